From an optimization exercise on the open Yosys and OpenROAD flow, aimed at small area; shortcuts taken in it are not production practice. Where RTL was checked, it was by simulation tests only, not by an equivalence proof against the original. Order is by start time. A run may have started before the one above it ended, and the first run may already hold edits. Not every run is shown, and edits may drop behaviour that the tests do not exercise. The RTL of runs 4, 6 and 7 was laid out without a check of its function. No activity file was given, so power comes from the tool's default toggle rates.

### flow/config.mk
export PLATFORM = sky130hd
export DESIGN_NAME = data_fetcher
export DESIGN_NICKNAME = data_fetcher
export VERILOG_FILES = /design/flow/design.v
export SDC_FILE = /design/flow/constraint.sdc
export NUM_CORES = 4
export LEC_CHECK = 0
export CAP_MARGIN = 20
export CORE_MARGIN = 2
export CORE_UTILIZATION = 40
export SLEW_MARGIN = 20
### flow/run.sh
#!/bin/bash
# synth_recipe.tcl (not shown) runs the flow's synth.tcl, then flattens the netlist and writes it again
# the make line also repeats each setting of config.mk as NAME=value (left out here)
make -C /OpenROAD-flow-scripts/flow DESIGN_CONFIG=/design/flow/config.mk WORK_HOME=/design/flow/orfs CLKGATE_MAP_FILE= SYNTH_SCRIPT=/design/flow/synth_recipe.tcl finish
### flow/constraint.sdc
create_clock -name core_clock -period 6.0 [get_ports {clk}]
set_input_delay 1.2000 -clock core_clock [delete_from_list [all_inputs] [get_ports {clk}]]
set_output_delay 1.2000 -clock core_clock [all_outputs]
set_load 0.01 [all_outputs]
### flow/design.v
package fetch_cfg_pkg;
    typedef struct packed {
        logic                        input_mode;   
        logic [15:0]                 ch_count;     
        logic [3:0]                  kw_count;     
        logic [15:0]                 h_count;
        logic [15:0]                 w_count;
        logic [9:0]                  k_count;
        logic [16-1:0] w_offset;     
        logic [16-1:0] h_stride;     
        logic [16-1:0] w_stride;     
    } fetch_cfg_t;
    typedef struct packed {
        logic                                row_active;
        logic [$clog2(8)-1:0] row_idx;
        logic                                group_last;    
        logic                                ch_wrap;       
        logic                                window_last;   
        logic                                h_wrap;
        logic                                w_wrap;
        logic                                all_last;      
    } loop_evt_t;
endpackage
package fetch_mem_pkg;
    typedef union packed {
        logic [16-1:0] flat;
        struct packed {
            logic                        port_sel;    
            logic [16-5:0] word_idx;
            logic [2:0]                  byte_lane;   
        } split;
    } fmem_addr_u;
    typedef struct packed {
        logic       ren;
        fmem_addr_u addr;
    } fmem_rd_t;
    typedef struct packed {
        logic                        wen0;
        logic                        wen1;
        logic [128-1:0] wd0;
        logic [128-1:0] wd1;
    } fifo_wr_t;
endpackage
`timescale 1ns/1ps
module data_fetcher (
    input  logic                          clk,
    input  logic                          rst,
    input  logic                          start_i,
    input  logic                          step_i,
    input  logic [110:0]                  cfg_i,
    output logic [2:0]                    base_idx1_o,
    output logic [2:0]                    base_idx2_o,
    input  logic [15:0]                   base_data1_i,
    input  logic [15:0]                   base_data2_i,
    input  logic [8*8-1:0] fmap_rd1_i,
    input  logic [8*8-1:0] fmap_rd2_i,
    output logic [16:0]                   rd1_o,
    output logic [16:0]                   rd2_o,
    output logic [257:0]                  fifo_o,
    output logic                          matrix_done_o
);
    logic        input_mode;
    logic [15:0] ch_count;
    logic [3:0]  kw_count;
    logic [15:0] h_count;
    logic [15:0] w_count;
    logic [9:0]  k_count;
    logic [15:0] w_offset;
    logic [15:0] h_stride;
    logic [15:0] w_stride;
    assign {input_mode, ch_count, kw_count, h_count, w_count, k_count,
            w_offset, h_stride, w_stride} = cfg_i;
    logic        pend_q;     
    logic        act_q;      
    logic [2:0]  row_q;
    logic [15:0] ch_q;       
    logic [3:0]  kw_q;
    logic [15:0] h_q;
    logic [15:0] w_q;
    logic [9:0]  k_q;
    logic c_last, q_last, h_last, w_last, k_last;
    logic group_last, ch_wrap, window_last, h_wrap, w_wrap, all_last;
    assign c_last = (ch_q == 16'd1);
    assign q_last = (kw_q == 4'd1);
    assign h_last = (h_q == 16'd1);
    assign w_last = (w_q == 16'd1);
    assign k_last = (k_q == 10'd1);
    assign group_last  = act_q & (row_q == 3'd7);
    assign ch_wrap     = group_last & c_last;
    assign window_last = ch_wrap & q_last;
    assign h_wrap      = window_last & h_last;
    assign w_wrap      = h_wrap & w_last;
    assign all_last    = w_wrap & k_last;
    assign matrix_done_o = act_q & (row_q == 3'd6) & c_last & q_last &
                           h_last & w_last & k_last;
    always_ff @(posedge clk) begin
        if (rst) begin
            pend_q <= 1'b0;
            act_q  <= 1'b0;
            row_q  <= 3'd0;
        end else begin
            pend_q <= start_i | step_i;
            if (pend_q)
                act_q <= 1'b1;
            else if (window_last)
                act_q <= 1'b0;
            if (act_q)
                row_q <= row_q + 3'd1;
        end
    end
    logic [15:0] ch_dec;
    logic [3:0]  kw_dec;
    logic [15:0] h_dec;
    logic [15:0] w_dec;
    logic [9:0]  k_dec;
    assign ch_dec = ch_q - {15'd0, group_last};
    assign kw_dec = kw_q - {3'd0, ch_wrap};
    assign h_dec  = h_q  - {15'd0, window_last};
    assign w_dec  = w_q  - {15'd0, h_wrap};
    assign k_dec  = k_q  - {9'd0, w_wrap};
    always_ff @(posedge clk) begin
        ch_q <= (start_i | ch_wrap)     ? ch_count : ch_dec;
        kw_q <= (start_i | window_last) ? kw_count : kw_dec;
        h_q  <= (start_i | h_wrap)      ? h_count  : h_dec;
        w_q  <= (start_i | w_wrap)      ? w_count  : w_dec;
        k_q  <= (start_i | all_last)    ? k_count  : k_dec;
    end
    logic [15:0] ofs_q;
    logic [15:0] win_q;
    logic [15:0] wacc_q;
    logic [15:0] kw_step;    
    logic [15:0] add_a;
    logic [15:0] add_b;
    logic [15:0] add_s;
    assign kw_step = w_offset + 16'd8 - {ch_count[12:0], 3'b000};
    always_comb begin
        if (window_last) begin
            add_a = h_last ? wacc_q : win_q;
            add_b = h_last ? w_stride : h_stride;
        end else begin
            add_a = ofs_q;
            add_b = c_last ? kw_step : 16'd8;
        end
    end
    assign add_s = add_a + add_b;
    always_ff @(posedge clk) begin
        if (start_i || w_wrap) begin
            ofs_q  <= '0;
            win_q  <= '0;
            wacc_q <= '0;
        end else begin
            if (group_last)
                ofs_q <= add_s;
            if (window_last)
                win_q <= add_s;
            if (h_wrap)
                wacc_q <= add_s;
        end
    end
    logic        hi_word;    
    logic [15:0] addr1;
    logic [15:0] addr2;
    assign hi_word     = input_mode & row_q[0];
    assign base_idx1_o = {row_q[2:1], row_q[0] & ~input_mode};
    assign base_idx2_o = {row_q[2:1], row_q[0] | input_mode};
    assign addr1 = base_data1_i + ofs_q + {12'd0, hi_word, 3'd0};
    assign addr2 = base_data2_i + ofs_q + {12'd0, hi_word, 3'd0};
    assign rd1_o = {act_q & (input_mode | ~addr1[15]), addr1};
    assign rd2_o = {act_q & (input_mode | addr2[15]), addr2};
    logic        v_q;        
    logic        odd_q;
    logic        sel_q;      
    logic [2:0]  lane1_q;
    logic [2:0]  lane2_q;
    logic        wen0_q;
    logic        wen1_q;
    logic [63:0] line1_q;
    logic [63:0] line2_q;
    always_ff @(posedge clk) begin
        if (rst) begin
            v_q    <= 1'b0;
            wen0_q <= 1'b0;
            wen1_q <= 1'b0;
        end else begin
            v_q    <= act_q;
            wen0_q <= v_q & (odd_q == input_mode);
            wen1_q <= v_q & odd_q;
        end
    end
    always_ff @(posedge clk) begin
        odd_q   <= row_q[0];
        sel_q   <= addr1[15];
        lane1_q <= input_mode ? addr1[2:0] : 3'd0;
        lane2_q <= input_mode ? addr2[2:0] : 3'd0;
    end
    function automatic logic [63:0] rot_bytes(input logic [63:0] word,
                                              input logic [2:0]  lane);
        logic [127:0] dbl;
        dbl = {word, word} >> {lane, 3'b000};
        rot_bytes = dbl[63:0];
    endfunction
    logic [63:0] rot1;
    logic [63:0] rot2;
    assign rot1 = rot_bytes(fmap_rd1_i, lane1_q);
    assign rot2 = rot_bytes(fmap_rd2_i, lane2_q);
    logic [7:0] x1_sel, r1_sel, h1_sel;
    logic [7:0] x2_sel, r2_sel, h2_sel;
    logic [63:0] line1_d;
    logic [63:0] line2_d;
    always_comb begin
        for (int j = 0; j < 8; j++) begin
            x1_sel[j] = ~input_mode & sel_q;
            h1_sel[j] = input_mode & odd_q & (4'(j) + {1'b0, lane1_q} < 4'd8);
            r1_sel[j] = ~x1_sel[j] & ~h1_sel[j];
            x2_sel[j] = ~input_mode & ~sel_q;
            h2_sel[j] = input_mode & odd_q & (4'(j) + {1'b0, lane2_q} < 4'd8);
            r2_sel[j] = ~x2_sel[j] & ~h2_sel[j];
            line1_d[j*8 +: 8] = ({8{x1_sel[j]}} & fmap_rd2_i[j*8 +: 8]) |
                                ({8{h1_sel[j]}} & line1_q[j*8 +: 8]) |
                                ({8{r1_sel[j]}} & rot1[j*8 +: 8]);
            line2_d[j*8 +: 8] = ({8{x2_sel[j]}} & fmap_rd1_i[j*8 +: 8]) |
                                ({8{h2_sel[j]}} & line2_q[j*8 +: 8]) |
                                ({8{r2_sel[j]}} & rot2[j*8 +: 8]);
        end
    end
    always_ff @(posedge clk) begin
        line1_q <= line1_d;
        line2_q <= line2_d;
    end
    assign fifo_o = {wen0_q, wen1_q, 64'd0, line1_q, 64'd0, line2_q};
endmodule
==> results.cfg, run 1 <==
[outcome]
run_status = complete, no violations

[layout]
final_area_um2 = 24600
final_cell_mix = clkdlybuf4s50_1, dfxtp_1, o21ai_0
area_growth_pct = 30.9
nets = 2803
drive_above_1_share_pct = 12.1
instances_no_fill = 3042
utilization_pct = 52.9
layout_commonest_cell = clkdlybuf4s50_1
fill_cells = 4303

[yosys]
synthCells = 1987
synth_fa_ha_area_share_pct = 8.07
async_reset_ff_share_pct = 0
synth_edf_count = 0
muxShareOfSynthArea_pct = 23.9
syn-mean-instance-area_um2 = 9.44
ys_seq_area_share_pct = 27.1
synth.distinct_cells = 71
synth_compound_area_share_pct = 17.3
synthFlopType = dfxtp_1
synth-simple-area-share_pct = 9.85
synth_seq_cells = 254
synth_area_um2 = 18800
synth_comb_area_leader = multiplexers
synth_warnings = 1
synthXorXnorAreaFrac_pct = 4.71

[clocking]
h-tree-depth = 1
root_buffer = clkbuf_16
cts_buffer_depth = 3
cts_tree = done
cts_buffers = 30
insertion_delay_ps = 600
clkSinkCount = 254
cts_hold_buf = 0
clk_pin_slew_ps = 60

[timing]
slew-limit-headroom_pct = 21.3
min_period_ps = 5860
clock_skew_ps = 33.2
whs_ps = 399
rsz0062_at_grt = false
fin_tns_setup_ps = 0
max_freq_mhz = 171
maxSlewViolCount = 0
setup-violations-final = 0
worstMarginPinSlew_ps = 1180
finalCritPeriodShare_pct = 97.7
finalHoldViolations = 0

[critical_path]
cp-start-kind = input pin
cp_max_fo = 3
path_class = in2out
path_buf_inv = 4
rr_endpoint = wacc_q[14]$_SDFFE_PP0P_
cp_cell_sequence = clkdlybuf4s50_1 > ha_4 > ha_4 > fa_2 > a21o_1 > a21oi_2 > o21bai_1 > a21oi_1 > o21a_1 > o21ai_2 > or3_1 > a31oi_1 > buf_4 > xor2_2 > buf_4 > clkdlybuf4s15_1
ff2ff_path_depth = 19
critPathMaxStageDelay_ps = 510
cp-end-kind = output pin
worstPathRequired_ps = 4800
r2r-start = h_q[7]$_DFF_P_
arrival_ps = 4660
slowest_stage = clkdlybuf4s50_1
cp_top_family = compound AO/OA/AOI/OAI gates
r2r_slack_ps = 710

[global_routing]
grt_max_degree = 66
first_global_vias = 16400
grt_pass1_wl_mm = 101
antenna_found_initial = 5
track_usage_pct = 27.3
overflow = 0

[routing]
dr.pass1.iters = 6
drt_iter0_drc = 1682
ant_nets = 0
routedWlPerCell_um = 22.8
routed_wl_mm = 69.5
vias_per_cell = 5.67
drcViolationCount = 0
vias = 17300

[floorplan]
start_util_pct = 40.4
row_count = 79
io_pins = 574
die_y_um = 221
die-area_um2 = 48700
dieWidth_um = 221
core_region_area_um2 = 46500

[min_path]
min_from = row_q[0]$_SDFFE_PP0P_
hold_class = reg2reg
holdPathEnd = odd_q$_DFF_P_
min_path_cells = 0

[placed_design]
portBuffers = 445
hpwlAfterDp_mm = 55.7
place_area_um2 = 23500
routabilityCongestion = 0.964
dpl.cell_count = 2981

[power]
peakVddDrop_mv = 0.187
power.leakage_uw = 0.00962
power_density_nw_per_um2 = 220

[flow_run]
cap_violations = 0
registers in the layout, summed over array words and instances, names as in the netlist, 4 cells and up:
name	flops
line1_q	64
line2_q	64
ch_q	16
h_q	16
ofs_q	16
w_q	16
wacc_q	16
win_q	16
k_q	10
kw_q	4
power by group:
part	internal (uW)	switching (uW)	total (uW)	leakage [uW]
clock network	1050	774	1830	0.000465
registers	1880	186	2070	0.00212
logic	799	716	1520	0.00703
worst max-delay path by stage:
stage                         start  cells after the start  slack, ps        end
floorplan                cfg_i[110]                     14        710  rd1_o[16]
global placement         cfg_i[110]                     17       -580  rd2_o[16]
detailed placement       cfg_i[110]                     17       -570  rd2_o[16]
CTS                 base_data2_i[1]                     15         -5  rd2_o[16]
global route        base_data1_i[1]                     17          9  rd1_o[16]
finish              base_data1_i[1]                     16        140  rd1_o[15]
synthesized netlist by cell type (18+ instances only):
master | number | area [um2]
buf_1 | 27 | 101
nor2_1 | 99 | 372
mux4_2 | 128 | 2880
clkbuf_1 | 68 | 255
xnor2_1 | 69 | 604
a22oi_1 | 128 | 961
nand2b_1 | 18 | 113
inv_1 | 50 | 188
dfxtp_1 | 254 | 5080
a21oi_1 | 88 | 440
nand3_1 | 21 | 105
o21ai_0 | 203 | 1020
xor2_1 | 32 | 280
ha_1 | 113 | 1410
a211oi_1 | 18 | 135
nand2_1 | 160 | 601
buf_4 | 138 | 1040
mux2i_1 | 161 | 1610
stage by stage:
step | setup WS, ps | power (uW)
global route | 9.04 | 5640
CTS | -4.87 | 5430
detailed placement | -572 | 3600
floorplan | 714 | 2840
global placement | -582 | 3590
finish | 139 | 5410
final cells by class:
| class | instances | area [um2] | share of cell area [%] |
|---|---|---|---|
| Clock buffer | 48 | 890 | 3.62 |
| Antenna cell | 3 | 7.51 | 0.0306 |
| Clock inverter | 6 | 68.8 | 0.280 |
| Multi-Input combinational cell | 1559 | 12600 | 51.2 |
| Tap cell | 607 | 759 | 3.09 |
| Timing Repair Buffer | 511 | 4940 | 20.1 |
| Inverter | 54 | 205 | 0.835 |
| Sequential cell | 254 | 5110 | 20.8 |
metal layers:
| metal | up-vias | GRT usage [%] | wire, um |
|---|---|---|---|
| li1 | 7980 | - | - |
| met1 | 8267 | 33.8 | 26500 |
| met2 | 870 | 47.5 | 33700 |
| met3 | 137 | 5.75 | 6910 |
| met4 | 4 | 8.78 | 2340 |
| met5 | - | 0 | 20 |
repair_timing:
item / CTS / global route
endpoints found under the setup margin: 9 / 7
pin swaps: 10 / 9
setup buffers: 2 / 2
gates resized for setup: 25 / 11
worst register-to-register path, stage by stage, from the launching register on:
cell,delay (ps)
dfxtp_1,360
nor4_2,390
nand2b_1,190
nor4_2,260
nand3_1,300
buf_4,330
mux2i_1,150
a211oi_1,570
inv_1,130
fa_1,450
nor2b_1,110
o21ai_0,100
a21boi_0,400
o21ai_0,230
o31ai_1,400
a21o_1,190
a21oi_1,80
xnor2_1,290
nand3_1,120
a21oi_1,170
cell families (layout without fill, tap and decap cells):
logic type	count (synthesis)	in the layout
compound gates	529	529
xor+xnor	101	101
fa+ha+maj	118	118
buf+inv	301	619
flops	254	254
mux	289	289
other cells	1	131
simple gates	394	394
==> run 2, diff against run 1 <==
==> flow/flow/run.sh (new file) <==
#!/bin/bash
export BUFFER_PORTS_ARGS="-buffer_cell sky130_fd_sc_hd__buf_1"
export CTS_ARGS="-sink_clustering_enable -repair_clock_nets -dont_use_dummy_load -buf_list {sky130_fd_sc_hd__clkbuf_4 sky130_fd_sc_hd__clkbuf_8} -sink_clustering_size 12 -sink_clustering_max_diameter 50"
bash standard.sh > standard_flow.log 2>&1
==> flow/standard.sh (new file) <==
#!/bin/bash
# synth_recipe.tcl (not shown) runs the flow's synth.tcl, then flattens the netlist and writes it again
# the make line also repeats each setting of config.mk as NAME=value (left out here)
make -C /OpenROAD-flow-scripts/flow DESIGN_CONFIG=/design/flow/config.mk WORK_HOME=/design/flow/orfs CLKGATE_MAP_FILE= SYNTH_SCRIPT=/design/flow/synth_recipe.tcl "${@:-finish}"
==> flow/config.mk (replaced) <==
export PLATFORM = sky130hd
export DESIGN_NAME = data_fetcher
export DESIGN_NICKNAME = data_fetcher
export VERILOG_FILES = /design/flow/design.v
export SDC_FILE = /design/flow/constraint.sdc
export NUM_CORES = 4
export LEC_CHECK = 0
export CAP_MARGIN = 0
export CORE_MARGIN = 2
export CORE_UTILIZATION = 70
export SLEW_MARGIN = 0
removed: flow/run.sh
==> results.cfg, run 2 <==
[yosys]
synth_warnings = 1
synth_fa_ha_area_share_pct = 8.07
synth_area_um2 = 18800
synth_comb_area_leader = multiplexers
synthFlopType = dfxtp_1
yosysMostFrequentCell = dfxtp_1
synth_compound_area_share_pct = 17.3
muxShareOfSynthArea_pct = 23.9
synth.distinct_cells = 71
ys_seq_area_share_pct = 27.1
syn-mean-instance-area_um2 = 9.44
synth_common_cells = dfxtp_1, o21ai_0, mux2i_1, nand2_1, buf_4
synthXorXnorAreaFrac_pct = 4.71
async_reset_ff_share_pct = 0
synthCells = 1987
synth_seq_cells = 254
yosysTopAreaCellShare_pct = 27.1
synth_top_area_cell = dfxtp_1
synth_edf_count = 0
synthTopCellsByArea = dfxtp_1, mux4_2, mux2i_1, ha_1, buf_4
synth-simple-area-share_pct = 9.85

[power]
clockPowerShare_pct = 24.3
switching_share_pct = 35.5
seq_power_share_pct = 47.4
total_power_uw = 4340
power.leakage_uw = 0.00798
p_int_uw = 2800
p_switching_uw = 1540
power_density_nw_per_um2 = 211
combinationalPowerShare_pct = 28.3
peakVddDrop_mv = 0.163

[global_routing]
track_usage_pct = 45.1
antenna_found_initial = 11
first_global_vias = 17300
grt_pass1_wl_mm = 98.1
overflow = 0
grt_max_degree = 70

[timing]
worstMarginPinSlew_ps = 1320
finalHoldViolations = 0
setup-violations-final = 0
slew-limit-headroom_pct = 11.7
maxSlewViolCount = 0
clock_skew_ps = 45.6
min_period_ps = 5800
layout_setup_ws_ps = 201
max_freq_mhz = 172
rsz0062_at_grt = false
finalCritPeriodShare_pct = 96.7

[placed_design]
routabilityCongestion = 1.00
portBuffers = 445
pre_cts_ws_ps = -51.2
dpl.cell_count = 2682
hpwlAfterDp_mm = 51.2

[clocking]
clkSinkCount = 254
clk_pin_slew_ps = 80
cts_buffer_depth = 3
cts_tree = done
cts_buffers = 30
insertion_delay_ps = 600
h-tree-depth = 1
root_buffer = clkbuf_8
cts_hold_buf = 0

[routing]
drt_iter0_drc = 2604
drcViolationCount = 0
routedWlPerCell_um = 24.4
ant_nets = 0
vias = 18400
route.top_layer_used = met5
wl_met2_mm = 30.0
dr.pass1.iters = 8
wl_met1_mm = 23.1
routed_wl_mm = 66.5
met3_length_mm = 8.85
vias_per_cell = 6.75

[flow_run]
cap_violations = 0

[critical_path]
ff2ff_path_depth = 23
worstPathRequired_ps = 4800
cp-end-kind = output pin
r2r_slack_ps = 880
arrival_ps = 4600
cp_max_fo = 3
cp-start-kind = input pin
path_buf_inv = 3
cp_cell_sequence = buf_1 > inv_1 > nor2_4 > fa_1 > ha_1 > a21o_1 > a21oi_1 > o21bai_1 > a21oi_1 > o21a_1 > o21ai_1 > or3_1 > a31oi_2 > xor2_2 > a21boi_1 > buf_1
slowest_stage = fa_1
cp_top_family = compound AO/OA/AOI/OAI gates
critPathMaxStageDelay_ps = 450
r2r-start = row_q[1]$_SDFFE_PP0P_
path_class = in2out
rr_endpoint = wacc_q[14]$_SDFFE_PP0P_

[floorplan]
core_region_area_um2 = 26200
row_count = 59
dieWidth_um = 168
io_pins = 574
die_y_um = 168
die-area_um2 = 28100
start_util_pct = 71.6

[layout]
final_cell_mix = buf_1, dfxtp_1, o21ai_0
instances_no_fill = 2728
nets = 2772
top_regs = line1_q x64, line2_q x64
drive_above_1_share_pct = 9.97
layout_commonest_cell = buf_1
area_growth_pct = 9.92

[min_path]
min_path_cells = 0
holdPathEnd = odd_q$_DFF_P_
hold_class = reg2reg
min_from = row_q[0]$_SDFFE_PP0P_

[outcome]
run_status = complete, no violations
==> run 2: cell counts after synthesis <==
No cell type changed its count.
==> run 2: timing repair <==
action,in CTS,in global routing
gates resized for setup,1,3
setup endpoints to repair,1,5
setup buffers,0,0
pin swaps,1,0
==> run 2: power by group through the flow <==
stage	Clock [uW]	Combinational, uW	Sequential [uW]
floorplan	0	750	2090
global placement	0	1150	2070
detailed placement	0	1180	2080
CTS	1040	1190	2040
global route	1100	1310	2070
finish	1050	1230	2060
==> run 2: area by class of cell <==
class | instances | area (um2)
diodes | 16 | 40.0
clock buffers | 30 | 413
fillers | 1914 | 5580
inverters | 54 | 205
multi-input cells | 1559 | 12500
flip-flops and latches | 254 | 5110
well taps | 335 | 419
repair buffers | 480 | 1930
==> run 2: worst max path at each step <==
stage	from	endpoint	cells past startpoint
after floorplan	cfg_i[110]	rd1_o[16]	14
after global placement	cfg_i[110]	rd1_o[16]	16
after detailed placement	cfg_i[110]	rd1_o[16]	16
after CTS	cfg_i[110]	rd1_o[16]	16
after global routing	cfg_i[110]	rd1_o[16]	16
final	cfg_i[110]	rd1_o[16]	16
==> run 2: layer usage <==
| metal | up-vias | track usage (%) |
|---|---|---|
| met4 | 4 | 26.5 |
| met5 | - | 0 |
| met3 | 379 | 11.6 |
| met2 | 1554 | 70.6 |
| li1 | 7886 | - |
| met1 | 8603 | 56.6 |
==> run 2: cells by family after synthesis <==
logic type                 count (synthesis)
AOI/OAI and AO/OA                        529
and+or+nand+nor                          394
buffers and inverters                    301
muxes                                    289
DFF                                      254
adders and majority gates                118
xor gates and xnor gates                 101
other                                      1
==> run 2: worst reg2reg max path: cells and delay by family (launching register included) <==
kind,cells,cell delay (ps)
buf+inv,4,720
flops,1,370
xor+xnor,1,250
fa+ha+maj,4,1040
compound gates,8,1650
simple gates,6,1010
==> run 2: per-stage QoR <==
stage | cell area [um2] | TNS [ps] | util (%) | hold WS [ps]
6_report | 20600 | 0 | 78.7 | 410
5_1_grt | 20600 | 0 | 78.6 | 430
4_1_cts | 20600 | 0 | 78.5 | 410
3_5_place_dp | 20200 | -51.2 | 76.9 | 399
3_3_place_gp | 20200 | -1.09 | 76.9 | 390
2_1_floorplan | 19200 | 0 | - | 379
==> run 3, diff against run 2 <==
==> flow/flow/run.sh (replaced) <==
#!/bin/bash
export BUFFER_PORTS_ARGS="-buffer_cell sky130_fd_sc_hd__buf_1"
export CTS_ARGS="-sink_clustering_enable -repair_clock_nets -dont_use_dummy_load -buf_list {sky130_fd_sc_hd__clkbuf_4 sky130_fd_sc_hd__clkbuf_8} -sink_clustering_size 16 -sink_clustering_max_diameter 60"
bash standard.sh > standard_flow.log 2>&1
--- a/flow/config.mk
+++ b/flow/config.mk
@@ -7,5 +7,5 @@
 export LEC_CHECK = 0
 export CAP_MARGIN = 0
 export CORE_MARGIN = 2
-export CORE_UTILIZATION = 70
+export CORE_UTILIZATION = 60
 export SLEW_MARGIN = 0
==> results.cfg, run 3 <==
[yosys]
ys_seq_area_share_pct = 27.1
synth_warnings = 1
synthTopCellsByArea = dfxtp_1, mux4_2, mux2i_1, ha_1, buf_4
synthCells = 1987
synth_seq_cells = 254
synth_common_cells = dfxtp_1, o21ai_0, mux2i_1, nand2_1, buf_4
synth_edf_count = 0
synth_top_area_cell = dfxtp_1
synthFlopType = dfxtp_1
async_reset_ff_share_pct = 0
yosysMostFrequentCell = dfxtp_1
yosysTopAreaCellShare_pct = 27.1
synth.distinct_cells = 71
synth_area_um2 = 18800
syn-mean-instance-area_um2 = 9.44

[floorplan]
die-area_um2 = 32700
row_count = 64
die_y_um = 181
dieWidth_um = 181
core_region_area_um2 = 30700
start_util_pct = 61.2
io_pins = 574

[layout]
multi_input_area_um2 = 12500
seq_area_um2 = 5110
drive_above_1_share_pct = 10.0
final_area_um2 = 20700
instances_no_fill = 2782
top_regs = line1_q x64, line2_q x64
layout_commonest_cell = buf_1
fill_cells = 2592
nets = 2772
final_cell_mix = buf_1, dfxtp_1, o21ai_0
area_growth_pct = 10.2

[critical_path]
cp_cell_sequence = buf_1 > inv_1 > nor2_1 > buf_4 > fa_1 > ha_1 > a21o_1 > a21oi_1 > o21bai_1 > o311a_1 > o41ai_2 > o2111ai_1 > a21oi_2 > xnor2_1 > o21a_1 > buf_1
cp-end-kind = output pin
cp_top_family = compound AO/OA/AOI/OAI gates
critPathMaxStageDelay_ps = 410
worstPathRequired_ps = 4800
path_class = in2out
arrival_ps = 4590
slowest_stage = fa_1
path_buf_inv = 4
cp_common_cell = buf_1
cp-start-kind = input pin
cp_max_fo = 3

[timing]
finalCritPeriodShare_pct = 96.4
rsz0062_at_grt = false
setup-violations-final = 0
clock_skew_ps = 86.9
max_freq_mhz = 173
slew-limit-headroom_pct = 19.6
min_period_ps = 5790
fin_tns_setup_ps = 0
layout_setup_ws_ps = 214
finalHoldViolations = 0
maxSlewViolCount = 0
worstMarginPinSlew_ps = 1210

[clocking]
clk_pin_slew_ps = 80
clkSinkCount = 254
insertion_delay_ps = 620
root_buffer = clkbuf_8
h-tree-depth = 1
cts_buffer_depth = 3
cts_buffers = 28
cts_hold_buf = 0
post-cts-setup-buffers = 0
cts_tree = done

[outcome]
run_status = complete, no violations

[routing]
vias_per_cell = 6.28
dr.pass1.iters = 6
drt_iter0_drc = 1849
vias = 17500
routedWlPerCell_um = 23.1
ant_nets = 0
drcViolationCount = 0
routed_wl_mm = 64.1

[power]
seq_power_share_pct = 48.5
power_density_nw_per_um2 = 206
switching_share_pct = 35.1
peakVddDrop_mv = 0.159
power.leakage_uw = 0.00798
clockPowerShare_pct = 23.9
combinationalPowerShare_pct = 27.6
p_switching_uw = 1500
total_power_uw = 4270
p_int_uw = 2770

[placed_design]
dpl.cell_count = 2745
place_area_um2 = 20200
hpwlAfterDp_mm = 50.8
portBuffers = 445
pre_cts_ws_ps = 90.7
routabilityCongestion = 0.951

[global_routing]
grt_max_degree = 72
antenna_found_initial = 9
overflow = 0
track_usage_pct = 37.6
first_global_vias = 16300
grt_pass1_wl_mm = 95.6

[flow_run]
cap_violations = 0

[min_path]
hold_class = reg2reg
-- run 3: cell families after synthesis --
kind of cell             share of synthesized area, %
other                                          0.0200
XOR/XNOR                                         4.71
adder cells (fa/ha/maj)                          8.07
AND/OR/NAND/NOR                                  9.85
AO/OA/AOI/OAI                                    17.3
multiplexers                                     23.9
flip-flops                                       27.1
buffers and inverters                            8.99
-- run 3: cell type report --
class                      instances  area share [%]
multi-input combinational       1559            60.5
sequential                       254            24.7
timing repair buffer             482            9.42
tap                              396            2.40
clock buffer                      28            1.86
inverter                          54           0.992
antenna                            9           0.109
-- run 3: metrics by stage --
step | utilization [%] | hold slack [ps]
6_report | 67.4 | 413
5_1_grt | 67.4 | 423
4_1_cts | 67.3 | 412
3_5_place_dp | 66.0 | 401
3_3_place_gp | 66.0 | 394
2_1_floorplan | - | 379
-- run 3: worst register-to-register path, delay by kind of cell, from the launching register on --
| kind | cells | cell delay (ps) |
|---|---|---|
| DFF | 1 | 470 |
| AOI/OAI and AO/OA | 7 | 2020 |
| adders and majority gates | 3 | 740 |
| xor gates and xnor gates | 2 | 350 |
| and+or+nand+nor | 5 | 1190 |
| buffers and inverters | 1 | 80 |
-- run 3: repair_timing --
item	CTS	global route
gates resized for setup	0	5
hold endpoints to repair	0	0
setup endpoints to repair	0	3
-- run 3: final timing paths --
kind / start / endpoint / slack, ps / depth (start not counted)
min reg2reg: row_q[0]$_SDFFE_PP0P_ / odd_q$_DFF_P_ / 410 / 0
max: cfg_i[110] / rd2_o[16] / 210 / 16
max reg2reg: row_q[1]$_SDFFE_PP0P_ / wacc_q[15]$_SDFFE_PP0P_ / 1050 / 18
min: row_q[0]$_SDFFE_PP0P_ / odd_q$_DFF_P_ / 410 / 0
-- run 3: routing by layer --
metal  part of all wire (%)  global-route usage, %  up-vias  routed length (um)
met1                     37                   47.7     8354               23800
met2                     48                   63.0     1044               30900
li1                       -                      -     7881                   -
met4                    4.6                   16.4        2                2950
met5                  0.012                      0        -                   8
met3                     10                   6.53      193                6400
-- run 3: power groups by stage --
stage          sequential, uW  combinational (uW)  clock (uW)
2_1_floorplan            2090                 750           0
3_3_place_gp             2090                1140           0
3_5_place_dp             2100                1150           0
4_1_cts                  2060                1160        1030
5_1_grt                  2090                1270        1090
6_report                 2070                1180        1020
==> run 4, diff against run 3 <==
--- a/flow/design.v
+++ b/flow/design.v
@@ -73,6 +73,7 @@
     logic        pend_q;     
     logic        act_q;      
     logic [2:0]  row_q;
+    logic        hi_q;       
     logic [15:0] ch_q;       
     logic [3:0]  kw_q;
     logic [15:0] h_q;
@@ -98,7 +99,9 @@
             pend_q <= 1'b0;
             act_q  <= 1'b0;
             row_q  <= 3'd0;
-        end else begin
+            hi_q   <= 1'b0;
+        end else begin
+            hi_q   <= input_mode & (row_q[0] ^ act_q);
             pend_q <= start_i | step_i;
             if (pend_q)
                 act_q <= 1'b1;
@@ -160,7 +163,7 @@
     logic        hi_word;    
     logic [15:0] addr1;
     logic [15:0] addr2;
-    assign hi_word     = input_mode & row_q[0];
+    assign hi_word     = hi_q;
     assign base_idx1_o = {row_q[2:1], row_q[0] & ~input_mode};
     assign base_idx2_o = {row_q[2:1], row_q[0] | input_mode};
     assign addr1 = base_data1_i + ofs_q + {12'd0, hi_word, 3'd0};
==> flow/flow/run.sh (replaced) <==
#!/bin/bash
# The standard layout (standard.sh), with three changes:
#  - synthesis maps the logic with an area-oriented ABC script (registers untouched),
#  - the port buffers use the smallest buffer cell,
#  - the clock tree uses small clusters of clkbuf_4/clkbuf_8 and no dummy loads.
set -euo pipefail
here=$(pwd)
rm -rf "$here/orfs_scripts"
cp -r "$FLOW_HOME/scripts" "$here/orfs_scripts"
printf '%s\n' '&get -n' '&st' '&dc2' '&syn2' '&dch -f' '&put' 'amap -m' \
  'topo' 'stime -c' 'buffer -c' 'upsize -c' 'dnsize -c' > "$here/orfs_scripts/abc_speed.script"
export SCRIPTS_DIR="$here/orfs_scripts"
export BUFFER_PORTS_ARGS="-buffer_cell sky130_fd_sc_hd__buf_1"
export CTS_ARGS="-sink_clustering_enable -repair_clock_nets -dont_use_dummy_load -buf_list {sky130_fd_sc_hd__clkbuf_4 sky130_fd_sc_hd__clkbuf_8} -sink_clustering_size 16 -sink_clustering_max_diameter 60"
bash standard.sh > standard_flow.log 2>&1
==> results.cfg, run 4 <==
[min_path]
holdPathEnd = odd_q$_DFF_P_
hold_class = reg2reg
min_from = row_q[0]$_SDFFE_PP0P_
min_path_cells = 0

[timing]
fin_tns_setup_ps = -678
max_freq_mhz = 160
finalHoldViolations = 0
slew-limit-headroom_pct = 27.6
setup-violations-final = 5
layout_setup_ws_ps = -267
min_period_ps = 6270
worstMarginPinSlew_ps = 1080
maxSlewViolCount = 0
finalCritPeriodShare_pct = 104
whs_ps = 401
rsz0062_at_grt = true
clock_skew_ps = 79.6

[outcome]
failed_checks = setup timing
run_status = failed layout checks

[global_routing]
track_usage_pct = 47.9
grt_max_degree = 69
grtUsageMet3_pct = 10.0
overflow = 0
met1_usage_pct = 51.1
first_global_vias = 18800
grt_pass1_wl_mm = 107
top_usage_layer = met2
antenna_found_initial = 6
use_met2_pct = 77.6

[critical_path]
path_class = in2out
cp-end-kind = output pin
r2r-start = h_q[9]$_DFF_P_
rr_endpoint = ofs_q[14]$_SDFFE_PP0P_
r2r_slack_ps = -40
ff2ff_path_depth = 31
cp_max_fo = 2
worstPathRequired_ps = 4800
arrival_ps = 5070
cp-start-kind = input pin

[layout]
seq_area_um2 = 5110
nets = 3080
top_regs = line1_q x64, line2_q x64
layout_commonest_cell = buf_1
drive_above_1_share_pct = 6.78
final_area_um2 = 19200
multi_input_area_um2 = 10500
utilization_pct = 69.0
fill_cells = 2240
area_growth_pct = 13.1
final_cell_mix = buf_1, o21ai_0, nor2_1

[yosys]
synthCells = 2285
yosysMostFrequentCell = nor2_1
synth_area_um2 = 17000
async_reset_ff_share_pct = 0
syn-mean-instance-area_um2 = 7.42
synth_edf_count = 0
synth.distinct_cells = 59
ys_seq_area_share_pct = 30.1
yosysTopAreaCellShare_pct = 30.1
synth_common_cells = nor2_1, o21ai_0, o22ai_1, dfxtp_1, a22oi_1
synth_seq_cells = 255
synthTopCellsByArea = dfxtp_1, o22ai_1, o21ai_0, ha_1, a22oi_1
synthFlopType = dfxtp_1
synth_top_area_cell = dfxtp_1
synth_warnings = 1

[routing]
routedWlPerCell_um = 24.8
ant_nets = 0
vias_per_cell = 6.72
dr.pass1.iters = 8
drt_iter0_drc = 2685
routed_wl_mm = 76.2
vias = 20600
drcViolationCount = 0

[floorplan]
core_region_area_um2 = 27800
die-area_um2 = 29600
io_pins = 574
start_util_pct = 61.0
row_count = 61
die_y_um = 172
dieWidth_um = 172

[power]
peakVddDrop_mv = 0.139
power_density_nw_per_um2 = 219
power.leakage_uw = 0.00775
total_power_uw = 4200

[flow_run]
cap_violations = 0

[clocking]
cts_hold_buf = 0
cts_buffer_depth = 3
root_buffer = clkbuf_8
clk_pin_slew_ps = 90
cts_tree = done
cts_buffers = 24
insertion_delay_ps = 610
clkSinkCount = 255
h-tree-depth = 1

[placed_design]
portBuffers = 445
place_area_um2 = 18400
routabilityCongestion = 1.06
hpwlAfterDp_mm = 55.8
[run 4: cell count changes after synthesis, moves of 27 or more]
cell / change
o22ai_1: +310
nor2_1: +224
mux2i_1: -161
mux4_2: -128
o21ai_0: +115
xnor2_1: -69
nand2_1: -66
inv_1: +59
a22oi_1: +35
xor2_1: -30
clkbuf_1: +27
[run 4: through the flow]
| stage | std cells | setup WS (ps) |
|---|---|---|
| after floorplan | 2412 | 254 |
| after global placement | 3005 | -377 |
| after detailed placement | 3005 | -518 |
| after CTS | 3057 | 2.15 |
| after global routing | 3067 | -406 |
| final | 3068 | -267 |
[run 4: worst max path at each step]
stage | slack, ps | cells after the start | end | from
after floorplan | 250 | 22 | rd2_o[16] | base_data2_i[1]
after global placement | -380 | 25 | rd2_o[16] | base_data2_i[1]
after detailed placement | -520 | 25 | rd2_o[16] | base_data2_i[1]
after CTS | 2 | 25 | rd2_o[16] | base_data2_i[1]
after global routing | -410 | 24 | rd2_o[16] | base_data2_i[1]
final | -270 | 24 | rd2_o[16] | base_data2_i[1]
[run 4: area by class of cell]
type | count | share of cell area, %
multi-input cells | 1763 | 54.9
flip-flops and latches | 255 | 26.7
repair buffers | 519 | 11.7
well taps | 378 | 2.47
inverters | 124 | 2.43
clock buffers | 24 | 1.72
diodes | 5 | 0.0653
[run 4: power breakdown]
group | internal, uW | switching (uW) | leakage (uW)
sequential | 1880 | 142 | 0.00213
combinational | 386 | 834 | 0.00544
clock | 356 | 596 | 0.000173
total | 2620 | 1570 | 0.00775
[run 4: kinds of logic after synthesis]
logic type / synth area share [%]
compound gates: 36.4
simple gates: 12.7
xor+xnor: 0.103
flops: 30.1
other cells: 0.0221
buf+inv: 11.8
fa+ha+maj: 8.93
[run 4: what timing repair did]
action                     CTS  global route
setup buffers               28             8
gates resized for setup     13            35
pin swaps                    8            21
setup endpoints to repair    2             8
[run 4: metal layers]
| layer | up-vias | wire (um) |
|---|---|---|
| li1 | 8962 | - |
| met2 | 1811 | 33600 |
| met1 | 9198 | 25000 |
| met4 | 2 | 9750 |
| met5 | - | 13 |
| met3 | 632 | 7840 |
[run 4: critical path, stage by stage]
cell      delay (ps)
buf_6            100
ha_4             220
ha_4             170
fa_2             370
a21oi_2          170
o21ai_2           90
and2_4           150
o32ai_4          230
inv_2             90
a31oi_4          230
nor2_2           100
o21a_1           230
nor2_2           170
nor2_2            70
o21a_1           170
or2_1            250
nand2_1          110
nand2b_1          90
a21oi_2          220
buf_4            170
o21ai_4           80
nor2_4           180
nor2_1            60
buf_2            140
==> run 5, diff against run 4 <==
--- a/flow/design.v
+++ b/flow/design.v
@@ -128,46 +128,54 @@
         w_q  <= (start_i | w_wrap)      ? w_count  : w_dec;
         k_q  <= (start_i | all_last)    ? k_count  : k_dec;
     end
-    logic [15:0] ofs_q;
-    logic [15:0] win_q;
-    logic [15:0] wacc_q;
-    logic [15:0] kw_step;    
+    logic [15:0] kwb_q;
+    logic [15:0] winb_q;
+    logic [15:0] wacb_q;
+    logic [15:0] bias;
     logic [15:0] add_a;
     logic [15:0] add_b;
     logic [15:0] add_s;
-    assign kw_step = w_offset + 16'd8 - {ch_count[12:0], 3'b000};
+    logic        clr;
+    assign bias = {ch_count[12:0] + 13'd1, 3'b000};
+    assign clr  = start_i | w_wrap;
     always_comb begin
         if (window_last) begin
-            add_a = h_last ? wacc_q : win_q;
+            add_a = h_last ? wacb_q : winb_q;
             add_b = h_last ? w_stride : h_stride;
         end else begin
-            add_a = ofs_q;
-            add_b = c_last ? kw_step : 16'd8;
+            add_a = kwb_q;
+            add_b = w_offset;
         end
     end
     assign add_s = add_a + add_b;
     always_ff @(posedge clk) begin
-        if (start_i || w_wrap) begin
-            ofs_q  <= '0;
-            win_q  <= '0;
-            wacc_q <= '0;
-        end else begin
-            if (group_last)
-                ofs_q <= add_s;
+        if (clr) begin
+            kwb_q  <= bias;
+            winb_q <= bias;
+            wacb_q <= bias;
+        end else begin
+            if (ch_wrap)
+                kwb_q <= add_s;
             if (window_last)
-                win_q <= add_s;
+                winb_q <= add_s;
             if (h_wrap)
-                wacc_q <= add_s;
+                wacb_q <= add_s;
         end
     end
     logic        hi_word;    
+    logic [12:0] ofs_hi;
+    logic [15:0] row_ofs;
     logic [15:0] addr1;
     logic [15:0] addr2;
     assign hi_word     = hi_q;
     assign base_idx1_o = {row_q[2:1], row_q[0] & ~input_mode};
     assign base_idx2_o = {row_q[2:1], row_q[0] | input_mode};
-    assign addr1 = base_data1_i + ofs_q + {12'd0, hi_word, 3'd0};
-    assign addr2 = base_data2_i + ofs_q + {12'd0, hi_word, 3'd0};
+    logic [13:0] ofs_cin;    
+    assign ofs_cin = {kwb_q[15:3], 1'b1} + {~ch_q[12:0], hi_word};
+    assign ofs_hi  = ofs_cin[13:1];
+    assign row_ofs = {ofs_hi, kwb_q[2:0]};
+    assign addr1   = base_data1_i + row_ofs;
+    assign addr2   = base_data2_i + row_ofs;
     assign rd1_o = {act_q & (input_mode | ~addr1[15]), addr1};
     assign rd2_o = {act_q & (input_mode | addr2[15]), addr2};
     logic        v_q;        
==> results.cfg, run 5 <==
[min_path]
hold_class = reg2reg

[floorplan]
die-area_um2 = 29600
die_y_um = 172
io_pins = 574
start_util_pct = 60.9
row_count = 61
core_region_area_um2 = 27800
dieWidth_um = 172

[routing]
routed_wl_mm = 71.7
vias = 19700
ant_nets = 0
dr.pass1.iters = 7
vias_per_cell = 6.50
drcViolationCount = 0
routedWlPerCell_um = 23.7
drt_iter0_drc = 2729

[layout]
final_area_um2 = 18700
seq_area_um2 = 5500
final_cell_mix = buf_1, o21ai_0, nor2_1
area_growth_pct = 10.3
multi_input_area_um2 = 9870
layout_commonest_cell = buf_1
drive_above_1_share_pct = 4.38
top_regs = line1_q x64, line2_q x64
nets = 3001
fill_cells = 2504

[timing]
slew-limit-headroom_pct = 27.4
finalHoldViolations = 0
clock_skew_ps = 79.4
min_period_ps = 5820
finalCritPeriodShare_pct = 97.0
setup-violations-final = 0
max_freq_mhz = 172
maxSlewViolCount = 0
layout_setup_ws_ps = 178
worstMarginPinSlew_ps = 1090

[outcome]
run_status = complete, no violations

[critical_path]
cp-end-kind = output pin
cp_cell_sequence = fa_2 > a21oi_1 > ha_1 > nor2b_1 > a311oi_2 > buf_4 > o31ai_1 > a221oi_2 > inv_1 > a31oi_2 > nor3_2 > a311oi_2 > nor2_1 > a21oi_1 > buf_4 > a21oi_2 > buf_6
cp-start-kind = register
path_class = reg2out
worstPathRequired_ps = 4800
arrival_ps = 4620
cp_max_fo = 4
critPathMaxStageDelay_ps = 460
slowest_stage = edfxtp_1

[yosys]
synth.distinct_cells = 58
synth_top_area_cell = dfxtp_1
synthFlopType = dfxtp_1
synth_common_cells = o21ai_0, nor2_1, o22ai_1, dfxtp_1, a22oi_1
synth_warnings = 1
synth_seq_cells = 255
syn-mean-instance-area_um2 = 7.39
synthCells = 2292
synth_area_um2 = 16900
synth_edf_count = 39
yosysMostFrequentCell = o21ai_0
ys_seq_area_share_pct = 32.5
async_reset_ff_share_pct = 0
yosysTopAreaCellShare_pct = 25.5
synthTopCellsByArea = dfxtp_1, o21ai_0, o22ai_1, a22oi_1, edfxtp_1

[clocking]
root_buffer = clkbuf_8
cts_buffers = 24
cts_tree = done
insertion_delay_ps = 610
h-tree-depth = 1
clkSinkCount = 255
clk_pin_slew_ps = 110
cts_buffer_depth = 3
cts_hold_buf = 0

[global_routing]
grt_max_degree = 70
first_global_vias = 17900
grt_pass1_wl_mm = 104
met1_usage_pct = 51.4
track_usage_pct = 46.6
overflow = 0
antenna_found_initial = 7
grtUsageMet3_pct = 14.4
top_usage_layer = met2
use_met2_pct = 72.6

[power]
power.leakage_uw = 0.00721
peakVddDrop_mv = 0.210
power_density_nw_per_um2 = 302

[placed_design]
routabilityCongestion = 1.05
pre_cts_ws_ps = -21.1
portBuffers = 445
hpwlAfterDp_mm = 54.8
place_area_um2 = 18200

[flow_run]
cap_violations = 0
[run 5: report_power, final]
part           total [uW]  leakage (uW)  switching (uW)  internal, uW
registers            2380       0.00219             283          2100
logic                2310       0.00485            1570           740
clock network         960      0.000173             603           357
total                5650       0.00721            2450          3200
[run 5: final timing paths]
check	startpoint	end	slack, ps	depth (start not counted)
worst max register to register	ch_q[8]$_DFF_P_	kwb_q[15]$_DFFE_PP_	530	23
worst min register to register	row_q[0]$_SDFFE_PP0P_	odd_q$_DFF_P_	400	0
worst max-delay path	kwb_q[3]$_DFFE_PP_	rd1_o[16]	180	17
worst min-delay path	row_q[0]$_SDFFE_PP0P_	odd_q$_DFF_P_	400	0
[run 5: per-stage QoR]
stage | power [uW] | utilization (%) | std cells | TNS, ps | hold slack (ps)
6_report | 5650 | 67.2 | 3032 | 0 | 398
5_1_grt | 5910 | 67.2 | 3029 | -52.9 | 424
4_1_cts | 5460 | 66.7 | 3020 | 0 | 397
3_5_place_dp | 4540 | 65.4 | 2996 | -21.1 | 384
3_3_place_gp | 4490 | 65.4 | 2996 | 0 | 380
2_1_floorplan | 3710 | - | 2419 | 0 | 368
[run 5: what timing repair did]
action                                  4_1_cts  5_1_grt
endpoints found under the hold margin         0        0
setup buffers                                 0        5
gates resized for setup                       7       22
pin swaps                                     0        7
endpoints found under the setup margin        2        5
[run 5: logic make-up (layout without fill, tap and decap cells)]
family          count (synthesis)  after routing  share of synthesized area [%]
simple gates                  511            511                           12.6
compound gates               1015           1015                           36.1
fa+ha+maj                      77             77                           5.87
other cells                     1            135                         0.0222
buf+inv                       430            658                           12.8
xor+xnor                        3              3                          0.155
flops                         255            255                           32.5
[run 5: layout make-up]
type,instances,area share (%)
clock buffers,24,1.77
well taps,378,2.53
diodes,7,0.0938
inverters,164,3.30
repair buffers,470,9.99
flip-flops and latches,255,29.5
multi-input cells,1734,52.9
[run 5: worst max-delay path, delay by kind of cell, from the launching register on]
kind	cells	cell delay (ps)
DFF	1	460
adders and majority gates	2	780
buffers and inverters	4	610
AOI/OAI and AO/OA	8	1790
and+or+nand+nor	3	340
[run 5: layer usage]
| metal | vias to the layer above | part of all wire (%) |
|---|---|---|
| li1 | 8843 | - |
| met1 | 8894 | 33 |
| met2 | 1511 | 44 |
| met3 | 463 | 12 |
| met4 | 4 | 11 |
| met5 | - | 0.045 |
==> run 6, diff against run 5 <==
--- a/flow/design.v
+++ b/flow/design.v
@@ -131,15 +131,16 @@
     logic [15:0] kwb_q;
     logic [15:0] winb_q;
     logic [15:0] wacb_q;
-    logic [15:0] bias;
     logic [15:0] add_a;
     logic [15:0] add_b;
     logic [15:0] add_s;
     logic        clr;
-    assign bias = {ch_count[12:0] + 13'd1, 3'b000};
-    assign clr  = start_i | w_wrap;
+    assign clr = start_i | w_wrap;
     always_comb begin
-        if (window_last) begin
+        if (clr) begin
+            add_a = {ch_count[12:0], 3'b000};
+            add_b = 16'd8;
+        end else if (window_last) begin
             add_a = h_last ? wacb_q : winb_q;
             add_b = h_last ? w_stride : h_stride;
         end else begin
@@ -149,18 +150,12 @@
     end
     assign add_s = add_a + add_b;
     always_ff @(posedge clk) begin
-        if (clr) begin
-            kwb_q  <= bias;
-            winb_q <= bias;
-            wacb_q <= bias;
-        end else begin
-            if (ch_wrap)
-                kwb_q <= add_s;
-            if (window_last)
-                winb_q <= add_s;
-            if (h_wrap)
-                wacb_q <= add_s;
-        end
+        if (clr || ch_wrap)
+            kwb_q <= add_s;
+        if (clr || window_last)
+            winb_q <= add_s;
+        if (clr || h_wrap)
+            wacb_q <= add_s;
     end
     logic        hi_word;    
     logic [12:0] ofs_hi;
@@ -179,7 +174,7 @@
     assign rd1_o = {act_q & (input_mode | ~addr1[15]), addr1};
     assign rd2_o = {act_q & (input_mode | addr2[15]), addr2};
     logic        v_q;        
-    logic        odd_q;
+    logic        odd_q;      
     logic        sel_q;      
     logic [2:0]  lane1_q;
     logic [2:0]  lane2_q;
@@ -198,8 +193,8 @@
             wen1_q <= v_q & odd_q;
         end
     end
-    always_ff @(posedge clk) begin
-        odd_q   <= row_q[0];
+    assign odd_q = ~row_q[0];
+    always_ff @(posedge clk) begin
         sel_q   <= addr1[15];
         lane1_q <= input_mode ? addr1[2:0] : 3'd0;
         lane2_q <= input_mode ? addr2[2:0] : 3'd0;
==> results.cfg, run 6 <==
[outcome]
run_status = failed layout checks
failed_checks = setup timing

[critical_path]
worstPathRequired_ps = 4800
cp.depth = 26
r2r-start = w_q[8]$_DFF_P_
slowest_stage = edfxtp_1
cp_top_family = compound AO/OA/AOI/OAI gates
r2r_slack_ps = 180
cp_common_cell = nor2_1
path_class = reg2out
rr_endpoint = winb_q[14]$_DFFE_PP_
ff2ff_path_depth = 28
cp-start-kind = register
critPathMaxStageDelay_ps = 450
arrival_ps = 4840
cp_max_fo = 3
cp-end-kind = output pin
path_buf_inv = 2

[global_routing]
overflow = 0
antenna_found_initial = 7
track_usage_pct = 46.8
first_global_vias = 17300
grt_max_degree = 70
grt_pass1_wl_mm = 102

[layout]
final_cell_mix = buf_1, o21ai_0, o22ai_1
area_growth_pct = 11.6
layout_commonest_cell = buf_1
top_regs = line1_q x64, line2_q x64
drive_above_1_share_pct = 5.44
nets = 2872

[routing]
vias = 19200
routedWlPerCell_um = 25.3
dr.pass1.iters = 8
drcViolationCount = 0
ant_nets = 0
drt_iter0_drc = 2723
routed_wl_mm = 72.6
vias_per_cell = 6.72

[clocking]
h-tree-depth = 1
clk_pin_slew_ps = 110
clkSinkCount = 254
cts_tree = done
insertion_delay_ps = 610
root_buffer = clkbuf_8
cts_buffers = 25
cts_buffer_depth = 3

[floorplan]
io_pins = 574
die_y_um = 170
start_util_pct = 61.1
core_region_area_um2 = 27000
die-area_um2 = 28800
row_count = 60
dieWidth_um = 170

[yosys]
yosysMostFrequentCell = o21ai_0
syn-mean-instance-area_um2 = 7.66
synth_common_cells = o21ai_0, o22ai_1, nor2_1, dfxtp_1, a22oi_1
synth_top_area_cell = dfxtp_1
synthTopCellsByArea = dfxtp_1, o22ai_1, o21ai_0, edfxtp_1, a22oi_1
synth_edf_count = 48
synthFlopType = dfxtp_1
ys_seq_area_share_pct = 33.8
synthCells = 2148
async_reset_ff_share_pct = 0
synth_warnings = 1
synth_seq_cells = 254
synth_area_um2 = 16500
synth.distinct_cells = 62
yosysTopAreaCellShare_pct = 25.1

[timing]
clock_skew_ps = 51.4
min_period_ps = 6040
maxSlewViolCount = 0
setup-violations-final = 1
rsz0062_at_grt = true
finalHoldViolations = 0
finalCritPeriodShare_pct = 101
max_freq_mhz = 166
layout_setup_ws_ps = -36.4
worstMarginPinSlew_ps = 1100
slew-limit-headroom_pct = 26.5

[min_path]
holdPathEnd = act_q$_SDFFE_PP0P_
min_from = pend_q$_SDFF_PP0_
min_path_cells = 2
hold_class = reg2reg

[placed_design]
hpwlAfterDp_mm = 55.5
portBuffers = 445
routabilityCongestion = 1.10
pre_cts_ws_ps = 232

[power]
power_density_nw_per_um2 = 370
total_power_uw = 6800
power.leakage_uw = 0.00716
peakVddDrop_mv = 0.218

[flow_run]
cap_violations = 0
[run 6: changes by cell type after synthesis, moves of 14 or more]
cell	change
inv_1	-14
nand2_1	-37
o21ai_1	+29
o21ai_0	-91
nor2_1	-20
[run 6: area by class of cell]
cell class	instances	area, um2
timing repair buffer	480	1950
tap	341	427
multi-input combinational	1617	9520
clock buffer	25	344
inverter	142	537
fill	2158	8590
antenna	6	15.0
sequential	254	5570
[run 6: repair_timing]
item                                   CTS  global route
hold buffers                             0             0
setup endpoints to repair                4            14
resized for setup                        7            41
setup buffers                            2             9
endpoints found under the hold margin    0             0
pin swaps                                0            19
[run 6: metrics by stage]
step	instances	setup TNS, ps	hold WS [ps]	util [%]	instance area [um2]
final	2865	-36.4	469	68.1	18400
after CTS	2850	-19.4	466	67.2	18100
after detailed placement	2823	0	452	65.8	17700
after floorplan	2275	0	413	-	16900
after global placement	2823	0	428	65.8	17700
after global routing	2863	-1790	491	68.1	18400
[run 6: routing by layer]
| layer | track usage (%) | routed length (um) | vias up |
|---|---|---|---|
| met2 | 76.2 | 32300 | 1626 |
| met1 | 51.9 | 23900 | 8686 |
| li1 | - | - | 8443 |
| met4 | 41.4 | 8320 | 4 |
| met3 | 9.98 | 8030 | 490 |
| met5 | 0 | 27 | - |
[run 6: how the worst max path moves through the flow]
stage                                  start                    to  slack, ps
after floorplan               w_q[9]$_DFF_P_   kwb_q[14]$_DFFE_PP_        720
after global placement    kwb_q[3]$_DFFE_PP_             rd2_o[16]        450
final                     kwb_q[3]$_DFFE_PP_             rd2_o[16]        -40
after CTS                    ch_q[0]$_DFF_P_             rd2_o[16]        -20
after global routing         ch_q[0]$_DFF_P_  wacb_q[15]$_DFFE_PP_       -230
after detailed placement     ch_q[0]$_DFF_P_   kwb_q[14]$_DFFE_PP_        230
[run 6: kinds of logic after synthesis]
group | Yosys count | synth area share, %
AOI/OAI and AO/OA | 967 | 36.2
buffers and inverters | 404 | 12.5
DFF | 254 | 33.8
adders and majority gates | 77 | 6.04
other | 1 | 0.0228
xor gates and xnor gates | 1 | 0.0532
and+or+nand+nor | 444 | 11.3
[run 6: where the power goes]
part           internal [uW]  switching [uW]  total [uW]  leakage, uW
Sequential              2250             374        2620      0.00221
Combinational           1040            2160        3200      0.00477
Clock                    371             611         981     0.000180
[run 6: worst register-to-register path: cells and delay by family, from the launching register on]
kind                       cells  cell delay [ps]
adders and majority gates      2              420
buffers and inverters          3              310
DFF                            1              370
AOI/OAI and AO/OA              8             1490
and+or+nand+nor               15             3020
==> run 7, diff against run 6 <==
--- a/flow/design.v
+++ b/flow/design.v
@@ -73,7 +73,6 @@
     logic        pend_q;     
     logic        act_q;      
     logic [2:0]  row_q;
-    logic        hi_q;       
     logic [15:0] ch_q;       
     logic [3:0]  kw_q;
     logic [15:0] h_q;
@@ -99,9 +98,7 @@
             pend_q <= 1'b0;
             act_q  <= 1'b0;
             row_q  <= 3'd0;
-            hi_q   <= 1'b0;
         end else begin
-            hi_q   <= input_mode & (row_q[0] ^ act_q);
             pend_q <= start_i | step_i;
             if (pend_q)
                 act_q <= 1'b1;
@@ -121,8 +118,10 @@
     assign h_dec  = h_q  - {15'd0, window_last};
     assign w_dec  = w_q  - {15'd0, h_wrap};
     assign k_dec  = k_q  - {9'd0, w_wrap};
-    always_ff @(posedge clk) begin
-        ch_q <= (start_i | ch_wrap)     ? ch_count : ch_dec;
+    logic [15:0] ch_d;
+    assign ch_d = (start_i | ch_wrap) ? ch_count : ch_dec;
+    always_ff @(posedge clk) begin
+        ch_q <= ch_d;
         kw_q <= (start_i | window_last) ? kw_count : kw_dec;
         h_q  <= (start_i | h_wrap)      ? h_count  : h_dec;
         w_q  <= (start_i | w_wrap)      ? w_count  : w_dec;
@@ -149,26 +148,28 @@
         end
     end
     assign add_s = add_a + add_b;
-    always_ff @(posedge clk) begin
-        if (clr || ch_wrap)
-            kwb_q <= add_s;
+    logic [15:0] kwb_d;
+    assign kwb_d = (clr | ch_wrap) ? add_s : kwb_q;
+    always_ff @(posedge clk) begin
+        kwb_q <= kwb_d;
         if (clr || window_last)
             winb_q <= add_s;
         if (clr || h_wrap)
             wacb_q <= add_s;
     end
-    logic        hi_word;    
-    logic [12:0] ofs_hi;
+    logic [12:0] ofs_hi_q;   
     logic [15:0] row_ofs;
     logic [15:0] addr1;
     logic [15:0] addr2;
-    assign hi_word     = hi_q;
+    logic        hi_d;       
+    logic [13:0] ofs_cin;    
     assign base_idx1_o = {row_q[2:1], row_q[0] & ~input_mode};
     assign base_idx2_o = {row_q[2:1], row_q[0] | input_mode};
-    logic [13:0] ofs_cin;    
-    assign ofs_cin = {kwb_q[15:3], 1'b1} + {~ch_q[12:0], hi_word};
-    assign ofs_hi  = ofs_cin[13:1];
-    assign row_ofs = {ofs_hi, kwb_q[2:0]};
+    assign hi_d    = ~rst & input_mode & (row_q[0] ^ act_q);
+    assign ofs_cin = {kwb_d[15:3], 1'b1} + {~ch_d[12:0], hi_d};
+    always_ff @(posedge clk)
+        ofs_hi_q <= ofs_cin[13:1];
+    assign row_ofs = {ofs_hi_q, kwb_q[2:0]};
     assign addr1   = base_data1_i + row_ofs;
     assign addr2   = base_data2_i + row_ofs;
     assign rd1_o = {act_q & (input_mode | ~addr1[15]), addr1};
==> results.cfg, run 7 <==
[global_routing]
track_usage_pct = 45.9
grt_max_degree = 73
overflow = 0
antenna_found_initial = 7
grt_pass1_wl_mm = 100
first_global_vias = 17000

[power]
p_switching_uw = 3180
seq_power_share_pct = 39.8
power.leakage_uw = 0.00751
clockPowerShare_pct = 14.0
switching_share_pct = 45.1
power_density_nw_per_um2 = 373
p_int_uw = 3880
combinationalPowerShare_pct = 46.3
peakVddDrop_mv = 0.316
total_power_uw = 7060

[yosys]
synth_compound_area_share_pct = 35.0
synth_edf_count = 35
syn-mean-instance-area_um2 = 7.53
synthFlopType = dfxtp_1
ys_seq_area_share_pct = 33.9
synthTopCellsByArea = dfxtp_1, o22ai_1, o21ai_0, nor2_1, edfxtp_1
synth.distinct_cells = 56
synth-simple-area-share_pct = 12.6
async_reset_ff_share_pct = 0
synthCells = 2223
muxShareOfSynthArea_pct = 0
synthXorXnorAreaFrac_pct = 0.105
synth_seq_cells = 266
synth_area_um2 = 16700
synth_comb_area_leader = compound AO/OA/AOI/OAI gates
yosysMostFrequentCell = nor2_1
synth_top_area_cell = dfxtp_1
synth_warnings = 1
synth_common_cells = nor2_1, o21ai_0, o22ai_1, dfxtp_1
synth_fa_ha_area_share_pct = 5.94
yosysTopAreaCellShare_pct = 27.6

[routing]
routed_wl_mm = 71.7
routedWlPerCell_um = 23.9
vias = 19200
drt_iter0_drc = 2438
drcViolationCount = 0
ant_nets = 0
vias_per_cell = 6.39
dr.pass1.iters = 7

[timing]
worstMarginPinSlew_ps = 1160
slew-limit-headroom_pct = 22.9
setup-violations-final = 1
finalCritPeriodShare_pct = 101
whs_ps = 493
maxSlewViolCount = 0
rsz0062_at_grt = true
clock_skew_ps = 64.7
layout_setup_ws_ps = -57.7
max_freq_mhz = 165
min_period_ps = 6060
finalHoldViolations = 0

[min_path]
min_path_cells = 2
holdPathEnd = line1_q[30]$_DFF_P_
hold_class = reg2reg
min_from = line1_q[30]$_DFF_P_

[clocking]
clkSinkCount = 266
clk_pin_slew_ps = 110
cts_buffers = 24
cts_tree = done
cts_hold_buf = 0
h-tree-depth = 1
root_buffer = clkbuf_8
cts_buffer_depth = 3
insertion_delay_ps = 610

[placed_design]
routabilityCongestion = 1.09
portBuffers = 445
hpwlAfterDp_mm = 54.5
dpl.cell_count = 2958
place_area_um2 = 18300

[critical_path]
ff2ff_path_depth = 39
critPathMaxStageDelay_ps = 440
r2r_slack_ps = -60
worstPathRequired_ps = 6540
cp-end-kind = register
rr_endpoint = ofs_hi_q[12]$_DFF_P_
cp_common_cell = nor2_2
path_class = reg2reg
cp-start-kind = register
path_buf_inv = 9
r2r-start = ch_q[8]$_DFF_P_
cp_max_fo = 6
arrival_ps = 6600
cp_top_family = simple AND/OR/NAND/NOR gates
slowest_stage = or4_4

[floorplan]
start_util_pct = 60.6
row_count = 61
die-area_um2 = 29200
dieWidth_um = 171
core_region_area_um2 = 27600
io_pins = 574
die_y_um = 171

[layout]
final_area_um2 = 19000
nets = 2972
area_growth_pct = 13.3
seq_area_um2 = 5680
drive_above_1_share_pct = 6.07
top_regs = line1_q x64, line2_q x64
layout_commonest_cell = buf_1
instances_no_fill = 3004
multi_input_area_um2 = 9670
final_cell_mix = buf_1, o21ai_0, nor2_1
fill_cells = 2386

[flow_run]
cap_violations = 0

[outcome]
failed_checks = setup timing
run_status = failed layout checks
## run 7: changes by cell type in the layout (fill, tap and decap cells not counted), sizes merged, moves of 13 or more
cell    delta
a22oi     -34
buf       +33
dfxtp     +25
edfxtp    -13
nor2      +66
o32ai     +21
## run 7: area by class of cell
type | count | share of cell area, %
diodes | 8 | 0.106
clock buffers | 24 | 1.74
inverters | 146 | 2.92
multi-input cells | 1669 | 51.0
flip-flops and latches | 266 | 30.0
well taps | 378 | 2.49
repair buffers | 513 | 11.7
## run 7: routing by layer
| layer | vias up | routed length, um | global-route usage, % |
|---|---|---|---|
| met5 | - | 27 | 2.78 |
| met4 | 4 | 7900 | 41.1 |
| met3 | 432 | 7770 | 12.4 |
| met2 | 1375 | 31700 | 71.7 |
| met1 | 8708 | 24300 | 51.2 |
| li1 | 8689 | - | - |
## run 7: per-stage QoR
stage | utilization (%) | TNS, ps | setup slack [ps]
detailed placement | 66.2 | -89.8 | -89.4
global route | 68.6 | -761 | -343
global placement | 66.2 | 0 | 89.5
floorplan | - | 0 | 157
CTS | 67.5 | 0 | 16.4
finish | 68.6 | -57.7 | -57.7
## run 7: cell families after synthesis
logic type,count (synthesis)
AO/OA/AOI/OAI,953
AND/OR/NAND/NOR,509
buffers and inverters,415
flip-flops,266
adder cells (fa/ha/maj),77
XOR/XNOR,2
other,1
## run 7: tightest hold or removal path, delay by kind of cell (launching register included)
kind | cells | cell delay (ps)
flip-flops | 1 | 330
AO/OA/AOI/OAI | 2 | 130
## run 7: how the worst max path moves through the flow
stage	startpoint	to	cells past startpoint	slack, ps
2_1_floorplan	act_q$_SDFFE_PP0P_	ofs_hi_q[12]$_DFF_P_	37	160
3_3_place_gp	h_q[9]$_DFF_P_	ofs_hi_q[12]$_DFF_P_	33	90
3_5_place_dp	h_q[9]$_DFF_P_	ofs_hi_q[12]$_DFF_P_	33	-90
4_1_cts	ch_q[8]$_DFF_P_	ofs_hi_q[12]$_DFF_P_	36	20
5_1_grt	ch_q[8]$_DFF_P_	ofs_hi_q[12]$_DFF_P_	40	-340
6_report	ch_q[8]$_DFF_P_	ofs_hi_q[12]$_DFF_P_	39	-60
## run 7: timing repair
action,4_1_cts,5_1_grt
setup endpoints to repair,2,7
pin swaps,1,17
setup buffers,0,14
resized for setup,7,39
## run 7: power groups by stage
stage / clock, uW / combinational, uW / sequential (uW)
after floorplan: 0 / 1890 / 2830
after global placement: 0 / 3000 / 2810
after detailed placement: 0 / 3080 / 2810
after CTS: 973 / 3100 / 2780
after global routing: 1030 / 3560 / 2840
final: 986 / 3270 / 2810
==> run 8, diff against run 7 <==
--- a/flow/design.v
+++ b/flow/design.v
@@ -118,18 +118,17 @@
     assign h_dec  = h_q  - {15'd0, window_last};
     assign w_dec  = w_q  - {15'd0, h_wrap};
     assign k_dec  = k_q  - {9'd0, w_wrap};
-    logic [15:0] ch_d;
-    assign ch_d = (start_i | ch_wrap) ? ch_count : ch_dec;
-    always_ff @(posedge clk) begin
-        ch_q <= ch_d;
+    always_ff @(posedge clk) begin
+        ch_q <= (start_i | ch_wrap)     ? ch_count : ch_dec;
         kw_q <= (start_i | window_last) ? kw_count : kw_dec;
         h_q  <= (start_i | h_wrap)      ? h_count  : h_dec;
         w_q  <= (start_i | w_wrap)      ? w_count  : w_dec;
         k_q  <= (start_i | all_last)    ? k_count  : k_dec;
     end
-    logic [15:0] kwb_q;
-    logic [15:0] winb_q;
-    logic [15:0] wacb_q;
+    logic [15:0] kw_ofs_q;
+    logic [15:0] win_q;
+    logic [15:0] wac_q;
+    logic [15:0] ofs_q;
     logic [15:0] add_a;
     logic [15:0] add_b;
     logic [15:0] add_s;
@@ -137,41 +136,40 @@
     assign clr = start_i | w_wrap;
     always_comb begin
         if (clr) begin
-            add_a = {ch_count[12:0], 3'b000};
-            add_b = 16'd8;
+            add_a = 16'd0;
+            add_b = 16'd0;
         end else if (window_last) begin
-            add_a = h_last ? wacb_q : winb_q;
+            add_a = h_last ? wac_q : win_q;
             add_b = h_last ? w_stride : h_stride;
         end else begin
-            add_a = kwb_q;
+            add_a = kw_ofs_q;
             add_b = w_offset;
         end
     end
     assign add_s = add_a + add_b;
-    logic [15:0] kwb_d;
-    assign kwb_d = (clr | ch_wrap) ? add_s : kwb_q;
-    always_ff @(posedge clk) begin
-        kwb_q <= kwb_d;
+    always_ff @(posedge clk) begin
+        if (clr || ch_wrap)
+            kw_ofs_q <= add_s;
         if (clr || window_last)
-            winb_q <= add_s;
+            win_q <= add_s;
         if (clr || h_wrap)
-            wacb_q <= add_s;
-    end
-    logic [12:0] ofs_hi_q;   
-    logic [15:0] row_ofs;
+            wac_q <= add_s;
+    end
+    logic ofs_up, ofs_dn;
+    assign ofs_up = act_q & (input_mode ? ~row_q[0] : (group_last & ~c_last));
+    assign ofs_dn = act_q & input_mode & row_q[0] & (row_q != 3'd7);
+    always_ff @(posedge clk) begin
+        if (clr || ch_wrap)
+            ofs_q <= add_s;
+        else
+            ofs_q[15:3] <= ofs_q[15:3] + {{12{ofs_dn}}, ofs_up | ofs_dn};
+    end
     logic [15:0] addr1;
     logic [15:0] addr2;
-    logic        hi_d;       
-    logic [13:0] ofs_cin;    
     assign base_idx1_o = {row_q[2:1], row_q[0] & ~input_mode};
     assign base_idx2_o = {row_q[2:1], row_q[0] | input_mode};
-    assign hi_d    = ~rst & input_mode & (row_q[0] ^ act_q);
-    assign ofs_cin = {kwb_d[15:3], 1'b1} + {~ch_d[12:0], hi_d};
-    always_ff @(posedge clk)
-        ofs_hi_q <= ofs_cin[13:1];
-    assign row_ofs = {ofs_hi_q, kwb_q[2:0]};
-    assign addr1   = base_data1_i + row_ofs;
-    assign addr2   = base_data2_i + row_ofs;
+    assign addr1 = base_data1_i + ofs_q;
+    assign addr2 = base_data2_i + ofs_q;
     assign rd1_o = {act_q & (input_mode | ~addr1[15]), addr1};
     assign rd2_o = {act_q & (input_mode | addr2[15]), addr2};
     logic        v_q;        
==> results.cfg, run 8 <==
[outcome]
run_status = complete, no violations

[yosys]
synth_top_area_cell = dfxtp_1
synth_warnings = 1
async_reset_ff_share_pct = 0
syn-mean-instance-area_um2 = 7.74
synth_area_um2 = 16900
yosysMostFrequentCell = o21ai_0
ys_seq_area_share_pct = 34.4
synthTopCellsByArea = dfxtp_1, o22ai_1, o21ai_0, edfxtp_1, nor2_1
synth.distinct_cells = 61
synth_common_cells = o21ai_0, o22ai_1, nor2_1, dfxtp_1, buf_4
synthCells = 2179
synthFlopType = dfxtp_1
synth_edf_count = 48
yosysTopAreaCellShare_pct = 25.9
synth_seq_cells = 266

[layout]
layout_commonest_cell = buf_1
final_cell_mix = buf_1, o21ai_0, o22ai_1
top_regs = line1_q x64, line2_q x64
nets = 2889
utilization_pct = 67.0
fill_cells = 2431
drive_above_1_share_pct = 3.87
area_growth_pct = 10.0

[timing]
whs_ps = 462
worstMarginPinSlew_ps = 1160
clock_skew_ps = 58.7
slew-limit-headroom_pct = 22.2
finalCritPeriodShare_pct = 93.2
setup-violations-final = 0
min_period_ps = 5590
finalHoldViolations = 0
fin_tns_setup_ps = 0
maxSlewViolCount = 0
layout_setup_ws_ps = 406
max_freq_mhz = 179
rsz0062_at_grt = false

[routing]
vias = 18900
drcViolationCount = 0
vias_per_cell = 6.48
routedWlPerCell_um = 23.9
drt_iter0_drc = 2162
dr.pass1.iters = 8
routed_wl_mm = 69.7
ant_nets = 0

[placed_design]
pre_cts_ws_ps = 338
hpwlAfterDp_mm = 54.4
portBuffers = 445
routabilityCongestion = 1.08

[floorplan]
io_pins = 574
start_util_pct = 60.9
dieWidth_um = 172
row_count = 61
core_region_area_um2 = 27700
die_y_um = 172
die-area_um2 = 29500

[global_routing]
grt_pass1_wl_mm = 99.4
antenna_found_initial = 6
track_usage_pct = 45.0
overflow = 0
first_global_vias = 17300
grt_max_degree = 73

[critical_path]
cp_max_fo = 34
worstPathRequired_ps = 6560
arrival_ps = 6150
cp-start-kind = register
cp-end-kind = register
path_class = reg2reg

[power]
power.leakage_uw = 0.00727
power_density_nw_per_um2 = 333
total_power_uw = 6180
peakVddDrop_mv = 0.176

[clocking]
cts_hold_buf = 0
clkSinkCount = 266
cts_tree = done
cts_buffers = 28
clk_pin_slew_ps = 100
h-tree-depth = 1
cts_buffer_depth = 3
post_cts_resized = 0
insertion_delay_ps = 620
post-cts-setup-buffers = 0
root_buffer = clkbuf_8

[min_path]
hold_class = reg2reg

[flow_run]
cap_violations = 0
-- run 8: cell count changes after synthesis, sizes merged, moves of 15 or more --
cell	before	now
nand2	95	110
a22o	2	30
nor2	341	285
o32ai	22	3
inv	141	122
-- run 8: report_power, final --
| part | leakage (uW) | total, uW | internal [uW] | switching [uW] |
|---|---|---|---|---|
| clock network | 0.000201 | 1060 | 413 | 645 |
| registers | 0.00232 | 2610 | 2270 | 338 |
| logic | 0.00475 | 2510 | 816 | 1700 |
-- run 8: area by class of cell --
cell class | instances | area, um2 | area share (%)
Antenna cell | 6 | 15.0 | 0.0809
Clock buffer | 28 | 385 | 2.08
Inverter | 127 | 487 | 2.62
Multi-Input combinational cell | 1647 | 9540 | 51.4
Sequential cell | 266 | 5810 | 31.3
Tap cell | 378 | 473 | 2.55
Timing Repair Buffer | 467 | 1840 | 9.89
-- run 8: metal layers --
metal / part of all wire, % / vias up / track usage [%]
li1: - / 8543 / -
met1: 34 / 8623 / 47.8
met2: 46 / 1347 / 73.8
met3: 9.8 / 403 / 10.1
met4: 11 / 4 / 42.4
met5: 0.037 / - / 0
-- run 8: stage by stage --
step,area [um2],instances
finish,18600,2919
global route,18500,2917
CTS,18500,2913
detailed placement,18100,2885
global placement,18100,2885
floorplan,17300,2306
-- run 8: cell families (layout without fill, tap and decap cells) --
family,count (synthesis),after routing,synth area share [%]
other,1,134,0.0222
adder cells (fa/ha/maj),77,77,5.89
AND/OR/NAND/NOR,467,467,11.7
flip-flops,266,266,34.4
XOR/XNOR,3,3,0.156
AO/OA/AOI/OAI,972,972,35.8
buffers and inverters,393,622,12.0
-- run 8: critical path: stages (launching register included) --
cell and delay [ps]:
dfxtp_1 340, or3_1 400, or4_1 450, or3_4 370, nor3_4 200, nand2_2 110, nor2_4 120, inv_4 150
nor3_4 280, nor2_4 130, clkinv_4 220, nor2_1 90, ha_1 330, inv_1 70, o21bai_1 190, nand2_1 110
nand2_1 80, a21oi_1 90, nand3b_1 180, o221ai_1 240, inv_1 90, o31ai_1 390, nor2b_1 240, a311oi_1 130
a21oi_1 310, o32a_1 220
-- run 8: worst paths after layout --
path / from / end / slack [ps] / cells past startpoint
max: ch_q[9]$_DFF_P_ / ofs_q[15]$_DFF_P_ / 410 / 25
min: pend_q$_SDFF_PP0_ / act_q$_SDFFE_PP0P_ / 460 / 2
max reg2reg: ch_q[9]$_DFF_P_ / ofs_q[15]$_DFF_P_ / 410 / 25
min reg2reg: pend_q$_SDFF_PP0_ / act_q$_SDFFE_PP0P_ / 460 / 2
==> run 9, diff against run 8 <==
--- a/flow/design.v
+++ b/flow/design.v
@@ -168,8 +168,11 @@
     logic [15:0] addr2;
     assign base_idx1_o = {row_q[2:1], row_q[0] & ~input_mode};
     assign base_idx2_o = {row_q[2:1], row_q[0] | input_mode};
-    assign addr1 = base_data1_i + ofs_q;
-    assign addr2 = base_data2_i + ofs_q;
+    logic c1_lo, c2_lo;
+    assign {c1_lo, addr1[7:0]} = {1'b0, base_data1_i[7:0]} + {1'b0, ofs_q[7:0]};
+    assign {c2_lo, addr2[7:0]} = {1'b0, base_data2_i[7:0]} + {1'b0, ofs_q[7:0]};
+    assign addr1[15:8] = base_data1_i[15:8] + ofs_q[15:8] + {7'd0, c1_lo};
+    assign addr2[15:8] = base_data2_i[15:8] + ofs_q[15:8] + {7'd0, c2_lo};
     assign rd1_o = {act_q & (input_mode | ~addr1[15]), addr1};
     assign rd2_o = {act_q & (input_mode | addr2[15]), addr2};
     logic        v_q;        
==> results.cfg, run 9 <==
[outcome]
run_status = complete, no violations

[timing]
finalHoldViolations = 0
setup-violations-final = 0
clock_skew_ps = 54.8
worstMarginPinSlew_ps = 1260
whs_ps = 472
layout_setup_ws_ps = 181
max_freq_mhz = 172
maxSlewViolCount = 0
min_period_ps = 5820
slew-limit-headroom_pct = 16.2
finalCritPeriodShare_pct = 97.0

[clocking]
insertion_delay_ps = 600
h-tree-depth = 1
cts_buffers = 24
clkSinkCount = 266
cts_tree = done
cts_hold_buf = 0
clk_pin_slew_ps = 80
cts_buffer_depth = 3
root_buffer = clkbuf_8

[yosys]
yosysMostFrequentCell = o21ai_0
async_reset_ff_share_pct = 0
synth_area_um2 = 16800
synth_common_cells = o21ai_0, o22ai_1, nor2_1, dfxtp_1, a22oi_1
synthCells = 2155
syn-mean-instance-area_um2 = 7.77
synth_top_area_cell = dfxtp_1
synth_warnings = 1
synth_edf_count = 48
synth.distinct_cells = 60
yosysTopAreaCellShare_pct = 26.1
synth_seq_cells = 266
synthFlopType = dfxtp_1
ys_seq_area_share_pct = 34.7
synthTopCellsByArea = dfxtp_1, o22ai_1, o21ai_0, edfxtp_1, a22oi_1

[layout]
top_regs = line1_q x64, line2_q x64
utilization_pct = 67.0
nets = 2866
drive_above_1_share_pct = 4.22
final_area_um2 = 18500
instances_no_fill = 2903
layout_commonest_cell = buf_1
area_growth_pct = 10.5
final_cell_mix = buf_1, o21ai_0, o22ai_1

[placed_design]
pre_cts_ws_ps = -54.2
portBuffers = 445
dpl.cell_count = 2859
routabilityCongestion = 1.01
place_area_um2 = 18000
hpwlAfterDp_mm = 52.0

[floorplan]
dieWidth_um = 171
die_y_um = 171
io_pins = 574
start_util_pct = 60.6
core_region_area_um2 = 27600
row_count = 61
die-area_um2 = 29300

[routing]
vias_per_cell = 6.42
dr.pass1.iters = 8
routed_wl_mm = 68.2
ant_nets = 0
vias = 18600
routedWlPerCell_um = 23.5
drcViolationCount = 0
drt_iter0_drc = 2261

[power]
power.leakage_uw = 0.00719
power_density_nw_per_um2 = 323
peakVddDrop_mv = 0.190

[flow_run]
cap_violations = 0

[global_routing]
grt_pass1_wl_mm = 97.6
overflow = 0
grt_max_degree = 73
track_usage_pct = 44.5
antenna_found_initial = 11
first_global_vias = 16800

[critical_path]
cp-end-kind = output pin
path_class = in2out
cp-start-kind = input pin
arrival_ps = 4620
cp_max_fo = 2
worstPathRequired_ps = 4800

[min_path]
hold_class = reg2reg
run 9: cell types whose count changed after synthesis, sizes merged, moves of 5 or more:
cell and change:
a31oi -5, nand2 -17, nand2b +5, o21a +10, o21ai -10
run 9: kinds of logic (layout without fill, tap and decap cells):
logic type	Yosys count	count (layout)	share of synthesized area, %
AND/OR/NAND/NOR	451	451	11.3
adder cells (fa/ha/maj)	79	79	6.26
flip-flops	266	266	34.7
XOR/XNOR	2	2	0.105
buffers and inverters	396	624	12.1
other	1	143	0.0224
AO/OA/AOI/OAI	960	960	35.5
run 9: layer usage:
| metal | part of all wire (%) | GRT usage, % | vias to the layer above |
|---|---|---|---|
| li1 | - | - | 8434 |
| met1 | 34 | 49.0 | 8538 |
| met2 | 45 | 72.1 | 1309 |
| met3 | 11 | 10.5 | 361 |
| met4 | 10 | 38.1 | 2 |
| met5 | 0.019 | 3.13 | - |
run 9: area by class of cell:
class                      count  area (um2)
multi-input combinational   1620        9490
fill                        2420        9110
sequential                   266        5810
timing repair buffer         472        1890
inverter                     128         489
tap                          378         473
clock buffer                  24         330
antenna                       15        37.5
run 9: power breakdown:
| group | switching [uW] | internal [uW] |
|---|---|---|
| Clock | 616 | 357 |
| Sequential | 335 | 2260 |
| Combinational | 1600 | 819 |
| Total | 2550 | 3440 |
run 9: path summary, 6_finish.rpt:
check | slack (ps) | depth (start not counted) | start | endpoint
setup / recovery | 180 | 27 | base_data2_i[0] | rd2_o[16]
hold / removal | 470 | 2 | pend_q$_SDFF_PP0_ | act_q$_SDFFE_PP0P_
setup reg to reg | 370 | 26 | ch_q[9]$_DFF_P_ | ofs_q[12]$_DFF_P_
hold reg to reg | 470 | 2 | pend_q$_SDFF_PP0_ | act_q$_SDFFE_PP0P_
run 9: stage by stage:
| step | total power, uW | setup TNS (ps) |
|---|---|---|
| after global placement | 4860 | 0 |
| final | 5990 | 0 |
| after floorplan | 4050 | 0 |
| after detailed placement | 4920 | -54.2 |
| after CTS | 5850 | 0 |
| after global routing | 6270 | -117 |
run 9: worst max-delay path, cell delays in order:
cell and delay (ps):
clkbuf_2 110, ha_2 200, fa_2 400, a21oi_2 130
o21bai_1 100, nand2_1 90, nand2b_1 60, a21o_1 200
nand2_2 80, nand2b_1 70, a21oi_2 160, fa_2 230
inv_1 50, a21oi_2 100, nor2_1 40, nor2_1 130
nor2_1 80, o21a_1 160, nor2_1 130, nor2_1 70
o21a_1 170, nor2_2 150, nand2_1 90, o21ai_2 90
nor2_1 50, nor2_1 110, buf_2 140
run 9: repair_timing:
action / CTS / global route
pin swaps: 1 / 23
gates resized for setup: 5 / 28
endpoints found under the setup margin: 1 / 17
setup buffers: 1 / 4
==> run 10, diff against run 9 <==
--- a/flow/design.v
+++ b/flow/design.v
@@ -168,11 +168,8 @@
     logic [15:0] addr2;
     assign base_idx1_o = {row_q[2:1], row_q[0] & ~input_mode};
     assign base_idx2_o = {row_q[2:1], row_q[0] | input_mode};
-    logic c1_lo, c2_lo;
-    assign {c1_lo, addr1[7:0]} = {1'b0, base_data1_i[7:0]} + {1'b0, ofs_q[7:0]};
-    assign {c2_lo, addr2[7:0]} = {1'b0, base_data2_i[7:0]} + {1'b0, ofs_q[7:0]};
-    assign addr1[15:8] = base_data1_i[15:8] + ofs_q[15:8] + {7'd0, c1_lo};
-    assign addr2[15:8] = base_data2_i[15:8] + ofs_q[15:8] + {7'd0, c2_lo};
+    assign addr1 = base_data1_i + ofs_q;
+    assign addr2 = base_data2_i + ofs_q;
     assign rd1_o = {act_q & (input_mode | ~addr1[15]), addr1};
     assign rd2_o = {act_q & (input_mode | addr2[15]), addr2};
     logic        v_q;        
--- a/flow/config.mk
+++ b/flow/config.mk
@@ -7,5 +7,5 @@
 export LEC_CHECK = 0
 export CAP_MARGIN = 0
 export CORE_MARGIN = 2
-export CORE_UTILIZATION = 60
+export CORE_UTILIZATION = 66
 export SLEW_MARGIN = 0
==> results.cfg, run 10 <==
[layout]
top_regs = line1_q x64, line2_q x64
fill_cells = 1954
seq_area_um2 = 5810
final_cell_mix = buf_1, o21ai_0, o22ai_1
instances_no_fill = 2873
utilization_pct = 73.5
nets = 2885
area_growth_pct = 9.52
multi_input_area_um2 = 9560
layout_commonest_cell = buf_1
drive_above_1_share_pct = 3.87

[critical_path]
slowest_stage = or4_1
critPathMaxStageDelay_ps = 440
cp_top_family = simple AND/OR/NAND/NOR gates
cp_cell_sequence = or3_1 > or4_1 > or3_4 > nor3_4 > nand2_2 > nor2_4 > inv_4 > nor3_4 > nor2_4 > clkinv_4 > nor2_1 > ha_1 > inv_1 > o21bai_1 > nand2_1 > nand2_1 > a21oi_1 > nand3b_1 > o221ai_1 > inv_1 > o31ai_1 > nor2b_1 > a311oi_1 > a21oi_1
cp_max_fo = 34
path_buf_inv = 4
cp-end-kind = register
cp-start-kind = register
worstPathRequired_ps = 6280
arrival_ps = 5940
path_class = reg2reg

[routing]
drcViolationCount = 0
ant_nets = 0
routed_wl_mm = 71.2
routedWlPerCell_um = 24.8
vias_per_cell = 6.78
vias = 19500
dr.pass1.iters = 10
drt_iter0_drc = 3030

[yosys]
synth_seq_cells = 266
synth_warnings = 1
synth_top_area_cell = dfxtp_1
synth_edf_count = 48
synthFlopType = dfxtp_1
synthTopCellsByArea = dfxtp_1, o22ai_1, o21ai_0, edfxtp_1, nor2_1
ys_seq_area_share_pct = 34.4
synth_common_cells = o21ai_0, o22ai_1, nor2_1, dfxtp_1, buf_4
syn-mean-instance-area_um2 = 7.74
async_reset_ff_share_pct = 0
synth.distinct_cells = 61
synthCells = 2179
synth_area_um2 = 16900
yosysMostFrequentCell = o21ai_0
yosysTopAreaCellShare_pct = 25.9

[global_routing]
overflow = 0
antenna_found_initial = 14
grt_pass1_wl_mm = 102
grt_max_degree = 70
track_usage_pct = 50.6
first_global_vias = 17900

[placed_design]
pre_cts_ws_ps = 293
hpwlAfterDp_mm = 54.5
routabilityCongestion = 1.08
portBuffers = 445
dpl.cell_count = 2838

[power]
power.leakage_uw = 0.00724
peakVddDrop_mv = 0.270
clockPowerShare_pct = 15.8
power_density_nw_per_um2 = 333
p_int_uw = 3430
p_switching_uw = 2710
combinationalPowerShare_pct = 41.8
seq_power_share_pct = 42.3
switching_share_pct = 44.2

[timing]
finalHoldViolations = 0
clock_skew_ps = 51.8
setup-violations-final = 0
whs_ps = 477
max_freq_mhz = 177
slew-limit-headroom_pct = 18.5
layout_setup_ws_ps = 343
min_period_ps = 5660
maxSlewViolCount = 0
finalCritPeriodShare_pct = 94.3
worstMarginPinSlew_ps = 1220

[clocking]
root_buffer = clkbuf_8
cts_buffer_depth = 3
cts_buffers = 23
insertion_delay_ps = 590
cts_tree = done
h-tree-depth = 1
clkSinkCount = 266
clk_pin_slew_ps = 80
post-cts-setup-buffers = 0

[floorplan]
core_region_area_um2 = 25100
row_count = 58
dieWidth_um = 164
die_y_um = 164
die-area_um2 = 26800
io_pins = 574
start_util_pct = 67.2

[outcome]
run_status = complete, no violations

[min_path]
hold_class = reg2reg

[flow_run]
cap_violations = 0
[run 10: changes by cell type in the layout (fill, tap and decap cells not counted), sizes merged, moves of 5 or more]
cell	change
nand2	+17
o21a	-10
o21ai	+10
a31oi	+5
nand2b	-5
[run 10: power groups by stage]
stage | sequential, uW | combinational, uW | clock, uW
finish | 2600 | 2570 | 973
global route | 2620 | 2750 | 1000
CTS | 2570 | 2450 | 943
detailed placement | 2610 | 2440 | 0
global placement | 2590 | 2380 | 0
floorplan | 2660 | 1440 | 0
[run 10: worst paths after layout]
check | startpoint | to | slack (ps) | cells past startpoint
setup / recovery | ch_q[9]$_DFF_P_ | wac_q[15]$_DFFE_PP_ | 340 | 24
hold / removal | line2_q[25]$_DFF_P_ | line2_q[25]$_DFF_P_ | 480 | 2
setup reg to reg | ch_q[9]$_DFF_P_ | wac_q[15]$_DFFE_PP_ | 340 | 24
hold reg to reg | line2_q[25]$_DFF_P_ | line2_q[25]$_DFF_P_ | 480 | 2
[run 10: logic make-up (layout without fill, tap and decap cells)]
kind of cell,count (synthesis),count (layout),share of synthesized area [%]
xor+xnor,3,3,0.156
fa+ha+maj,77,77,5.89
simple gates,467,467,11.7
compound gates,972,972,35.8
buf+inv,393,618,12.0
other cells,1,140,0.0222
flops,266,266,34.4
[run 10: cell type report]
class                      instances  share of cell area [%]
clock buffer                      23                    1.71
sequential                       266                    31.5
multi-input combinational       1647                    51.8
inverter                         127                    2.64
timing repair buffer             468                    10.0
antenna                           12                   0.163
tap                              330                    2.24
[run 10: per-layer routing]
metal,vias to the layer above,global-route usage [%],routed length (um)
met5,-,0,12
met3,515,14.6,8610
met2,1628,80.7,31600
met1,8776,52.2,22100
met4,2,51.1,8910
li1,8544,-,-
[run 10: per-stage QoR]
step	TNS (ps)	total power, uW	area [um2]
after floorplan	0	4100	17300
after global placement	0	4970	18100
after detailed placement	0	5050	18100
after CTS	0	5970	18400
after global routing	-22.1	6370	18500
final	0	6140	18500
[run 10: worst min-delay path: stages (launching register included)]
cell and delay, ps:
dfxtp_1 330, a22oi_1 60, o21ai_0 60
[run 10: repair_timing]
item / 4_1_cts / 5_1_grt
setup endpoints to repair: 0 / 16
endpoints found under the hold margin: 0 / 0
resized for setup: 0 / 8
hold buffers: 0 / 0

==> what the ideal ports hide <==
In the flow no input, the clock included, has a driving cell. The finished layouts below were timed again as built, in two steps. Step 1, drivers: a clkbuf_16 drives clk and a buf_2 each remaining input, both assumed. Step 2 times the ports against the registers' clock, not the clock port: input delays grow and output delays shrink by t, the midpoint of the rising clock arrivals with the driver on. Slacks: no drivers / after step 1 / after step 2; pairs: no drivers / after step 1.
run | t (ns) | setup slack, ns | hold slack, ns | worst data-port slew with drivers (ns) | pins driven straight from the clock port
run 1 | 0.632 | 0.139 / 0.089 / 0.089 | 0.399 / 0.399 / 0.399 | 0.11 | 1
run 2 | 0.615 | 0.201 / 0.172 / 0.172 | 0.410 / 0.410 / 0.410 | 0.15 | 1
run 3 | 0.627 | 0.214 / 0.185 / 0.185 | 0.413 / 0.413 / 0.413 | 0.11 | 1
run 4 | 0.621 | -0.267 / -0.301 / -0.301 | 0.401 / 0.401 / 0.401 | 0.14 | 1
run 5 | 0.623 | 0.178 / 0.125 / 0.293 | 0.398 / 0.398 / 0.398 | 0.11 | 1
run 6 | 0.621 | -0.036 / -0.087 / 0.183 | 0.469 / 0.469 / 0.469 | 0.12 | 1
run 7 | 0.625 | -0.058 / -0.058 / -0.058 | 0.493 / 0.493 / 0.493 | 0.16 | 1
run 8 | 0.641 | 0.406 / 0.405 / 0.405 | 0.462 / 0.462 / 0.462 | 0.12 | 1
run 9 | 0.617 | 0.181 / 0.157 / 0.157 | 0.472 / 0.472 / 0.472 | 0.19 | 1
run 10 | 0.621 | 0.343 / 0.342 / 0.342 | 0.477 / 0.477 / 0.477 | 0.15 | 1
The setup slack of run 1, which loses most, moves by -0.050 ns with the drivers and by -0.050 ns with both steps.
